This is an optimization exercise on Yosys and OpenROAD, whose aim is small area, not a production implementation.
Only simulation tests tie the RTL to the original design; equivalence was not proved.
The runs stand in the order in which they began. Some may have run side by side, so a run need not build on the results above it, and the first need not be the original design.
The series may have gaps, and a smaller design here may also do less where the tests do not look.
Power is estimated from default activity; no workload was simulated.

$ cat flow/run.sh
#!/bin/bash
# synth_recipe.tcl (not shown) runs the flow's synth.tcl, then flattens the netlist and writes it again
# the make line also repeats each setting of config.mk as NAME=value (left out here)
make -C /OpenROAD-flow-scripts/flow DESIGN_CONFIG=/design/flow/config.mk WORK_HOME=/design/flow/orfs CLKGATE_MAP_FILE= SYNTH_SCRIPT=/design/flow/synth_recipe.tcl finish
$ cat flow/config.mk
export PLATFORM = sky130hd
export DESIGN_NAME = decode_stage
export DESIGN_NICKNAME = decode_stage
export VERILOG_FILES = /design/flow/design.v
export SDC_FILE = /design/flow/constraint.sdc
export NUM_CORES = 4
export LEC_CHECK = 0
export CAP_MARGIN = 20
export CORE_MARGIN = 2
export CORE_UTILIZATION = 40
export SLEW_MARGIN = 20
$ cat flow/constraint.sdc
create_clock -name core_clock -period 4.0 [get_ports {clk}]
set_input_delay 0.8000 -clock core_clock [delete_from_list [all_inputs] [get_ports {clk}]]
set_output_delay 0.8000 -clock core_clock [all_outputs]
set_load 0.01 [all_outputs]
$ cat flow/design.v
module decode_stage #(
    parameter int XLEN  = 32,
    parameter int NREGS = 32
) (
    input  logic            clk,
    input  logic            rst,
    input  logic [31:0]     InstrD,
    input  logic [XLEN-1:0] PCD,
    input  logic [XLEN-1:0] PCPlus4D,
    input  logic            RegWriteW,
    input  logic [4:0]      RdW,
    input  logic [XLEN-1:0] ResultW,
    input  logic            FlushE,
    input  logic            StallE,
    output logic            RegWriteE,
    output logic [1:0]      ResultSrcE,
    output logic            MemWriteE,
    output logic            JumpE,
    output logic            BranchE,
    output logic [2:0]      ALUControlE,
    output logic            ALUSrcE,
    output logic [XLEN-1:0] RD1E,
    output logic [XLEN-1:0] RD2E,
    output logic [XLEN-1:0] ImmExtE,
    output logic [4:0]      Rs1E,
    output logic [4:0]      Rs2E,
    output logic [4:0]      RdE,
    output logic [XLEN-1:0] PCE,
    output logic [XLEN-1:0] PCPlus4E,
    output logic            IllegalE
);
    localparam logic [6:0] OP_R    = 7'b0110011;
    localparam logic [6:0] OP_IALU = 7'b0010011;
    localparam logic [6:0] OP_LW   = 7'b0000011;
    localparam logic [6:0] OP_SW   = 7'b0100011;
    localparam logic [6:0] OP_BEQ  = 7'b1100011;
    localparam logic [6:0] OP_JAL  = 7'b1101111;
    localparam logic [2:0] ALU_ADD = 3'b000;
    localparam logic [2:0] ALU_SUB = 3'b001;
    function automatic logic [3:0] aluFromFunct3(input logic [2:0] f3);
        case (f3)
            3'b000:  aluFromFunct3 = {1'b1, 3'b000};    
            3'b111:  aluFromFunct3 = {1'b1, 3'b010};    
            3'b110:  aluFromFunct3 = {1'b1, 3'b011};    
            3'b100:  aluFromFunct3 = {1'b1, 3'b100};    
            3'b010:  aluFromFunct3 = {1'b1, 3'b101};    
            3'b001:  aluFromFunct3 = {1'b1, 3'b110};    
            3'b101:  aluFromFunct3 = {1'b1, 3'b111};    
            default: aluFromFunct3 = {1'b0, 3'b000};
        endcase
    endfunction
    logic [6:0]      opcode_s;
    logic [2:0]      funct3_s;
    logic [6:0]      funct7_s;
    logic [4:0]      rs1_s;
    logic [4:0]      rs2_s;
    logic [4:0]      rd_s;
    logic [3:0]      aluDec_s;
    logic [XLEN-1:0] rd1_s;
    logic [XLEN-1:0] rd2_s;
    logic [XLEN-1:0] regs_r [NREGS];
    logic            regWrite_s;
    logic [1:0]      resultSrc_s;
    logic            memWrite_s;
    logic            jump_s;
    logic            branch_s;
    logic [2:0]      aluControl_s;
    logic            aluSrc_s;
    logic [XLEN-1:0] immExt_s;
    logic            illegal_s;
    assign opcode_s = InstrD[6:0];
    assign rd_s     = InstrD[11:7];
    assign funct3_s = InstrD[14:12];
    assign rs1_s    = InstrD[19:15];
    assign rs2_s    = InstrD[24:20];
    assign funct7_s = InstrD[31:25];
    assign aluDec_s = aluFromFunct3(funct3_s);
    always_ff @(posedge clk) begin
        if (rst) begin
            for (int i = 0; i < NREGS; i++) begin
                regs_r[i] <= '0;
            end
        end else if (RegWriteW && (RdW != 5'd0)) begin
            regs_r[RdW] <= ResultW;
        end
    end
    always_comb begin
        rd1_s = regs_r[rs1_s];
        rd2_s = regs_r[rs2_s];
        if (rs1_s == 5'd0) begin
            rd1_s = '0;
        end else if (RegWriteW && (RdW == rs1_s)) begin
            rd1_s = ResultW;
        end else begin
            rd1_s = regs_r[rs1_s];
        end
        if (rs2_s == 5'd0) begin
            rd2_s = '0;
        end else if (RegWriteW && (RdW == rs2_s)) begin
            rd2_s = ResultW;
        end else begin
            rd2_s = regs_r[rs2_s];
        end
    end
    always_comb begin
        regWrite_s   = 1'b0;
        resultSrc_s  = 2'b00;
        memWrite_s   = 1'b0;
        jump_s       = 1'b0;
        branch_s     = 1'b0;
        aluControl_s = ALU_ADD;
        aluSrc_s     = 1'b0;
        immExt_s     = '0;
        illegal_s    = 1'b0;
        case (opcode_s)
            OP_R: begin
                if ((funct7_s == 7'b0000000) && aluDec_s[3]) begin
                    regWrite_s   = 1'b1;
                    aluControl_s = aluDec_s[2:0];
                end else if ((funct7_s == 7'b0100000) && (funct3_s == 3'b000)) begin
                    regWrite_s   = 1'b1;
                    aluControl_s = ALU_SUB;
                end else begin
                    illegal_s = 1'b1;
                end
            end
            OP_IALU: begin
                if (aluDec_s[3] && (((funct3_s != 3'b001) && (funct3_s != 3'b101))
                                    || (funct7_s == 7'b0000000))) begin
                    regWrite_s   = 1'b1;
                    aluSrc_s     = 1'b1;
                    aluControl_s = aluDec_s[2:0];
                    immExt_s     = {{20{InstrD[31]}}, InstrD[31:20]};
                end else begin
                    illegal_s = 1'b1;
                end
            end
            OP_LW: begin
                if (funct3_s == 3'b010) begin
                    regWrite_s  = 1'b1;
                    resultSrc_s = 2'b01;
                    aluSrc_s    = 1'b1;
                    immExt_s    = {{20{InstrD[31]}}, InstrD[31:20]};
                end else begin
                    illegal_s = 1'b1;
                end
            end
            OP_SW: begin
                if (funct3_s == 3'b010) begin
                    memWrite_s = 1'b1;
                    aluSrc_s   = 1'b1;
                    immExt_s   = {{20{InstrD[31]}}, InstrD[31:25], InstrD[11:7]};
                end else begin
                    illegal_s = 1'b1;
                end
            end
            OP_BEQ: begin
                if (funct3_s == 3'b000) begin
                    branch_s     = 1'b1;
                    aluControl_s = ALU_SUB;
                    immExt_s     = {{20{InstrD[31]}}, InstrD[7], InstrD[30:25],
                                    InstrD[11:8], 1'b0};
                end else begin
                    illegal_s = 1'b1;
                end
            end
            OP_JAL: begin
                jump_s      = 1'b1;
                regWrite_s  = 1'b1;
                resultSrc_s = 2'b10;
                immExt_s    = {{12{InstrD[31]}}, InstrD[19:12], InstrD[20],
                               InstrD[30:21], 1'b0};
            end
            default: begin
                illegal_s = 1'b1;
            end
        endcase
    end
    always_ff @(posedge clk) begin
        if (rst || FlushE) begin
            RegWriteE   <= 1'b0;
            ResultSrcE  <= 2'b00;
            MemWriteE   <= 1'b0;
            JumpE       <= 1'b0;
            BranchE     <= 1'b0;
            ALUControlE <= 3'b000;
            ALUSrcE     <= 1'b0;
            RD1E        <= '0;
            RD2E        <= '0;
            ImmExtE     <= '0;
            Rs1E        <= 5'd0;
            Rs2E        <= 5'd0;
            RdE         <= 5'd0;
            PCE         <= '0;
            PCPlus4E    <= '0;
            IllegalE    <= 1'b0;
        end else if (!StallE) begin
            RegWriteE   <= regWrite_s;
            ResultSrcE  <= resultSrc_s;
            MemWriteE   <= memWrite_s;
            JumpE       <= jump_s;
            BranchE     <= branch_s;
            ALUControlE <= aluControl_s;
            ALUSrcE     <= aluSrc_s;
            RD1E        <= rd1_s;
            RD2E        <= rd2_s;
            ImmExtE     <= immExt_s;
            Rs1E        <= rs1_s;
            Rs2E        <= rs2_s;
            RdE         <= rd_s;
            PCE         <= PCD;
            PCPlus4E    <= PCPlus4D;
            IllegalE    <= illegal_s;
        end
    end
endmodule
==> results of run 1 <==
[per-stage QoR]
stage	area, um^2	setup slack [ns]	std cells	hold WS [ns]	power, mW
floorplan	60400	1.33	4063	0.486	16.6
global placement	66700	0.522	6161	0.452	18.0
detailed placement	66700	0.529	6161	0.456	18.1
CTS	71000	1.01	6404	0.380	30.2
global route	70900	0.963	6409	0.408	30.8
finish	70900	1.16	6415	0.434	30.0
[cell usage after synthesis, types with 2 or more instances]
library cell  count  area [um^2]
mux4_2          544        12300
edfxtp_1       1024        30700
o211a_1           2         20.0
a221oi_1         31          272
or3b_2            3         26.3
nor2_1          130          488
clkbuf_1        324         1220
a21o_1           37          278
o221a_2           2         22.5
buf_2            75          375
o21ai_0          15         75.1
a22oi_1         199         1490
nand3_1          42          210
a21oi_1          17         85.1
a2111oi_4         2         55.1
and2_1          998         6240
a31oi_1           3         18.8
a22o_1           43          377
buf_6             8         90.1
xnor2_1           9         78.8
nand2_1          85          319
nor2b_1          11         68.8
nor3_1            4         20.0
dfxtp_1         175         3500
buf_1            10         37.5
mux2i_1          74          741
buf_4            14          105
inv_1             7         26.3
or3_1             4         25.0
nor4_1            4         25.0
and4_1            2         17.5
a32o_1            2         20.0
nand3b_1          5         37.5
nand2b_1         35          219
or2_2            32          200
o211ai_1         35          263
[sequential cells by signal, summed over array words and instances (netlist names)]
| signal | cells |
|---|---|
| regs_r | 1024 |
| IllegalE | 1 |
| PCE | 32 |
| RegWriteE | 1 |
| Rs2E | 5 |
| MemWriteE | 1 |
| JumpE | 1 |
| RdE | 5 |
| ALUControlE | 3 |
| PCPlus4E | 32 |
| ResultSrcE | 2 |
| ImmExtE | 21 |
| RD1E | 32 |
| BranchE | 1 |
| ALUSrcE | 1 |
| Rs1E | 5 |
| RD2E | 32 |
[final timing paths]
kind | startpoint | endpoint | slack [ns] | cells past startpoint
worst max-delay path | RD1E[0]$_SDFFE_PP0N_ | RD1E[0] | 1.16 | 1
worst min register to register | MemWriteE$_SDFFE_PP0N_ | MemWriteE$_SDFFE_PP0N_ | 0.46 | 2
worst max register to register | regs_r[23][0]$_SDFFCE_PN0P_ | RD1E[0]$_SDFFE_PP0N_ | 2.08 | 4
worst min-delay path | StallE | ResultSrcE[0]$_SDFFE_PP0N_ | 0.43 | 3
[routing by layer]
layer | global-route usage | share of wire | vias up
met5 | 0 | 0.00011 | -
met4 | 0.120 | 0.044 | 4
met3 | 0.0501 | 0.084 | 382
met2 | 0.438 | 0.49 | 1959
met1 | 0.339 | 0.39 | 19900
li1 | - | - | 16000
[cell usage in the layout (no fill, tap or decap), types with 9 or more instances in the layout]
cell type	netlist	routed
clkinv_2	0	11
o21ai_0	15	15
clkbuf_1	324	38
and2_1	998	996
buf_12	0	51
conb_1	1	32
a22o_1	43	43
edfxtp_1	1024	1024
nor2_4	0	34
nand2_1	85	85
clkinv_1	1	28
clkbuf_16	0	141
nand3_1	42	42
buf_4	14	142
xnor2_1	9	9
o211ai_1	35	35
clkdlybuf4s50_1	0	299
buf_2	75	16
a22oi_1	199	199
mux4_2	544	544
or2_2	32	32
nor2_1	130	96
dfxtp_1	175	175
nand2b_1	35	35
a21o_1	37	37
mux2i_1	74	74
diode_2	0	9
a21oi_1	17	17
a221oi_1	31	31
[layout make-up]
class / count / area [um^2]
repair buffers: 515 / 5260
clock inverters: 60 / 543
diodes: 9 / 22.5
multi-input cells: 2425 / 24600
fillers: 12900 / 78800
flip-flops and latches: 1199 / 34300
well taps: 2016 / 2520
inverters: 8 / 30.0
clock buffers: 183 / 3730
[logic make-up after synthesis]
logic type / count (synthesis)
and+or+nand+nor: 1363
DFF: 1199
muxes: 618
buffers and inverters: 439
AOI/OAI and AO/OA: 401
xor gates and xnor gates: 11
other: 1
[report_power, final]
| group | total (mW) | leakage (nW) | switching, mW | internal, mW |
|---|---|---|---|---|
| combinational | 3.27 | 11.0 | 1.75 | 1.52 |
| sequential | 14.5 | 11.2 | 0.333 | 14.2 |
| clock | 12.2 | 2.06 | 5.16 | 7.05 |
==> results.py, run 1 <==
metrics = {
    "run_status": {
        "status": "complete, no violations",
    },
    "worst_setup_path": {
        "critPathMaxFanout": 2,
        "crit_chain": "clkdlybuf4s50_1",
        "cp_top_family": "flip-flops",
        "arrival_ns": 2.04,
        "slowest_stage": "dfxtp_1",
        "cp.required_ns": 3.20,
        "slowest_delay_ns": 0.64,
        "endpoint_kind": "output port",
        "worstSetupPathType": "reg2out",
        "start_kind": "register",
        "path_buf_inv": 1,
    },
    "timing": {
        "setup_viol": 0,
        "finalClockSkew_ns": 0.0254,
        "period_needed_ns": 2.84,
        "grt_setup_unrepaired": "false",
        "period_share": 0.711,
        "relSlewSlack": 0.253,
        "tns_ns": 0,
        "hold_viol": 0,
        "fmax_mhz": 352,
        "final_max_slew_viol_count": 0,
        "tightest_slew_ns": 1.12,
    },
    "final_layout": {
        "fin_nets": 4422,
        "syn2layout_area_growth_pct": 17.7,
        "drive_gt1_frac": 0.233,
        "postLayoutCoreUtil": 0.474,
    },
    "drt": {
        "via_per_inst": 5.95,
        "drt_iter0_drc": 4192,
        "wl_per_cell_um": 31.8,
        "ant_nets": 0,
        "drt-total-wl_um": 204000,
        "drc": 0,
        "route.vias.total": 38200,
        "drt-pass1-iter-count": 5,
    },
    "yosys": {
        "ys_types": 61,
        "yosys.area_share.simple": 0.132,
        "netlist_instances": 4032,
        "avgSynthCellArea_um2": 14.9,
        "synth_xor_xnor_area_share": 0.00172,
        "syn_area_um2": 60300,
        "synthMuxAreaShare": 0.216,
        "ys_seq_area_frac": 0.568,
        "synth-compound-area-share": 0.0513,
        "synth-warning-count": 1,
        "synth_fa_ha_area_frac": 0,
        "dominantRegCellSynth": "edfxtp_1",
        "synth_comb_area_leader": "multiplexers",
        "synth_seq_cells": 1199,
        "async_flop_share": 0,
        "synth_edf_count": 1024,
    },
    "cts": {
        "clockBufferDepth": 3,
        "cts.sinks": 1199,
        "cts_resized": 0,
        "cts_tree": "done",
        "cts_root_buffer": "clkbuf_16",
        "cts_setup_buffers": 0,
        "htreeDepth": 4,
        "clk_latency_ns": 0.79,
        "cts_hold_buf": 0,
        "numCtsBuffers": 135,
        "clk_transition_reported_paths_ns": 0.05,
    },
    "pwr": {
        "power_leakage_nw": 24.3,
        "p_per_area_nw_per_um2": 423,
        "ir_worst_vdd_uv": 469,
    },
    "die": {
        "fp-row-count": 142,
        "die_area_um2": 154000,
        "die_x_um": 392,
        "fp.dieH_um": 392,
        "core-area_um2": 150000,
        "start_util": 0.402,
        "ios": 324,
    },
    "place": {
        "port_buffers": 323,
        "place_congestion": 0.876,
        "post-dp-hpwl_um": 127000,
    },
    "grt": {
        "grt_pass1_wl_um": 286000,
        "grt_pass1_vias": 38900,
        "grt_max_degree": 96,
        "antenna_found_initial": 15,
        "track_usage": 0.265,
        "gr-total-overflow": 0,
    },
    "hold_path": {
        "hold_class": "in2reg",
    },
    "run": {
        "cap_violations": 0,
    },
}
==> inputs of run 2 (changes only) <==
==> flow/design.v (replaced) <==
module decode_stage #(
    parameter int XLEN  = 32,
    parameter int NREGS = 32
) (
    input  logic            clk,
    input  logic            rst,
    input  logic [31:0]     InstrD,
    input  logic [XLEN-1:0] PCD,
    input  logic [XLEN-1:0] PCPlus4D,
    input  logic            RegWriteW,
    input  logic [4:0]      RdW,
    input  logic [XLEN-1:0] ResultW,
    input  logic            FlushE,
    input  logic            StallE,
    output logic            RegWriteE,
    output logic [1:0]      ResultSrcE,
    output logic            MemWriteE,
    output logic            JumpE,
    output logic            BranchE,
    output logic [2:0]      ALUControlE,
    output logic            ALUSrcE,
    output logic [XLEN-1:0] RD1E,
    output logic [XLEN-1:0] RD2E,
    output logic [XLEN-1:0] ImmExtE,
    output logic [4:0]      Rs1E,
    output logic [4:0]      Rs2E,
    output logic [4:0]      RdE,
    output logic [XLEN-1:0] PCE,
    output logic [XLEN-1:0] PCPlus4E,
    output logic            IllegalE
);
    localparam logic [6:0] OP_R    = 7'b0110011;
    localparam logic [6:0] OP_IALU = 7'b0010011;
    localparam logic [6:0] OP_LW   = 7'b0000011;
    localparam logic [6:0] OP_SW   = 7'b0100011;
    localparam logic [6:0] OP_BEQ  = 7'b1100011;
    localparam logic [6:0] OP_JAL  = 7'b1101111;
    logic [6:0] opcode_s;
    logic [2:0] funct3_s;
    logic [6:0] funct7_s;
    logic [4:0] rs1_s, rs2_s, rd_s;
    assign opcode_s = InstrD[6:0];
    assign rd_s     = InstrD[11:7];
    assign funct3_s = InstrD[14:12];
    assign rs1_s    = InstrD[19:15];
    assign rs2_s    = InstrD[24:20];
    assign funct7_s = InstrD[31:25];
    logic exHold, exLoad;
    assign exHold = ~rst & ~FlushE & StallE;
    assign exLoad = ~rst & ~FlushE & ~StallE;
    logic [31:1] wDec;      
    logic [31:1] rfHold;    
    logic [31:1] rfLoad;    
    logic [31:1] dec1, dec2;
    logic [31:1] sel1, sel2;
    logic        byp1, byp2;
    always_comb begin
        for (int r = 1; r < 32; r++) begin
            wDec[r]   = RegWriteW && (RdW == 5'(r));
            rfHold[r] = ~rst & ~wDec[r];
            rfLoad[r] = ~rst & wDec[r];
            dec1[r]   = (rs1_s == 5'(r));
            dec2[r]   = (rs2_s == 5'(r));
            sel1[r]   = exLoad & dec1[r] & ~wDec[r];
            sel2[r]   = exLoad & dec2[r] & ~wDec[r];
        end
        byp1 = exLoad & |(dec1 & wDec);
        byp2 = exLoad & |(dec2 & wDec);
    end
    logic [31:1][XLEN-1:0] rf;
    genvar gr;
    logic [31:1][XLEN-1:0] rfNext;
    generate
        for (gr = 1; gr < 32; gr++) begin : g_rf
            decode_ao22 #(.W(XLEN)) u_nx (
                .a1(rf[gr]), .b1({XLEN{rfHold[gr]}}),
                .a2(ResultW), .b2({XLEN{rfLoad[gr]}}),
                .y(rfNext[gr])
            );
        end
    endgenerate
    always_ff @(posedge clk) begin
        rf <= rfNext;
    end
    logic [XLEN-1:0] rd1Next, rd2Next;
    genvar gb, gg;
    generate
        for (gb = 0; gb < XLEN; gb++) begin : g_rd
            logic [32:0] d1, s1, d2, s2;
            logic [10:0] n1, n2;
            for (gg = 1; gg < 32; gg++) begin : g_row
                assign d1[gg] = rf[gg][gb];
                assign d2[gg] = rf[gg][gb];
            end
            assign d1[0]  = ResultW[gb];
            assign d1[32] = RD1E[gb];
            assign s1     = {exHold, sel1, byp1};
            assign d2[0]  = ResultW[gb];
            assign d2[32] = RD2E[gb];
            assign s2     = {exHold, sel2, byp2};
            for (gg = 0; gg < 11; gg++) begin : g_aoi
                decode_aoi222 u1 (.a(d1[3*gg +: 3]), .b(s1[3*gg +: 3]), .y(n1[gg]));
                decode_aoi222 u2 (.a(d2[3*gg +: 3]), .b(s2[3*gg +: 3]), .y(n2[gg]));
            end
            decode_nand11 c1 (.a(n1), .y(rd1Next[gb]));
            decode_nand11 c2 (.a(n2), .y(rd2Next[gb]));
        end
    endgenerate
    localparam logic [2:0] C_R   = 3'b001;
    localparam logic [2:0] C_I   = 3'b011;
    localparam logic [2:0] C_LW  = 3'b111;
    localparam logic [2:0] C_SW  = 3'b110;
    localparam logic [2:0] C_BEQ = 3'b100;
    localparam logic [2:0] C_JAL = 3'b101;
    localparam logic [2:0] C_ILL = 3'b010;
    logic [2:0] cls_s;
    always_comb begin
        cls_s = C_ILL;
        case (opcode_s)
            OP_R: begin
                if (((funct7_s == 7'b0000000) && (funct3_s != 3'b011)) ||
                    ((funct7_s == 7'b0100000) && (funct3_s == 3'b000)))
                    cls_s = C_R;
            end
            OP_IALU: begin
                if ((funct3_s != 3'b011) &&
                    (((funct3_s != 3'b001) && (funct3_s != 3'b101)) || (funct7_s == 7'b0000000)))
                    cls_s = C_I;
            end
            OP_LW:  if (funct3_s == 3'b010) cls_s = C_LW;
            OP_SW:  if (funct3_s == 3'b010) cls_s = C_SW;
            OP_BEQ: if (funct3_s == 3'b000) cls_s = C_BEQ;
            OP_JAL: cls_s = C_JAL;
            default: cls_s = C_ILL;
        endcase
    end
    logic [2:0]  clsQ;
    logic [6:0]  f7Q;
    logic [2:0]  f3Q;
    logic [XLEN-1:0] pcNext, pc4Next;
    logic [27:0] fNext, fNew, fQ;
    assign fNew = {cls_s, funct7_s, funct3_s, rs1_s, rs2_s, rd_s};
    assign fQ   = {clsQ, f7Q, f3Q, Rs1E, Rs2E, RdE};
    decode_ao22 #(.W(XLEN)) u_pc  (.a1(PCE), .b1({XLEN{exHold}}),
                                   .a2(PCD), .b2({XLEN{exLoad}}), .y(pcNext));
    decode_ao22 #(.W(XLEN)) u_pc4 (.a1(PCPlus4E), .b1({XLEN{exHold}}),
                                   .a2(PCPlus4D), .b2({XLEN{exLoad}}), .y(pc4Next));
    decode_ao22 #(.W(28))   u_f   (.a1(fQ), .b1({28{exHold}}),
                                   .a2(fNew), .b2({28{exLoad}}), .y(fNext));
    always_ff @(posedge clk) begin
        RD1E     <= rd1Next;
        RD2E     <= rd2Next;
        PCE      <= pcNext;
        PCPlus4E <= pc4Next;
        {clsQ, f7Q, f3Q, Rs1E, Rs2E, RdE} <= fNext;
    end
    function automatic logic [3:0] aluFromFunct3(input logic [2:0] f3);
        case (f3)
            3'b000:  aluFromFunct3 = {1'b1, 3'b000};    
            3'b111:  aluFromFunct3 = {1'b1, 3'b010};    
            3'b110:  aluFromFunct3 = {1'b1, 3'b011};    
            3'b100:  aluFromFunct3 = {1'b1, 3'b100};    
            3'b010:  aluFromFunct3 = {1'b1, 3'b101};    
            3'b001:  aluFromFunct3 = {1'b1, 3'b110};    
            3'b101:  aluFromFunct3 = {1'b1, 3'b111};    
            default: aluFromFunct3 = {1'b0, 3'b000};
        endcase
    endfunction
    logic isR, isI, isLW, isSW, isBEQ, isJAL, immI, anyImm, sgn;
    logic [3:0] aluDecQ;
    assign isR    = (clsQ == C_R);
    assign isI    = (clsQ == C_I);
    assign isLW   = (clsQ == C_LW);
    assign isSW   = (clsQ == C_SW);
    assign isBEQ  = (clsQ == C_BEQ);
    assign isJAL  = (clsQ == C_JAL);
    assign immI   = isI | isLW;
    assign anyImm = immI | isSW | isBEQ | isJAL;
    assign sgn    = anyImm & f7Q[6];
    assign aluDecQ = aluFromFunct3(f3Q);
    assign IllegalE   = (clsQ == C_ILL);
    assign RegWriteE  = isR | isI | isLW | isJAL;
    assign ResultSrcE = {isJAL, isLW};
    assign MemWriteE  = isSW;
    assign JumpE      = isJAL;
    assign BranchE    = isBEQ;
    assign ALUSrcE    = immI | isSW;
    assign ALUControlE = ((isR & ~f7Q[5]) | isI) ? aluDecQ[2:0]
                                                : {2'b00, isBEQ | (isR & f7Q[5])};
    assign ImmExtE[31:20] = {12{sgn}};
    assign ImmExtE[19:12] = isJAL ? {Rs1E, f3Q} : {8{sgn}};
    assign ImmExtE[11]    = ((immI | isSW) & f7Q[6]) | (isBEQ & RdE[0]) | (isJAL & Rs2E[0]);
    assign ImmExtE[10:5]  = {6{anyImm}} & f7Q[5:0];
    assign ImmExtE[4:1]   = ({4{immI | isJAL}} & Rs2E[4:1]) | ({4{isSW | isBEQ}} & RdE[4:1]);
    assign ImmExtE[0]     = (immI & Rs2E[0]) | (isSW & RdE[0]);
endmodule
module decode_aoi222 (
    input  logic [2:0] a,
    input  logic [2:0] b,
    output logic       y
);
    assign y = ~|(a & b);
endmodule
module decode_nand11 (
    input  logic [10:0] a,
    output logic        y
);
    assign y = ~&a;
endmodule
module decode_ao22 #(
    parameter int W = 1
) (
    input  logic [W-1:0] a1,
    input  logic [W-1:0] b1,
    input  logic [W-1:0] a2,
    input  logic [W-1:0] b2,
    output logic [W-1:0] y
);
    assign y = (a1 & b1) | (a2 & b2);
endmodule
--- a/flow/config.mk
+++ b/flow/config.mk
@@ -10,2 +10,3 @@
 export CORE_UTILIZATION = 40
 export SLEW_MARGIN = 20
+export SYNTH_HIERARCHICAL = 1
==> results.py, run 2 <==
metrics = {
    "yosys": {
        "netlist_instances": 3691,
        "synth-warning-count": 7,
        "avgSynthCellArea_um2": 11.9,
        "synth_common_cells": "dfxtp_1, a22o_1, a222oi_1, nand4_1, nor2_1",
        "ys_seq_area_frac": 0.524,
        "ys_types": 56,
        "syn_area_um2": 43900,
        "synthTopCellsByArea": "dfxtp_1, a22o_1, a222oi_1",
        "synth_top_area_share": 0.524,
        "async_flop_share": 0,
        "dominantRegCellSynth": "dfxtp_1",
        "synth_edf_count": 0,
        "synth.largest_area_cell": "dfxtp_1",
        "yosysMostFrequentCell": "dfxtp_1",
        "synth_seq_cells": 1148,
    },
    "grt": {
        "grt_pass1_wl_um": 325000,
        "antenna_found_initial": 9,
        "grt_pass1_vias": 43300,
        "gr-total-overflow": 0,
        "grt_max_degree": 93,
        "track_usage": 0.396,
    },
    "final_layout": {
        "final_common_cell": "dfxtp_1",
        "largest_register": "rf",
        "fin_nets": 4720,
        "drive_gt1_frac": 0.186,
        "regArea_um2": 23000,
        "postLayoutCoreUtil": 0.542,
        "multi_input_area_um2": 21400,
        "syn2layout_area_growth_pct": 34.6,
        "final_cell_mix": "dfxtp_1, a22o_1, a222oi_1",
        "nFillCells": 9438,
        "largest_reg_flops": 992,
    },
    "hold_path": {
        "hold_depth": 1,
        "hold_end": "PCPlus4E[20]$_DFF_P_",
        "hold_start": "PCPlus4E[20]$_DFF_P_",
        "hold_class": "reg2reg",
    },
    "cts": {
        "cts_hold_buf": 0,
        "numCtsBuffers": 118,
        "cts_resized": 0,
        "clk_latency_ns": 0.76,
        "cts_setup_buffers": 0,
        "cts_root_buffer": "clkbuf_16",
        "cts.sinks": 1148,
        "htreeDepth": 3,
        "clockBufferDepth": 3,
        "clk_transition_reported_paths_ns": 0.05,
        "cts_tree": "done",
    },
    "run_status": {
        "status": "complete, no violations",
    },
    "drt": {
        "via_per_inst": 7.66,
        "drt_iter0_drc": 10500,
        "ant_nets": 0,
        "drt-pass1-iter-count": 14,
        "drc": 0,
        "drt-total-wl_um": 234000,
        "wl_per_cell_um": 38.3,
        "route.vias.total": 46700,
    },
    "worst_setup_path": {
        "arrival_ns": 3.01,
        "start_kind": "register",
        "endpoint_kind": "output port",
        "r2r-start": "rf[35]$_DFF_P_",
        "r2r_slack_ns": 1.95,
        "ff2ff_path_depth": 4,
        "critPathMaxFanout": 10,
        "r2r_end": "RD1E[3]$_DFF_P_",
        "cp.required_ns": 3.20,
        "worstSetupPathType": "reg2out",
    },
    "timing": {
        "grt_setup_unrepaired": "false",
        "final_max_slew_viol_count": 0,
        "relSlewSlack": 0.191,
        "fmax_mhz": 262,
        "period_share": 0.952,
        "tightest_slew_ns": 1.21,
        "hold_slack_ns": 0.479,
        "finalClockSkew_ns": 0.0394,
        "period_needed_ns": 3.81,
        "setup_viol": 0,
        "hold_viol": 0,
    },
    "die": {
        "fp-row-count": 121,
        "fp.dieH_um": 335,
        "die_x_um": 335,
        "die_area_um2": 112000,
        "ios": 324,
        "core-area_um2": 109000,
        "start_util": 0.403,
    },
    "place": {
        "port_buffers": 323,
        "post-dp-hpwl_um": 150000,
        "place_congestion": 1.04,
    },
    "pwr": {
        "power_leakage_nw": 21.7,
        "p_per_area_nw_per_um2": 427,
        "ir_worst_vdd_uv": 360,
    },
    "run": {
        "cap_violations": 0,
    },
}
run 2: changes by cell type after synthesis, moves of 64 or more:
cell      before   now
a222oi_1       0   704
mux2i_1       74     1
dfxtp_1      175  1148
a22oi_1      199     5
clkbuf_1     324    26
edfxtp_1    1024     0
or3_1          4    68
mux4_2       544     0
nor3_1         4    84
nand4_1        1   135
and2_1       998     4
buf_2         75    11
a22o_1        43  1084
run 2: report_power, final:
group | leakage [nW] | switching, mW | internal (mW)
clock network | 2.07 | 4.89 | 7.15
logic | 10.4 | 1.00 | 0.509
registers | 9.26 | 0.130 | 11.6
run 2: cell type report:
type,count,share of cell area
diodes,9,0.000381
well taps,1414,0.0300
flip-flops and latches,1148,0.389
clock buffers,168,0.0585
repair buffers,860,0.146
clock inverters,48,0.0128
multi-input cells,2447,0.363
inverters,7,0.000487
run 2: cell families (layout without fill, tap and decap cells):
group           count (synthesis)  count (layout)  synth area share
mux                             2               2          0.000485
simple gates                  581             581            0.0725
compound gates               1857            1857             0.388
buf+inv                        96            1083            0.0131
flops                        1148            1148             0.524
other cells                     0               9                 0
xor+xnor                        7               7           0.00140
run 2: metal layers:
metal | up-vias | part of all wire | track usage
met5 | - | 0.00012 | 0
met4 | 4 | 0.091 | 0.308
met3 | 939 | 0.14 | 0.120
met2 | 4409 | 0.41 | 0.573
met1 | 22700 | 0.35 | 0.492
li1 | 18700 | - | -
run 2: per-module statistics from Yosys, one instance, submodules excluded, a selection:
module / copies in the design / flops+latches / cells inside
decode_aoi222: 704 / 0 / 1
decode_stage: 1 / 1148 / 1647
decode_nand11: 64 / 0 / 4
run 2: stage by stage:
step	instance area, um^2	setup TNS, ns	cells	power, mW	setup WS, ns
after floorplan	44300	-34.51	3691	12.3	-0.337
after global placement	54500	-4.53	5862	13.4	-0.246
after detailed placement	54600	-4.42	5866	13.4	-0.222
after CTS	58800	0	6082	25.2	0.167
after global routing	59000	0	6093	25.7	0.0284
final	59000	0	6101	25.2	0.190
run 2: worst max path at each step:
stage / startpoint / endpoint / slack [ns] / depth (start not counted)
3_3_place_gp: RdW[4] / RD1E[3]$_DFF_P_ / -0.25 / 13
3_5_place_dp: StallE / RD1E[1]$_DFF_P_ / -0.22 / 11
4_1_cts: clsQ[2]$_DFF_P_ / ImmExtE[19] / 0.17 / 6
6_report: clsQ[2]$_DFF_P_ / ImmExtE[19] / 0.19 / 6
2_1_floorplan: rst / RD1E[10]$_DFF_P_ / -0.34 / 5
5_1_grt: clsQ[2]$_DFF_P_ / ImmExtE[19] / 0.03 / 6
run 2: critical path: stages, from the launching register on:
cell and delay (ns):
dfxtp_1 0.53, a21oi_1 0.23, nor2b_1 0.21, nor2b_1 0.41
buf_4 0.23, a21o_1 0.10, clkdlybuf4s50_1 0.57
==> inputs of run 3 (changes only) <==
--- a/flow/design.v
+++ b/flow/design.v
@@ -46,36 +46,69 @@
     assign rs2_s    = InstrD[24:20];
     assign funct7_s = InstrD[31:25];
-    logic exHold, exLoad;
-    assign exHold = ~rst & ~FlushE & StallE;
-    assign exLoad = ~rst & ~FlushE & ~StallE;
-    logic [31:1] wDec;      
-    logic [31:1] rfHold;    
-    logic [31:1] rfLoad;    
-    logic [31:1] dec1, dec2;
-    logic [31:1] sel1, sel2;
-    logic        byp1, byp2;
-    always_comb begin
-        for (int r = 1; r < 32; r++) begin
-            wDec[r]   = RegWriteW && (RdW == 5'(r));
-            rfHold[r] = ~rst & ~wDec[r];
-            rfLoad[r] = ~rst & wDec[r];
-            dec1[r]   = (rs1_s == 5'(r));
-            dec2[r]   = (rs2_s == 5'(r));
-            sel1[r]   = exLoad & dec1[r] & ~wDec[r];
-            sel2[r]   = exLoad & dec2[r] & ~wDec[r];
-        end
-        byp1 = exLoad & |(dec1 & wDec);
-        byp2 = exLoad & |(dec2 & wDec);
-    end
+    localparam int GB = 16;             
+    localparam int NG = XLEN / GB;
+    localparam int NP = 6;              
+    logic exLoadA, exLoadN, exHoldN, nrst, wEnL;
+    logic [NG-1:0] exHoldR;             
+    logic [NP-1:0] exHoldP, exLoadP;    
+    decode_nor3 u_exla (.a(rst), .b(FlushE), .c(StallE), .y(exLoadA));
+    decode_or3  u_exln (.a(rst), .b(FlushE), .c(StallE), .y(exLoadN));
+    decode_or3  u_exhn (.a(rst), .b(FlushE), .c(~StallE), .y(exHoldN));
+    decode_inv  u_nrst (.a(rst), .y(nrst));
+    decode_nor2 u_wenl (.a(rst), .b(~RegWriteW), .y(wEnL));
+    genvar gi;
+    generate
+        for (gi = 0; gi < NG; gi++) begin : g_exr
+            decode_inv u_h (.a(exHoldN), .y(exHoldR[gi]));
+        end
+        for (gi = 0; gi < NP; gi++) begin : g_exp
+            decode_inv u_h (.a(exHoldN), .y(exHoldP[gi]));
+            decode_inv u_l (.a(exLoadN), .y(exLoadP[gi]));
+        end
+    endgenerate
+    logic [3:0] hi1, hi2, whi, whiL;
+    logic [7:0] lo1, lo2, wlo;
+    decode_pre2 u_hi1  (.a(rs1_s[4:3]), .en(exLoadA),   .y(hi1));
+    decode_pre2 u_hi2  (.a(rs2_s[4:3]), .en(exLoadA),   .y(hi2));
+    decode_pre2 u_whi  (.a(RdW[4:3]),   .en(RegWriteW), .y(whi));
+    decode_pre2 u_whil (.a(RdW[4:3]),   .en(wEnL),      .y(whiL));
+    decode_pre3 u_lo1  (.a(rs1_s[2:0]), .y(lo1));
+    decode_pre3 u_lo2  (.a(rs2_s[2:0]), .y(lo2));
+    decode_pre3 u_wlo  (.a(RdW[2:0]),   .y(wlo));
+    logic byp1N, byp2N;
+    logic [NG-1:0] byp1, byp2;
+    decode_bypn u_byp1 (.rs(rs1_s), .rd(RdW), .we(RegWriteW), .en(exLoadA), .y(byp1N));
+    decode_bypn u_byp2 (.rs(rs2_s), .rd(RdW), .we(RegWriteW), .en(exLoadA), .y(byp2N));
+    generate
+        for (gi = 0; gi < NG; gi++) begin : g_byp
+            decode_inv u_b1 (.a(byp1N), .y(byp1[gi]));
+            decode_inv u_b2 (.a(byp2N), .y(byp2[gi]));
+        end
+    endgenerate
+    logic [31:1] wRowN, loadN, holdN, sel1N, sel2N;
+    logic [31:1][NG-1:0] rfHold;    
+    logic [31:1][NG-1:0] rfLoad;    
+    logic [31:1][NG-1:0] sel1, sel2;
     logic [31:1][XLEN-1:0] rf;
-    genvar gr;
     logic [31:1][XLEN-1:0] rfNext;
+    genvar gr, gq;
     generate
         for (gr = 1; gr < 32; gr++) begin : g_rf
-            decode_ao22 #(.W(XLEN)) u_nx (
-                .a1(rf[gr]), .b1({XLEN{rfHold[gr]}}),
-                .a2(ResultW), .b2({XLEN{rfLoad[gr]}}),
-                .y(rfNext[gr])
-            );
+            decode_nand2 u_wrn (.a(whi[gr / 8]),  .b(wlo[gr % 8]), .y(wRowN[gr]));
+            decode_nand2 u_ldn (.a(whiL[gr / 8]), .b(wlo[gr % 8]), .y(loadN[gr]));
+            decode_nand2 u_hdn (.a(wRowN[gr]),    .b(nrst),        .y(holdN[gr]));
+            decode_nand3 u_s1n (.a(hi1[gr / 8]),  .b(lo1[gr % 8]), .c(wRowN[gr]), .y(sel1N[gr]));
+            decode_nand3 u_s2n (.a(hi2[gr / 8]),  .b(lo2[gr % 8]), .c(wRowN[gr]), .y(sel2N[gr]));
+            for (gq = 0; gq < NG; gq++) begin : g_grp
+                decode_inv  u_hold (.a(holdN[gr]), .y(rfHold[gr][gq]));
+                decode_inv  u_load (.a(loadN[gr]), .y(rfLoad[gr][gq]));
+                decode_inv  u_sel1 (.a(sel1N[gr]), .y(sel1[gr][gq]));
+                decode_inv  u_sel2 (.a(sel2N[gr]), .y(sel2[gr][gq]));
+                decode_ao22 #(.W(GB)) u_nx (
+                    .a1(rf[gr][gq*GB +: GB]), .b1({GB{rfHold[gr][gq]}}),
+                    .a2(ResultW[gq*GB +: GB]), .b2({GB{rfLoad[gr][gq]}}),
+                    .y(rfNext[gr][gq*GB +: GB])
+                );
+            end
         end
     endgenerate
@@ -87,20 +120,27 @@
     generate
         for (gb = 0; gb < XLEN; gb++) begin : g_rd
-            logic [32:0] d1, s1, d2, s2;
             logic [10:0] n1, n2;
-            for (gg = 1; gg < 32; gg++) begin : g_row
-                assign d1[gg] = rf[gg][gb];
-                assign d2[gg] = rf[gg][gb];
+            decode_aoi222 u1_0 (.a({rf[2][gb], rf[1][gb], ResultW[gb]}),
+                                .b({sel1[2][gb / GB], sel1[1][gb / GB], byp1[gb / GB]}),
+                                .y(n1[0]));
+            decode_aoi222 u2_0 (.a({rf[2][gb], rf[1][gb], ResultW[gb]}),
+                                .b({sel2[2][gb / GB], sel2[1][gb / GB], byp2[gb / GB]}),
+                                .y(n2[0]));
+            for (gg = 1; gg < 10; gg++) begin : g_aoi
+                decode_aoi222 u1 (.a({rf[3*gg+2][gb], rf[3*gg+1][gb], rf[3*gg][gb]}),
+                                  .b({sel1[3*gg+2][gb / GB], sel1[3*gg+1][gb / GB],
+                                      sel1[3*gg][gb / GB]}),
+                                  .y(n1[gg]));
+                decode_aoi222 u2 (.a({rf[3*gg+2][gb], rf[3*gg+1][gb], rf[3*gg][gb]}),
+                                  .b({sel2[3*gg+2][gb / GB], sel2[3*gg+1][gb / GB],
+                                      sel2[3*gg][gb / GB]}),
+                                  .y(n2[gg]));
             end
-            assign d1[0]  = ResultW[gb];
-            assign d1[32] = RD1E[gb];
-            assign s1     = {exHold, sel1, byp1};
-            assign d2[0]  = ResultW[gb];
-            assign d2[32] = RD2E[gb];
-            assign s2     = {exHold, sel2, byp2};
-            for (gg = 0; gg < 11; gg++) begin : g_aoi
-                decode_aoi222 u1 (.a(d1[3*gg +: 3]), .b(s1[3*gg +: 3]), .y(n1[gg]));
-                decode_aoi222 u2 (.a(d2[3*gg +: 3]), .b(s2[3*gg +: 3]), .y(n2[gg]));
-            end
+            decode_aoi222 u1_10 (.a({RD1E[gb], rf[31][gb], rf[30][gb]}),
+                                 .b({exHoldR[gb / GB], sel1[31][gb / GB], sel1[30][gb / GB]}),
+                                 .y(n1[10]));
+            decode_aoi222 u2_10 (.a({RD2E[gb], rf[31][gb], rf[30][gb]}),
+                                 .b({exHoldR[gb / GB], sel2[31][gb / GB], sel2[30][gb / GB]}),
+                                 .y(n2[10]));
             decode_nand11 c1 (.a(n1), .y(rd1Next[gb]));
             decode_nand11 c2 (.a(n2), .y(rd2Next[gb]));
@@ -139,13 +179,21 @@
     logic [2:0]  f3Q;
     logic [XLEN-1:0] pcNext, pc4Next;
-    logic [27:0] fNext, fNew, fQ;
-    assign fNew = {cls_s, funct7_s, funct3_s, rs1_s, rs2_s, rd_s};
-    assign fQ   = {clsQ, f7Q, f3Q, Rs1E, Rs2E, RdE};
-    decode_ao22 #(.W(XLEN)) u_pc  (.a1(PCE), .b1({XLEN{exHold}}),
-                                   .a2(PCD), .b2({XLEN{exLoad}}), .y(pcNext));
-    decode_ao22 #(.W(XLEN)) u_pc4 (.a1(PCPlus4E), .b1({XLEN{exHold}}),
-                                   .a2(PCPlus4D), .b2({XLEN{exLoad}}), .y(pc4Next));
-    decode_ao22 #(.W(28))   u_f   (.a1(fQ), .b1({28{exHold}}),
-                                   .a2(fNew), .b2({28{exLoad}}), .y(fNext));
+    logic        sgnQ, sgn_s;
+    logic [28:0] fNext, fNew, fQ;
+    assign sgn_s = InstrD[31] & (cls_s[2] | (cls_s[1] & cls_s[0]));
+    assign fNew = {sgn_s, cls_s, funct7_s, funct3_s, rs1_s, rs2_s, rd_s};
+    assign fQ   = {sgnQ, clsQ, f7Q, f3Q, Rs1E, Rs2E, RdE};
+    decode_ao22 #(.W(16)) u_pc0  (.a1(PCE[15:0]), .b1({16{exHoldP[0]}}),
+                                  .a2(PCD[15:0]), .b2({16{exLoadP[0]}}), .y(pcNext[15:0]));
+    decode_ao22 #(.W(16)) u_pc1  (.a1(PCE[31:16]), .b1({16{exHoldP[1]}}),
+                                  .a2(PCD[31:16]), .b2({16{exLoadP[1]}}), .y(pcNext[31:16]));
+    decode_ao22 #(.W(16)) u_pc40 (.a1(PCPlus4E[15:0]), .b1({16{exHoldP[2]}}),
+                                  .a2(PCPlus4D[15:0]), .b2({16{exLoadP[2]}}), .y(pc4Next[15:0]));
+    decode_ao22 #(.W(16)) u_pc41 (.a1(PCPlus4E[31:16]), .b1({16{exHoldP[3]}}),
+                                  .a2(PCPlus4D[31:16]), .b2({16{exLoadP[3]}}), .y(pc4Next[31:16]));
+    decode_ao22 #(.W(14)) u_f0   (.a1(fQ[13:0]), .b1({14{exHoldP[4]}}),
+                                  .a2(fNew[13:0]), .b2({14{exLoadP[4]}}), .y(fNext[13:0]));
+    decode_ao22 #(.W(15)) u_f1   (.a1(fQ[28:14]), .b1({15{exHoldP[5]}}),
+                                  .a2(fNew[28:14]), .b2({15{exLoadP[5]}}), .y(fNext[28:14]));
     always_ff @(posedge clk) begin
         RD1E     <= rd1Next;
@@ -153,5 +201,5 @@
         PCE      <= pcNext;
         PCPlus4E <= pc4Next;
-        {clsQ, f7Q, f3Q, Rs1E, Rs2E, RdE} <= fNext;
+        {sgnQ, clsQ, f7Q, f3Q, Rs1E, Rs2E, RdE} <= fNext;
     end
     function automatic logic [3:0] aluFromFunct3(input logic [2:0] f3);
@@ -167,5 +215,5 @@
         endcase
     endfunction
-    logic isR, isI, isLW, isSW, isBEQ, isJAL, immI, anyImm, sgn;
+    logic isR, isI, isLW, isSW, isBEQ, isJAL, immI, anyImm;
     logic [3:0] aluDecQ;
     assign isR    = (clsQ == C_R);
@@ -177,5 +225,4 @@
     assign immI   = isI | isLW;
     assign anyImm = immI | isSW | isBEQ | isJAL;
-    assign sgn    = anyImm & f7Q[6];
     assign aluDecQ = aluFromFunct3(f3Q);
     assign IllegalE   = (clsQ == C_ILL);
@@ -188,6 +235,6 @@
     assign ALUControlE = ((isR & ~f7Q[5]) | isI) ? aluDecQ[2:0]
                                                 : {2'b00, isBEQ | (isR & f7Q[5])};
-    assign ImmExtE[31:20] = {12{sgn}};
-    assign ImmExtE[19:12] = isJAL ? {Rs1E, f3Q} : {8{sgn}};
+    assign ImmExtE[31:20] = {12{sgnQ}};
+    assign ImmExtE[19:12] = isJAL ? {Rs1E, f3Q} : {8{sgnQ}};
     assign ImmExtE[11]    = ((immI | isSW) & f7Q[6]) | (isBEQ & RdE[0]) | (isJAL & Rs2E[0]);
     assign ImmExtE[10:5]  = {6{anyImm}} & f7Q[5:0];
@@ -219,2 +266,72 @@
     assign y = (a1 & b1) | (a2 & b2);
 endmodule
+module decode_inv (
+    input  logic a,
+    output logic y
+);
+    assign y = ~a;
+endmodule
+module decode_nand2 (
+    input  logic a,
+    input  logic b,
+    output logic y
+);
+    assign y = ~(a & b);
+endmodule
+module decode_nand3 (
+    input  logic a,
+    input  logic b,
+    input  logic c,
+    output logic y
+);
+    assign y = ~(a & b & c);
+endmodule
+module decode_nor2 (
+    input  logic a,
+    input  logic b,
+    output logic y
+);
+    assign y = ~(a | b);
+endmodule
+module decode_nor3 (
+    input  logic a,
+    input  logic b,
+    input  logic c,
+    output logic y
+);
+    assign y = ~(a | b | c);
+endmodule
+module decode_or3 (
+    input  logic a,
+    input  logic b,
+    input  logic c,
+    output logic y
+);
+    assign y = a | b | c;
+endmodule
+module decode_pre2 (
+    input  logic [1:0] a,
+    input  logic       en,
+    output logic [3:0] y
+);
+    always_comb begin
+        for (int i = 0; i < 4; i++) y[i] = en && (a == 2'(i));
+    end
+endmodule
+module decode_pre3 (
+    input  logic [2:0] a,
+    output logic [7:0] y
+);
+    always_comb begin
+        for (int i = 0; i < 8; i++) y[i] = (a == 3'(i));
+    end
+endmodule
+module decode_bypn (
+    input  logic [4:0] rs,
+    input  logic [4:0] rd,
+    input  logic       we,
+    input  logic       en,
+    output logic       y
+);
+    assign y = ~(en && we && (rd == rs) && (rs != 5'd0));
+endmodule
==> flow/flow/run.sh (new file) <==
#!/bin/bash
# The standard layout (standard.sh: standard synthesis, floorplan, place,
# CTS, route), with one change: buffer_ports inserts the port buffers as the
# smallest plain buffer cell instead of the delay cell it picks by default.
# Every input and output port still gets its own buffer.
set -euo pipefail
cd "$(dirname "$0")/.."
export BUFFER_PORTS_ARGS="-buffer_cell sky130_fd_sc_hd__buf_1"
bash standard.sh > flow_standard.log 2>&1
==> flow/standard.sh (new file) <==
#!/bin/bash
# synth_recipe.tcl (not shown) runs the flow's synth.tcl, then flattens the netlist and writes it again
# the make line also repeats each setting of config.mk as NAME=value (left out here)
make -C /OpenROAD-flow-scripts/flow DESIGN_CONFIG=/design/flow/config.mk WORK_HOME=/design/flow/orfs CLKGATE_MAP_FILE= SYNTH_SCRIPT=/design/flow/synth_recipe.tcl "${@:-finish}"
--- a/flow/config.mk
+++ b/flow/config.mk
@@ -6,7 +6,13 @@
 export NUM_CORES = 4
 export LEC_CHECK = 0
-export CAP_MARGIN = 20
+export CAP_MARGIN = 5
+export CELL_PAD_IN_SITES_DETAIL_PLACEMENT = 1
 export CORE_MARGIN = 2
 export CORE_UTILIZATION = 40
-export SLEW_MARGIN = 20
+export CTS_BUF_LIST = sky130_fd_sc_hd__clkbuf_16
+export CTS_CLUSTER_DIAMETER = 80
+export CTS_CLUSTER_SIZE = 20
+export GPL_TIMING_DRIVEN = 0
+export SETUP_SLACK_MARGIN = 0.1
+export SLEW_MARGIN = 5
 export SYNTH_HIERARCHICAL = 1
removed: flow/run.sh
==> results.py, run 3 <==
metrics = {
    "worst_setup_path": {
        "path_buf_inv": 2,
        "endpoint_kind": "register",
        "cp.required_ns": 4.56,
        "crit_chain": "buf_1 > nor3b_1 > nand2_1 > nand3_1 > inv_1 > a222oi_1 > nand4_1 > or3_1",
        "slowest_stage": "nor3b_1",
        "start_kind": "input pin",
        "r2r-start": "rf[670]$_DFF_P_",
        "cp_top_family": "simple AND/OR/NAND/NOR gates",
        "critPathMaxFanout": 16,
        "ff2ff_path_depth": 3,
        "r2r_slack_ns": 2.00,
        "arrival_ns": 4.43,
        "slowest_delay_ns": 0.91,
        "r2r_end": "RD1E[30]$_DFF_P_",
        "worstSetupPathType": "in2reg",
    },
    "timing": {
        "setup_viol": 0,
        "tns_ns": 0,
        "setup_ws_ns": 0.128,
        "period_needed_ns": 3.87,
        "hold_slack_ns": 0.327,
        "period_share": 0.968,
        "finalClockSkew_ns": 0.0312,
        "relSlewSlack": 0.101,
        "tightest_slew_ns": 1.35,
        "final_max_slew_viol_count": 0,
        "grt_setup_unrepaired": "false",
        "fmax_mhz": 258,
        "hold_viol": 0,
    },
    "final_layout": {
        "syn2layout_area_growth_pct": 11.4,
        "largest_reg_flops": 992,
        "largest_register": "rf",
        "fin_nets": 4315,
        "final_common_cell": "dfxtp_1",
        "drive_gt1_frac": 0.0398,
        "final_cell_mix": "dfxtp_1, a22o_1, a222oi_1",
        "nFillCells": 11800,
    },
    "yosys": {
        "synth_seq_cells": 1149,
        "synth_fa_ha_area_frac": 0,
        "netlist_instances": 3782,
        "yosys.area_share.simple": 0.0651,
        "async_flop_share": 0,
        "ys_types": 45,
        "synth_xor_xnor_area_share": 0.00179,
        "synth_top_area_share": 0.523,
        "avgSynthCellArea_um2": 11.6,
        "synth-warning-count": 9,
        "synth_comb_area_leader": "compound AO/OA/AOI/OAI gates",
        "synthMuxAreaShare": 0.00125,
        "synth.largest_area_cell": "dfxtp_1",
        "ys_seq_area_frac": 0.523,
        "synth-compound-area-share": 0.382,
        "synth_edf_count": 0,
        "synthTopCellsByArea": "dfxtp_1, a22o_1, a222oi_1",
        "dominantRegCellSynth": "dfxtp_1",
        "synth_common_cells": "dfxtp_1, a22o_1, a222oi_1, inv_1, nand4_1",
        "syn_area_um2": 44000,
        "yosysMostFrequentCell": "dfxtp_1",
    },
    "pwr": {
        "combPwrFrac": 0.048,
        "ir_worst_vdd_uv": 302,
        "intPower_mw": 15.1,
        "p_sw_mw": 4.95,
        "seqPwrFrac": 0.581,
        "p_per_area_nw_per_um2": 408,
        "power.share.clock": 0.371,
        "p_sw_frac": 0.248,
        "power_leakage_nw": 19.4,
        "p_total_mw": 20.0,
    },
    "drt": {
        "drt_iter0_drc": 9731,
        "drt-total-wl_um": 200000,
        "route.vias.total": 42900,
        "ant_nets": 0,
        "drc": 0,
        "drt-pass1-iter-count": 13,
        "wl_per_cell_um": 35.6,
        "via_per_inst": 7.64,
    },
    "die": {
        "fp-row-count": 121,
        "die_x_um": 336,
        "core-area_um2": 109000,
        "start_util": 0.403,
        "die_area_um2": 113000,
        "ios": 324,
        "fp.dieH_um": 336,
    },
    "hold_path": {
        "hold_start": "PCD[13]",
        "hold_depth": 2,
        "hold_class": "in2reg",
        "hold_end": "PCE[13]$_DFF_P_",
    },
    "place": {
        "place_congestion": 0.990,
        "port_buffers": 323,
        "place_ws_ns": -0.700,
        "post-dp-hpwl_um": 133000,
    },
    "cts": {
        "numCtsBuffers": 70,
        "cts_root_buffer": "clkbuf_16",
        "htreeDepth": 3,
        "clockBufferDepth": 3,
        "cts.sinks": 1149,
        "clk_transition_reported_paths_ns": 0.09,
        "cts_setup_buffers": 0,
        "clk_latency_ns": 0.68,
        "cts_tree": "done",
    },
    "grt": {
        "antenna_found_initial": 20,
        "grt_pass1_wl_um": 289000,
        "track_usage": 0.339,
        "gr-total-overflow": 0,
        "grt_max_degree": 34,
        "grt_pass1_vias": 41000,
    },
    "run": {
        "cap_violations": 0,
    },
    "run_status": {
        "status": "complete, no violations",
    },
}
## run 3: what timing repair did
| action | in CTS | in global routing |
|---|---|---|
| endpoints found under the setup margin | 2 | 42 |
| hold buffers | 0 | 0 |
| resized for setup | 1 | 1 |
## run 3: worst max-delay path by stage
| stage | startpoint | slack [ns] | endpoint | depth (start not counted) |
|---|---|---|---|---|
| 4_1_cts | RdW[1] | 0.21 | RD1E[0]$_DFF_P_ | 8 |
| 3_5_place_dp | RdW[2] | -0.70 | RD1E[12]$_DFF_P_ | 8 |
| 3_3_place_gp | RdW[2] | -0.62 | RD1E[7]$_DFF_P_ | 8 |
| 6_report | RdW[0] | 0.13 | RD1E[21]$_DFF_P_ | 8 |
| 2_1_floorplan | RdW[2] | 1.33 | RD1E[0]$_DFF_P_ | 7 |
| 5_1_grt | RdW[0] | 0.10 | RD1E[21]$_DFF_P_ | 8 |
## run 3: logic make-up (layout without fill, tap and decap cells)
kind of cell / after synthesis / count (layout)
buffers and inverters: 296 / 706
DFF: 1149 / 1149
AOI/OAI and AO/OA: 1821 / 1821
other: 0 / 6
xor gates and xnor gates: 9 / 9
and+or+nand+nor: 502 / 502
muxes: 5 / 5
## run 3: area by class of cell
type,count,area [um^2],area share
well taps,1414,1770,0.0361
diodes,6,15.0,0.000307
flip-flops and latches,1149,23000,0.470
repair buffers,323,1250,0.0256
inverters,275,1030,0.0211
plain buffers,21,138,0.00281
multi-input cells,2337,19800,0.404
clock buffers,72,1800,0.0368
clock inverters,15,161,0.00330
## run 3: power groups by stage
stage	Sequential, mW	Clock (mW)	Combinational [mW]
final	11.6	7.43	0.958
after CTS	11.6	7.50	0.919
after global placement	11.9	0	0.897
after floorplan	11.9	0	0.328
after global routing	11.6	7.93	0.984
after detailed placement	11.9	0	0.916
## run 3: Yosys stat by module (local to each module, per instance), excerpt
module         cells inside  flops+latches
decode_nand11             4              0
decode_nand2              1              0
decode_or3                1              0
decode_bypn              11              0
decode_nor2               1              0
decode_aoi222             1              0
decode_pre3               8              0
decode_nor3               1              0
decode_nand3              1              0
decode_stage           1249           1149
## run 3: through the flow
step,instances,utilization,instance area (um^2)
floorplan,3782,-,44000
finish,5612,0.449,49000
detailed placement,5519,0.431,47000
global placement,5519,0.431,47000
global route,5606,0.449,49000
CTS,5606,0.449,49000
## run 3: layer usage
layer,track usage,share of wire
met3,0.0773,0.12
met5,0,0.00045
met2,0.496,0.42
met1,0.468,0.40
met4,0.167,0.055
==> inputs of run 4 (changes only) <==
==> flow/flow/run.sh (replaced) <==
#!/bin/bash
# The standard layout (standard.sh: standard synthesis, floorplan, place,
# CTS, route), with two changes:
#  * buffer_ports inserts the port buffers as the smallest plain buffer cell
#    instead of the delay cell it picks by default (every input and output
#    port still gets its own buffer);
#  * clock tree synthesis clusters up to 20 sinks within 120 um per leaf
#    buffer and adds no dummy loads.
set -euo pipefail
cd "$(dirname "$0")/.."
export BUFFER_PORTS_ARGS="-buffer_cell sky130_fd_sc_hd__buf_1"
export CTS_ARGS="-sink_clustering_enable -repair_clock_nets -sink_clustering_size 20 -sink_clustering_max_diameter 120 -buf_list sky130_fd_sc_hd__clkbuf_16 -dont_use_dummy_load"
bash standard.sh > flow_standard.log 2>&1
==> results.py, run 4 <==
metrics = {
    "cts": {
        "clockBufferDepth": 3,
        "cts_hold_buf": 0,
        "clk_latency_ns": 0.68,
        "cts_tree": "done",
        "cts_setup_buffers": 0,
        "cts_resized": 1,
        "htreeDepth": 3,
        "clk_transition_reported_paths_ns": 0.09,
        "numCtsBuffers": 67,
        "cts_root_buffer": "clkbuf_16",
        "cts.sinks": 1149,
    },
    "pwr": {
        "p_sw_frac": 0.244,
        "power.share.clock": 0.353,
        "p_per_area_nw_per_um2": 399,
        "p_sw_mw": 4.75,
        "combPwrFrac": 0.049,
        "power_leakage_nw": 19.2,
        "intPower_mw": 14.7,
        "seqPwrFrac": 0.597,
        "ir_worst_vdd_uv": 393,
    },
    "timing": {
        "hold_slack_ns": 0.331,
        "setup_ws_ns": 0.316,
        "setup_viol": 0,
        "period_needed_ns": 3.68,
        "final_max_slew_viol_count": 0,
        "relSlewSlack": 0.111,
        "tightest_slew_ns": 1.33,
        "finalClockSkew_ns": 0.0592,
        "fmax_mhz": 271,
        "hold_viol": 0,
        "grt_setup_unrepaired": "false",
        "period_share": 0.921,
    },
    "final_layout": {
        "postLayoutCoreUtil": 0.447,
        "nFillCells": 11800,
        "syn2layout_area_growth_pct": 10.8,
        "largest_reg_flops": 992,
        "final_cell_mix": "dfxtp_1, a22o_1, a222oi_1",
        "largest_register": "rf",
        "final_common_cell": "dfxtp_1",
        "drive_gt1_frac": 0.0357,
        "final_cells": 5598,
        "fin_nets": 4312,
        "final_area_um2": 48700,
    },
    "yosys": {
        "avgSynthCellArea_um2": 11.6,
        "synth-warning-count": 9,
        "synth.largest_area_cell": "dfxtp_1",
        "syn_area_um2": 44000,
        "synth_xor_xnor_area_share": 0.00179,
        "async_flop_share": 0,
        "yosysMostFrequentCell": "dfxtp_1",
        "ys_seq_area_frac": 0.523,
        "synth_common_cells": "dfxtp_1, a22o_1, a222oi_1, inv_1, nand4_1",
        "synth-compound-area-share": 0.382,
        "synth_seq_cells": 1149,
        "synth_edf_count": 0,
        "synth_top_area_share": 0.523,
        "synthTopCellsByArea": "dfxtp_1, a22o_1, a222oi_1",
        "synthMuxAreaShare": 0.00125,
        "ys_types": 45,
        "synth_comb_area_leader": "compound AO/OA/AOI/OAI gates",
        "netlist_instances": 3782,
        "yosys.area_share.simple": 0.0651,
        "dominantRegCellSynth": "dfxtp_1",
        "synth_fa_ha_area_frac": 0,
    },
    "die": {
        "core-area_um2": 109000,
        "die_area_um2": 113000,
        "ios": 324,
        "fp.dieH_um": 336,
        "die_x_um": 336,
        "fp-row-count": 121,
        "start_util": 0.403,
    },
    "run_status": {
        "status": "complete, no violations",
    },
    "hold_path": {
        "hold_start": "PCD[31]",
        "hold_end": "PCE[31]$_DFF_P_",
        "hold_class": "in2reg",
        "hold_depth": 2,
    },
    "worst_setup_path": {
        "cp.required_ns": 4.52,
        "endpoint_kind": "register",
        "r2r_slack_ns": 2.01,
        "start_kind": "input pin",
        "arrival_ns": 4.20,
        "r2r_end": "RD1E[30]$_DFF_P_",
        "critPathMaxFanout": 16,
        "r2r-start": "rf[670]$_DFF_P_",
        "worstSetupPathType": "in2reg",
        "ff2ff_path_depth": 3,
    },
    "drt": {
        "route.vias.total": 42700,
        "ant_nets": 0,
        "drt-pass1-iter-count": 14,
        "via_per_inst": 7.63,
        "drc": 0,
        "drt_iter0_drc": 9287,
        "wl_per_cell_um": 35.7,
        "drt-total-wl_um": 200000,
    },
    "place": {
        "placed_area_um2": 47000,
        "place_ws_ns": -0.700,
        "place_congestion": 0.990,
        "post-dp-hpwl_um": 133000,
        "port_buffers": 323,
        "dpl.cell_count": 5519,
    },
    "grt": {
        "grt_max_degree": 34,
        "track_usage": 0.339,
        "gr-total-overflow": 0,
        "antenna_found_initial": 19,
        "grt_pass1_wl_um": 289000,
        "grt_pass1_vias": 40900,
    },
    "run": {
        "cap_violations": 0,
    },
}
run 4: cell counts after synthesis:
No cell type changed its count.
run 4: worst max path at each step:
stage | start | end | slack, ns | cells after the start
after detailed placement | RdW[2] | RD1E[12]$_DFF_P_ | -0.70 | 8
after global routing | RdW[2] | RD1E[12]$_DFF_P_ | 0.32 | 8
after floorplan | RdW[2] | RD1E[0]$_DFF_P_ | 1.33 | 7
after CTS | RdW[1] | RD2E[7]$_DFF_P_ | 0.16 | 8
final | RdW[2] | RD1E[7]$_DFF_P_ | 0.32 | 8
after global placement | RdW[2] | RD1E[7]$_DFF_P_ | -0.62 | 8
run 4: critical path, stage by stage:
cell and delay [ns]:
buf_1 0.40, nor3b_2 0.73, nand2_1 0.21, nand3_1 0.20
inv_1 0.34, a222oi_1 0.56, nand4_1 0.44, or3_1 0.50
run 4: cell type report:
type / count / area, um^2 / share of cell area
Multi-Input combinational cell: 2337 / 19800 / 0.407
Sequential cell: 1149 / 23000 / 0.472
Antenna cell: 12 / 30.0 / 0.000616
Tap cell: 1414 / 1770 / 0.0363
Timing Repair Buffer: 323 / 1250 / 0.0257
Buffer: 21 / 138 / 0.00283
Clock buffer: 67 / 1680 / 0.0344
Inverter: 275 / 1030 / 0.0212
run 4: metrics by stage:
step           power, mW  setup TNS [ns]
6_report            19.5               0
5_1_grt             20.0               0
4_1_cts             19.5               0
3_5_place_dp        12.8          -27.53
3_3_place_gp        12.8          -26.54
2_1_floorplan       12.2               0
run 4: routing by layer:
layer | up-vias | track usage | wire length (um)
met1 | 21800 | 0.464 | 81000
met4 | 12 | 0.150 | 9340
met5 | - | 0 | 75
met2 | 2937 | 0.505 | 86300
met3 | 471 | 0.0820 | 23200
li1 | 17500 | - | -
run 4: kinds of logic after synthesis:
group | after synthesis
compound gates | 1821
xor+xnor | 9
buf+inv | 296
flops | 1149
mux | 5
simple gates | 502
run 4: power groups by stage:
stage | clock network [mW] | logic [mW] | registers [mW]
5_1_grt | 7.37 | 0.983 | 11.6
3_5_place_dp | 0 | 0.916 | 11.9
2_1_floorplan | 0 | 0.328 | 11.9
6_report | 6.87 | 0.960 | 11.6
4_1_cts | 6.97 | 0.918 | 11.6
3_3_place_gp | 0 | 0.897 | 11.9
run 4: per-module statistics from Yosys, one instance, submodules excluded, excerpt:
module | cells inside | area, um^2 | flops+latches | times used
decode_bypn | 11 | 88.8 | 0 | 2
decode_nor2 | 1 | 3.75 | 0 | 1
decode_nand11 | 4 | 23.8 | 0 | 64
decode_aoi222 | 1 | 10.0 | 0 | 704
decode_nand3 | 1 | 5.00 | 0 | 62
decode_nand2 | 1 | 3.75 | 0 | 93
==> inputs of run 5 (changes only) <==
--- a/flow/design.v
+++ b/flow/design.v
@@ -76,14 +76,4 @@
     decode_pre3 u_lo2  (.a(rs2_s[2:0]), .y(lo2));
     decode_pre3 u_wlo  (.a(RdW[2:0]),   .y(wlo));
-    logic byp1N, byp2N;
-    logic [NG-1:0] byp1, byp2;
-    decode_bypn u_byp1 (.rs(rs1_s), .rd(RdW), .we(RegWriteW), .en(exLoadA), .y(byp1N));
-    decode_bypn u_byp2 (.rs(rs2_s), .rd(RdW), .we(RegWriteW), .en(exLoadA), .y(byp2N));
-    generate
-        for (gi = 0; gi < NG; gi++) begin : g_byp
-            decode_inv u_b1 (.a(byp1N), .y(byp1[gi]));
-            decode_inv u_b2 (.a(byp2N), .y(byp2[gi]));
-        end
-    endgenerate
     logic [31:1] wRowN, loadN, holdN, sel1N, sel2N;
     logic [31:1][NG-1:0] rfHold;    
@@ -98,6 +88,6 @@
             decode_nand2 u_ldn (.a(whiL[gr / 8]), .b(wlo[gr % 8]), .y(loadN[gr]));
             decode_nand2 u_hdn (.a(wRowN[gr]),    .b(nrst),        .y(holdN[gr]));
-            decode_nand3 u_s1n (.a(hi1[gr / 8]),  .b(lo1[gr % 8]), .c(wRowN[gr]), .y(sel1N[gr]));
-            decode_nand3 u_s2n (.a(hi2[gr / 8]),  .b(lo2[gr % 8]), .c(wRowN[gr]), .y(sel2N[gr]));
+            decode_nand2 u_s1n (.a(hi1[gr / 8]),  .b(lo1[gr % 8]), .y(sel1N[gr]));
+            decode_nand2 u_s2n (.a(hi2[gr / 8]),  .b(lo2[gr % 8]), .y(sel2N[gr]));
             for (gq = 0; gq < NG; gq++) begin : g_grp
                 decode_inv  u_hold (.a(holdN[gr]), .y(rfHold[gr][gq]));
@@ -121,26 +111,20 @@
         for (gb = 0; gb < XLEN; gb++) begin : g_rd
             logic [10:0] n1, n2;
-            decode_aoi222 u1_0 (.a({rf[2][gb], rf[1][gb], ResultW[gb]}),
-                                .b({sel1[2][gb / GB], sel1[1][gb / GB], byp1[gb / GB]}),
-                                .y(n1[0]));
-            decode_aoi222 u2_0 (.a({rf[2][gb], rf[1][gb], ResultW[gb]}),
-                                .b({sel2[2][gb / GB], sel2[1][gb / GB], byp2[gb / GB]}),
-                                .y(n2[0]));
-            for (gg = 1; gg < 10; gg++) begin : g_aoi
-                decode_aoi222 u1 (.a({rf[3*gg+2][gb], rf[3*gg+1][gb], rf[3*gg][gb]}),
-                                  .b({sel1[3*gg+2][gb / GB], sel1[3*gg+1][gb / GB],
-                                      sel1[3*gg][gb / GB]}),
+            for (gg = 0; gg < 10; gg++) begin : g_aoi
+                decode_aoi222 u1 (.a({rfNext[3*gg+3][gb], rfNext[3*gg+2][gb], rfNext[3*gg+1][gb]}),
+                                  .b({sel1[3*gg+3][gb / GB], sel1[3*gg+2][gb / GB],
+                                      sel1[3*gg+1][gb / GB]}),
                                   .y(n1[gg]));
-                decode_aoi222 u2 (.a({rf[3*gg+2][gb], rf[3*gg+1][gb], rf[3*gg][gb]}),
-                                  .b({sel2[3*gg+2][gb / GB], sel2[3*gg+1][gb / GB],
-                                      sel2[3*gg][gb / GB]}),
+                decode_aoi222 u2 (.a({rfNext[3*gg+3][gb], rfNext[3*gg+2][gb], rfNext[3*gg+1][gb]}),
+                                  .b({sel2[3*gg+3][gb / GB], sel2[3*gg+2][gb / GB],
+                                      sel2[3*gg+1][gb / GB]}),
                                   .y(n2[gg]));
             end
-            decode_aoi222 u1_10 (.a({RD1E[gb], rf[31][gb], rf[30][gb]}),
-                                 .b({exHoldR[gb / GB], sel1[31][gb / GB], sel1[30][gb / GB]}),
-                                 .y(n1[10]));
-            decode_aoi222 u2_10 (.a({RD2E[gb], rf[31][gb], rf[30][gb]}),
-                                 .b({exHoldR[gb / GB], sel2[31][gb / GB], sel2[30][gb / GB]}),
-                                 .y(n2[10]));
+            decode_aoi22 u1_10 (.a({RD1E[gb], rfNext[31][gb]}),
+                                .b({exHoldR[gb / GB], sel1[31][gb / GB]}),
+                                .y(n1[10]));
+            decode_aoi22 u2_10 (.a({RD2E[gb], rfNext[31][gb]}),
+                                .b({exHoldR[gb / GB], sel2[31][gb / GB]}),
+                                .y(n2[10]));
             decode_nand11 c1 (.a(n1), .y(rd1Next[gb]));
             decode_nand11 c2 (.a(n2), .y(rd2Next[gb]));
@@ -327,11 +311,9 @@
     end
 endmodule
-module decode_bypn (
-    input  logic [4:0] rs,
-    input  logic [4:0] rd,
-    input  logic       we,
-    input  logic       en,
+module decode_aoi22 (
+    input  logic [1:0] a,
+    input  logic [1:0] b,
     output logic       y
 );
-    assign y = ~(en && we && (rd == rs) && (rs != 5'd0));
+    assign y = ~|(a & b);
 endmodule
--- a/flow/config.mk
+++ b/flow/config.mk
@@ -11,8 +11,8 @@
 export CORE_UTILIZATION = 40
 export CTS_BUF_LIST = sky130_fd_sc_hd__clkbuf_16
-export CTS_CLUSTER_DIAMETER = 80
+export CTS_CLUSTER_DIAMETER = 120
 export CTS_CLUSTER_SIZE = 20
 export GPL_TIMING_DRIVEN = 0
-export SETUP_SLACK_MARGIN = 0.1
+export SETUP_SLACK_MARGIN = 0.25
 export SLEW_MARGIN = 5
 export SYNTH_HIERARCHICAL = 1
==> results.py, run 5 <==
metrics = {
    "run_status": {
        "status": "complete, no violations",
    },
    "grt": {
        "track_usage": 0.330,
        "antenna_found_initial": 10,
        "grt_pass1_wl_um": 281000,
        "grt_max_degree": 32,
        "gr-total-overflow": 0,
        "grt_pass1_vias": 40500,
    },
    "timing": {
        "tns_ns": 0,
        "fmax_mhz": 272,
        "period_needed_ns": 3.68,
        "hold_slack_ns": 0.325,
        "period_share": 0.920,
        "grt_setup_unrepaired": "false",
        "finalClockSkew_ns": 0.0470,
        "setup_viol": 0,
        "hold_viol": 0,
        "setup_ws_ns": 0.319,
        "relSlewSlack": 0.154,
        "tightest_slew_ns": 1.27,
        "final_max_slew_viol_count": 0,
    },
    "worst_setup_path": {
        "arrival_ns": 4.24,
        "critPathMaxFanout": 16,
        "worstSetupPathType": "in2reg",
        "r2r-start": "rf[865]$_DFF_P_",
        "cp.required_ns": 4.56,
        "endpoint_kind": "register",
        "start_kind": "input pin",
        "crit_end": "RD2E[1]$_DFF_P_",
        "ff2ff_path_depth": 4,
        "r2r_end": "RD2E[1]$_DFF_P_",
        "cp-startpoint": "RdW[2]",
        "r2r_slack_ns": 1.79,
    },
    "final_layout": {
        "largest_reg_flops": 992,
        "largest_register": "rf",
        "drive_gt1_frac": 0.0511,
        "syn2layout_area_growth_pct": 10.9,
        "final_common_cell": "dfxtp_1",
        "fin_nets": 4288,
        "postLayoutCoreUtil": 0.447,
        "final_cell_mix": "dfxtp_1, a22o_1, a222oi_1",
    },
    "pwr": {
        "power_leakage_nw": 19.1,
        "ir_worst_vdd_uv": 265,
        "p_per_area_nw_per_um2": 400,
    },
    "place": {
        "place_ws_ns": -0.612,
        "post-dp-hpwl_um": 127000,
        "place_congestion": 0.967,
        "port_buffers": 323,
    },
    "die": {
        "start_util": 0.403,
        "die_x_um": 335,
        "die_area_um2": 112000,
        "core-area_um2": 109000,
        "fp.dieH_um": 335,
        "ios": 324,
        "fp-row-count": 121,
    },
    "yosys": {
        "async_flop_share": 0,
        "avgSynthCellArea_um2": 11.7,
        "dominantRegCellSynth": "dfxtp_1",
        "synth_edf_count": 0,
        "synth_seq_cells": 1149,
        "yosysMostFrequentCell": "dfxtp_1",
        "synth.largest_area_cell": "dfxtp_1",
        "ys_seq_area_frac": 0.524,
        "ys_types": 43,
        "syn_area_um2": 43900,
        "synth_top_area_share": 0.524,
        "netlist_instances": 3756,
        "synthTopCellsByArea": "dfxtp_1, a22o_1, a222oi_1",
        "synth_common_cells": "dfxtp_1, a22o_1, a222oi_1, inv_1, nand2_1",
        "synth-warning-count": 9,
    },
    "cts": {
        "htreeDepth": 3,
        "cts.sinks": 1149,
        "clk_transition_reported_paths_ns": 0.10,
        "cts_root_buffer": "clkbuf_16",
        "clk_latency_ns": 0.67,
        "cts_tree": "done",
        "clockBufferDepth": 3,
        "numCtsBuffers": 67,
    },
    "drt": {
        "wl_per_cell_um": 35.1,
        "drt-pass1-iter-count": 13,
        "route.vias.total": 42000,
        "ant_nets": 0,
        "drc": 0,
        "drt_iter0_drc": 8726,
        "drt-total-wl_um": 195000,
        "via_per_inst": 7.54,
    },
    "run": {
        "cap_violations": 0,
    },
    "hold_path": {
        "hold_class": "in2reg",
    },
}
-- run 5: critical path: stages --
cell	delay, ns
buf_1	0.27
nor3b_2	0.69
nand2_1	0.12
nand2_1	0.16
inv_1	0.33
a22o_1	0.34
a222oi_1	0.66
nand4_1	0.42
or3_1	0.45
-- run 5: logic make-up (layout without fill, tap and decap cells) --
kind of cell    after synthesis  after routing  synth area share
compound gates             1817           1817             0.386
xor+xnor                      1              1          0.000200
buf+inv                     290            682            0.0262
flops                      1149           1149             0.524
other cells                   0              3                 0
simple gates                494            494            0.0622
mux                           5              5           0.00126
-- run 5: repair_timing --
item	in CTS	in global routing
endpoints found under the setup margin	35	60
hold buffers	0	0
setup buffers	0	0
gates resized for setup	2	2
-- run 5: metal layers --
metal	GRT usage	routed length, um
met5	0	48
met4	0.181	11600
met3	0.0667	20600
met2	0.493	85200
met1	0.444	78000
-- run 5: worst min path at each step --
stage / startpoint / endpoint / slack (ns) / cells past startpoint
3_5_place_dp: f7Q[0]$_DFF_P_ / f7Q[0]$_DFF_P_ / 0.47 / 1
6_report: PCD[22] / PCE[22]$_DFF_P_ / 0.32 / 2
3_3_place_gp: f7Q[3]$_DFF_P_ / f7Q[3]$_DFF_P_ / 0.46 / 1
5_1_grt: PCD[18] / PCE[18]$_DFF_P_ / 0.31 / 2
4_1_cts: PCD[18] / PCE[18]$_DFF_P_ / 0.30 / 2
2_1_floorplan: f7Q[0]$_DFF_P_ / f7Q[0]$_DFF_P_ / 0.45 / 1
-- run 5: area by class of cell --
type                       count  area, um^2
multi-input combinational   2317       19700
antenna                        3        7.51
tap                         1414        1770
sequential                  1149       23000
clock buffer                  67        1680
inverter                     269        1010
buffer                        21         138
timing repair buffer         325        1290
fill                       11700       60200
-- run 5: per-stage QoR --
stage          instance area [um^2]  std cells  power (mW)
6_report                      48600       5565        19.5
5_1_grt                       48600       5564        20.0
4_1_cts                       48600       5562        19.5
3_5_place_dp                  46900       5495        12.8
3_3_place_gp                  46800       5493        12.7
2_1_floorplan                 43900       3756        12.2
-- run 5: power breakdown --
group          total, mW  internal (mW)  switching, mW
registers           11.6           11.5         0.0439
clock network       6.93           3.00           3.93
logic              0.962          0.173          0.789
-- run 5: Yosys stat by module, one instance, submodules excluded, a selection --
| module | times used | flops+latches |
|---|---|---|
| decode_aoi222 | 640 | 0 |
| decode_or3 | 2 | 0 |
| decode_nor2 | 1 | 0 |
| decode_nand2 | 155 | 0 |
| decode_nor3 | 1 | 0 |
| decode_pre2 | 4 | 0 |
| decode_stage | 1 | 1149 |
| decode_pre3 | 3 | 0 |
| decode_nand11 | 64 | 0 |
| decode_inv | 263 | 0 |
| decode_aoi22 | 64 | 0 |
==> inputs of run 6 (changes only) <==
--- a/flow/design.v
+++ b/flow/design.v
@@ -110,5 +110,6 @@
     generate
         for (gb = 0; gb < XLEN; gb++) begin : g_rd
-            logic [10:0] n1, n2;
+            logic [9:0] n1, n2;
+            logic       p1, p2;
             for (gg = 0; gg < 10; gg++) begin : g_aoi
                 decode_aoi222 u1 (.a({rfNext[3*gg+3][gb], rfNext[3*gg+2][gb], rfNext[3*gg+1][gb]}),
@@ -121,12 +122,10 @@
                                   .y(n2[gg]));
             end
-            decode_aoi22 u1_10 (.a({RD1E[gb], rfNext[31][gb]}),
-                                .b({exHoldR[gb / GB], sel1[31][gb / GB]}),
-                                .y(n1[10]));
-            decode_aoi22 u2_10 (.a({RD2E[gb], rfNext[31][gb]}),
-                                .b({exHoldR[gb / GB], sel2[31][gb / GB]}),
-                                .y(n2[10]));
-            decode_nand11 c1 (.a(n1), .y(rd1Next[gb]));
-            decode_nand11 c2 (.a(n2), .y(rd2Next[gb]));
+            decode_ao22 u1_10 (.a1(RD1E[gb]), .b1(exHoldR[gb / GB]),
+                               .a2(rfNext[31][gb]), .b2(sel1[31][gb / GB]), .y(p1));
+            decode_ao22 u2_10 (.a1(RD2E[gb]), .b1(exHoldR[gb / GB]),
+                               .a2(rfNext[31][gb]), .b2(sel2[31][gb / GB]), .y(p2));
+            decode_rdor c1 (.n(n1), .p(p1), .y(rd1Next[gb]));
+            decode_rdor c2 (.n(n2), .p(p2), .y(rd2Next[gb]));
         end
     endgenerate
@@ -233,9 +232,10 @@
     assign y = ~|(a & b);
 endmodule
-module decode_nand11 (
-    input  logic [10:0] a,
-    output logic        y
+module decode_rdor (
+    input  logic [9:0] n,
+    input  logic       p,
+    output logic       y
 );
-    assign y = ~&a;
+    assign y = ~&n | p;
 endmodule
 module decode_ao22 #(
@@ -311,9 +311,2 @@
     end
 endmodule
-module decode_aoi22 (
-    input  logic [1:0] a,
-    input  logic [1:0] b,
-    output logic       y
-);
-    assign y = ~|(a & b);
-endmodule
--- a/flow/config.mk
+++ b/flow/config.mk
@@ -9,5 +9,5 @@
 export CELL_PAD_IN_SITES_DETAIL_PLACEMENT = 1
 export CORE_MARGIN = 2
-export CORE_UTILIZATION = 40
+export CORE_UTILIZATION = 50
 export CTS_BUF_LIST = sky130_fd_sc_hd__clkbuf_16
 export CTS_CLUSTER_DIAMETER = 120
==> results.py, run 6 <==
metrics = {
    "timing": {
        "setup_viol": 0,
        "finalClockSkew_ns": 0.0426,
        "hold_viol": 0,
        "setup_ws_ns": 0.127,
        "final_max_slew_viol_count": 0,
        "tightest_slew_ns": 1.32,
        "fmax_mhz": 258,
        "period_share": 0.968,
        "period_needed_ns": 3.87,
        "relSlewSlack": 0.119,
        "grt_setup_unrepaired": "false",
    },
    "worst_setup_path": {
        "slowest_delay_ns": 0.67,
        "cp.required_ns": 4.57,
        "endpoint_kind": "register",
        "critPathMaxFanout": 16,
        "r2r_slack_ns": 1.46,
        "slowest_stage": "nor3b_2",
        "cp_top_family": "simple AND/OR/NAND/NOR gates",
        "worstSetupPathType": "in2reg",
        "arrival_ns": 4.44,
        "crit_chain": "clkdlybuf4s18_2 > nor3_2 > nor3b_2 > nand2_1 > inv_1 > a222oi_1 > nand4_1 > or3_1",
        "start_kind": "input pin",
        "path_buf_inv": 2,
    },
    "final_layout": {
        "postLayoutCoreUtil": 0.557,
        "nFillCells": 9187,
        "fin_nets": 4298,
        "final_common_cell": "a22o_1",
        "final_area_um2": 48300,
        "drive_gt1_frac": 0.0394,
        "largest_register": "rf",
        "final_cell_mix": "a22o_1, dfxtp_1, a222oi_1",
        "final_cells": 5317,
        "syn2layout_area_growth_pct": 10.4,
        "largest_reg_flops": 992,
    },
    "cts": {
        "cts.sinks": 1149,
        "cts_tree": "done",
        "cts_hold_buf": 0,
        "cts_root_buffer": "clkbuf_16",
        "numCtsBuffers": 67,
        "clk_transition_reported_paths_ns": 0.08,
        "htreeDepth": 3,
        "clk_latency_ns": 0.66,
        "clockBufferDepth": 3,
    },
    "die": {
        "die_x_um": 300,
        "core-area_um2": 86800,
        "die_area_um2": 89900,
        "fp-row-count": 108,
        "start_util": 0.505,
        "fp.dieH_um": 300,
        "ios": 324,
    },
    "yosys": {
        "synth.largest_area_cell": "dfxtp_1",
        "synth_common_cells": "a22o_1, dfxtp_1, a222oi_1, inv_1, nand2_1",
        "yosysMostFrequentCell": "a22o_1",
        "avgSynthCellArea_um2": 11.7,
        "synth_edf_count": 0,
        "syn_area_um2": 43800,
        "synth-warning-count": 9,
        "ys_seq_area_frac": 0.525,
        "async_flop_share": 0,
        "synthTopCellsByArea": "dfxtp_1, a22o_1, a222oi_1",
        "ys_types": 41,
        "netlist_instances": 3756,
        "synth_seq_cells": 1149,
        "dominantRegCellSynth": "dfxtp_1",
        "synth_top_area_share": 0.525,
    },
    "grt": {
        "grt_use_met2": 0.612,
        "track_usage": 0.414,
        "grt_pass1_vias": 40100,
        "globalRouteMet3Util": 0.0994,
        "grt_util_met1": 0.543,
        "antenna_found_initial": 13,
        "top_usage_layer": "met2",
        "gr-total-overflow": 0,
        "grt_max_degree": 33,
        "grt_pass1_wl_um": 280000,
    },
    "pwr": {
        "intPower_mw": 14.7,
        "p_sw_mw": 4.69,
        "p_per_area_nw_per_um2": 401,
        "combPwrFrac": 0.050,
        "p_sw_frac": 0.242,
        "ir_worst_vdd_uv": 365,
        "power.share.clock": 0.353,
        "seqPwrFrac": 0.597,
        "power_leakage_nw": 19.2,
    },
    "place": {
        "placed_area_um2": 46500,
        "port_buffers": 323,
        "post-dp-hpwl_um": 126000,
        "place_ws_ns": -0.788,
        "dpl.cell_count": 5234,
        "place_congestion": 0.958,
    },
    "drt": {
        "via_per_inst": 7.90,
        "route.vias.total": 42000,
        "drt_iter0_drc": 9298,
        "ant_nets": 0,
        "wl_per_cell_um": 36.7,
        "drt-pass1-iter-count": 13,
        "drc": 0,
        "drt-total-wl_um": 195000,
    },
    "run_status": {
        "status": "complete, no violations",
    },
    "hold_path": {
        "hold_class": "in2reg",
    },
    "run": {
        "cap_violations": 0,
    },
}
-- run 6: final timing paths --
path | cells after the start | startpoint | endpoint
setup / recovery | 8 | rst | RD2E[24]$_DFF_P_
setup reg to reg | 4 | rf[582]$_DFF_P_ | RD1E[6]$_DFF_P_
hold / removal | 2 | PCD[3] | PCE[3]$_DFF_P_
hold reg to reg | 1 | PCE[9]$_DFF_P_ | PCE[9]$_DFF_P_
-- run 6: final cells by class --
class,count,area [um^2],area share
sequential,1149,23000,0.476
multi-input combinational,2317,19700,0.407
clock buffer,67,1680,0.0347
timing repair inverter,1,7.51,0.000155
inverter,269,1020,0.0212
tap,1155,1450,0.0299
antenna,4,10.0,0.000207
buffer,21,138,0.00285
timing repair buffer,334,1340,0.0278
-- run 6: stage by stage --
stage / setup TNS (ns) / total power [mW] / hold slack [ns]
floorplan: 0 / 12.2 / 0.448
finish: 0 / 19.4 / 0.345
global placement: -37.63 / 12.7 / 0.461
CTS: 0 / 19.4 / 0.324
global route: 0 / 19.9 / 0.349
detailed placement: -36.25 / 12.8 / 0.469
-- run 6: repair_timing --
item                       CTS  global route
setup buffers                3             8
resized for setup            7            10
pin swaps                    0             3
setup endpoints to repair   58            38
cloned                       1             0
-- run 6: power groups by stage --
stage / Clock, mW / Combinational [mW] / Sequential, mW
CTS: 6.89 / 0.926 / 11.6
detailed placement: 0 / 0.919 / 11.8
floorplan: 0 / 0.344 / 11.8
finish: 6.85 / 0.970 / 11.6
global placement: 0 / 0.897 / 11.8
global route: 7.28 / 0.992 / 11.6
-- run 6: cells by family (layout without fill, tap and decap cells) --
family	Yosys count	in the layout	share of synthesized area
other cells	0	4	0
buf+inv	290	692	0.0262
flops	1149	1149	0.525
compound gates	1817	1817	0.381
mux	5	5	0.00126
xor+xnor	1	1	0.000200
simple gates	494	494	0.0659
-- run 6: routing by layer --
| layer | vias to the layer above | part of all wire |
|---|---|---|
| li1 | 17300 | - |
| met1 | 21200 | 0.39 |
| met2 | 2910 | 0.43 |
| met3 | 564 | 0.11 |
| met4 | 14 | 0.072 |
| met5 | - | 0.0012 |
-- run 6: per-module statistics from Yosys, one instance, submodules excluded, a selection --
module / times used / cells / cell area (um^2) / flip-flops and latches
decode_rdor: 64 / 4 / 26.3 / 0
decode_inv: 263 / 1 / 3.75 / 0
decode_aoi222: 640 / 1 / 10.0 / 0
decode_stage: 1 / 1249 / 23700 / 1149
decode_nand2: 155 / 1 / 3.75 / 0
decode_or3: 2 / 1 / 6.26 / 0
decode_nor2: 1 / 1 / 3.75 / 0
decode_pre3: 3 / 8 / 65.1 / 0
decode_ao22: 64 / 1 / 8.76 / 0
decode_pre2: 4 / 4 / 37.5 / 0
decode_nor3: 1 / 1 / 10.0 / 0

port drivers added, routing unchanged:
How much do the figures lean on ideal ports? The routed layouts below were timed once more, with nothing changed but the port constraints. Step 1, drivers: a clkbuf_16 drives clk and a buf_2 each remaining input, both assumed. Step 2 adds t to the input delays and takes it off the output delays; t is the mean of the earliest and latest rising clock arrival at the registers after step 1. Input paths then give back, and output paths get back, about the clock's delay inside the block. a / b / c = ideal ports / drivers / drivers and shift; a / b = the first two.
run | t, ns | slack for setup (ns) | worst hold slack (ns) | worst data-port slew with drivers (ns)
run 1 | 0.855 | 1.157 / 1.073 / 0.480 | 0.434 / 0.384 / 0.464 | 0.17
run 2 | 0.820 | 0.190 / 0.111 / -0.561 | 0.479 / 0.479 / 0.479 | 0.11
run 3 | 0.738 | 0.128 / 0.061 / -0.677 | 0.327 / 0.283 / 0.488 | 0.18
run 4 | 0.732 | 0.316 / 0.244 / -0.488 | 0.331 / 0.286 / 0.486 | 0.15
run 5 | 0.732 | 0.319 / 0.240 / -0.493 | 0.325 / 0.271 / 0.488 | 0.16
run 6 | 0.712 | 0.127 / 0.167 / -0.545 | 0.345 / 0.290 / 0.486 | 0.15
With both steps, setup timing fails in 5 of these runs, where it was met with ideal ports. For run 5, which loses most, drivers alone change the setup slack by -0.079 ns; drivers and shift together by -0.812 ns.
